What follows belongs to an exercise in optimizing a design on an open flow for small area and a short achievable clock period; a production flow would make more cautious choices. Where RTL was checked, it was by simulation tests only, not by an equivalence proof against the original. Runs are listed by start time; runs that overlapped did not see each other's results, and the first one shown may already differ from the original design. The series may have gaps, and a smaller design here may also do less where the tests do not look. For runs 2, 3 and 11, only the layout was checked, not whether the RTL still works. No activity file was given, so power comes from the tool's default toggle rates.

**flow/design.v**
```verilog
package data_ram_bytelane_pkg;
    localparam int DEFAULT_DATA_BUS_WIDTH    = 16;
    localparam int DEFAULT_ADDRESS_BUS_WIDTH = 16;
    typedef enum logic [0:0] {
        ST_CLEAR = 1'b0,
        ST_RUN   = 1'b1
    } state_e;
    function automatic int clog2(input int unsigned value);
        int result;
        result = 0;
        for (int i = 0; i < 32; i++) begin
            if ((32'd1 << i) < value) begin
                result = i + 1;
            end
        end
        clog2 = result;
    endfunction
endpackage
module data_ram_bytelane_byte_array #(
    parameter int NUM_BYTES      = 64,
    parameter int BYTES_PER_WORD = 2,
    parameter int IDX_W          = 6
) (
    input  logic                          clk,
    input  logic                          rst_n,
    input  logic [BYTES_PER_WORD-1:0]     i_wr_en,
    input  logic [IDX_W-1:0]              i_base,
    input  logic [8*BYTES_PER_WORD-1:0]   i_wr_data,
    input  logic                          i_rd_en,
    output logic [8*BYTES_PER_WORD-1:0]   o_rd_data
);
    logic [7:0]                  r_mem [NUM_BYTES];
    logic [8*BYTES_PER_WORD-1:0] r_rd_data;
    logic [IDX_W-1:0]            w_idx [BYTES_PER_WORD];
    logic [8*BYTES_PER_WORD-1:0] w_rd_word;
    always_comb begin
        w_rd_word = {(8*BYTES_PER_WORD){1'b0}};
        for (int i = 0; i < BYTES_PER_WORD; i++) begin
            w_idx[i]          = i_base + IDX_W'(i);
            w_rd_word[8*i +: 8] = r_mem[w_idx[i]];
        end
    end
    always_ff @(posedge clk) begin
        for (int i = 0; i < BYTES_PER_WORD; i++) begin
            if (i_wr_en[i]) begin
                r_mem[w_idx[i]] <= i_wr_data[8*i +: 8];
            end
        end
    end
    always_ff @(posedge clk or negedge rst_n) begin
        if (!rst_n) begin
            r_rd_data <= {(8*BYTES_PER_WORD){1'b0}};
        end else if (i_rd_en) begin
            r_rd_data <= w_rd_word;
        end
    end
    assign o_rd_data = r_rd_data;
endmodule
module data_ram_bytelane #(
    parameter int DATA_BUS_WIDTH    = data_ram_bytelane_pkg::DEFAULT_DATA_BUS_WIDTH,
    parameter int ADDRESS_BUS_WIDTH = data_ram_bytelane_pkg::DEFAULT_ADDRESS_BUS_WIDTH,
    parameter int NUM_BYTES         = 64
) (
    input  logic                          clk,
    input  logic                          rst_n,
    input  logic                          clear_req,
    input  logic                          req_valid,
    output logic                          req_ready,
    input  logic                          read_not_write,
    input  logic [ADDRESS_BUS_WIDTH-1:0]  address,
    input  logic [DATA_BUS_WIDTH/8-1:0]   byte_en,
    input  logic [DATA_BUS_WIDTH-1:0]     write_data,
    output logic                          rsp_valid,
    output logic                          rsp_err,
    output logic [DATA_BUS_WIDTH-1:0]     read_data,
    output logic                          busy
);
    localparam int BYTES_PER_WORD = DATA_BUS_WIDTH / 8;
    localparam int IDX_W          = (data_ram_bytelane_pkg::clog2(NUM_BYTES) < 1) ? 1 : data_ram_bytelane_pkg::clog2(NUM_BYTES);
    localparam int PTR_W          = data_ram_bytelane_pkg::clog2(NUM_BYTES) + 1;
    localparam int AW1            = ADDRESS_BUS_WIDTH + 1;
    localparam logic [PTR_W-1:0] LAST_PTR  = PTR_W'(NUM_BYTES - BYTES_PER_WORD);
    localparam logic [PTR_W-1:0] PTR_STEP  = PTR_W'(BYTES_PER_WORD);
    localparam logic [AW1-1:0]   LAST_BYTE = AW1'(NUM_BYTES - 1);
    localparam logic [AW1-1:0]   WORD_SPAN = AW1'(BYTES_PER_WORD - 1);
    data_ram_bytelane_pkg::state_e                     r_state;
    logic [PTR_W-1:0]           r_ptr;
    logic                       r_req_ready;
    logic                       r_busy;
    logic                       r_rsp_valid;
    logic                       r_rsp_err;
    logic [AW1-1:0]             w_last_addr;
    logic                       w_err;
    logic                       w_accept;
    logic                       w_rd_en;
    logic [BYTES_PER_WORD-1:0]  w_wr_en;
    logic [IDX_W-1:0]           w_base;
    logic [DATA_BUS_WIDTH-1:0]  w_wr_data;
    always_comb begin
        w_last_addr = {1'b0, address} + WORD_SPAN;
        w_err       = (w_last_addr > LAST_BYTE);
        w_accept    = req_valid && r_req_ready && !clear_req;
        w_rd_en     = w_accept && read_not_write && !w_err;
        if (r_state == data_ram_bytelane_pkg::ST_CLEAR) begin
            w_wr_en   = {BYTES_PER_WORD{1'b1}};
            w_base    = r_ptr[IDX_W-1:0];
            w_wr_data = {DATA_BUS_WIDTH{1'b0}};
        end else if (w_accept && !read_not_write && !w_err) begin
            w_wr_en   = byte_en;
            w_base    = address[IDX_W-1:0];
            w_wr_data = write_data;
        end else begin
            w_wr_en   = {BYTES_PER_WORD{1'b0}};
            w_base    = address[IDX_W-1:0];
            w_wr_data = write_data;
        end
    end
    always_ff @(posedge clk or negedge rst_n) begin
        if (!rst_n) begin
            r_state     <= data_ram_bytelane_pkg::ST_CLEAR;
            r_ptr       <= {PTR_W{1'b0}};
            r_req_ready <= 1'b0;
            r_busy      <= 1'b1;
            r_rsp_valid <= 1'b0;
            r_rsp_err   <= 1'b0;
        end else begin
            r_rsp_valid <= w_accept;
            r_rsp_err   <= w_accept && w_err;
            case (r_state)
                data_ram_bytelane_pkg::ST_CLEAR: begin
                    if (clear_req) begin
                        r_ptr <= {PTR_W{1'b0}};
                    end else if (r_ptr == LAST_PTR) begin
                        r_state     <= data_ram_bytelane_pkg::ST_RUN;
                        r_ptr       <= {PTR_W{1'b0}};
                        r_req_ready <= 1'b1;
                        r_busy      <= 1'b0;
                    end else begin
                        r_ptr <= r_ptr + PTR_STEP;
                    end
                end
                data_ram_bytelane_pkg::ST_RUN: begin
                    if (clear_req) begin
                        r_state     <= data_ram_bytelane_pkg::ST_CLEAR;
                        r_ptr       <= {PTR_W{1'b0}};
                        r_req_ready <= 1'b0;
                        r_busy      <= 1'b1;
                    end
                end
                default: begin
                    r_state     <= data_ram_bytelane_pkg::ST_CLEAR;
                    r_ptr       <= {PTR_W{1'b0}};
                    r_req_ready <= 1'b0;
                    r_busy      <= 1'b1;
                end
            endcase
        end
    end
    data_ram_bytelane_byte_array #(
        .NUM_BYTES      (NUM_BYTES),
        .BYTES_PER_WORD (BYTES_PER_WORD),
        .IDX_W          (IDX_W)
    ) u_array (
        .clk       (clk),
        .rst_n     (rst_n),
        .i_wr_en   (w_wr_en),
        .i_base    (w_base),
        .i_wr_data (w_wr_data),
        .i_rd_en   (w_rd_en),
        .o_rd_data (read_data)
    );
    assign req_ready = r_req_ready;
    assign busy      = r_busy;
    assign rsp_valid = r_rsp_valid;
    assign rsp_err   = r_rsp_err;
endmodule
```
**flow/run.sh**
```bash
#!/bin/bash
# synth_recipe.tcl (not shown) runs the flow's synth.tcl, then flattens the netlist and writes it again
# the make line also repeats each setting of config.mk as NAME=value (left out here)
make -C /OpenROAD-flow-scripts/flow DESIGN_CONFIG=/design/flow/config.mk WORK_HOME=/design/flow/orfs CLKGATE_MAP_FILE= SYNTH_SCRIPT=/design/flow/synth_recipe.tcl finish
```
**flow/config.mk**
```make
export PLATFORM = sky130hd
export DESIGN_NAME = data_ram_bytelane
export DESIGN_NICKNAME = data_ram_bytelane
export VERILOG_FILES = /design/flow/design.v
export SDC_FILE = /design/flow/constraint.sdc
export NUM_CORES = 4
export LEC_CHECK = 0
export CAP_MARGIN = 20
export CORE_MARGIN = 2
export CORE_UTILIZATION = 40
export SLEW_MARGIN = 20
```
**flow/constraint.sdc**
```tcl
create_clock -name core_clock -period 4.0 [get_ports {clk}]
set_input_delay 0.8000 -clock core_clock [delete_from_list [all_inputs] [get_ports {clk}]]
set_output_delay 0.8000 -clock core_clock [all_outputs]
set_load 0.01 [all_outputs]
```
==> results by group, run 1 <==
Run status
  • Status: no timing/DRC/antenna violations

Critical path
  • CP Launch Type: flop
  • Worst setup EP type: flop
  • Setup Crit Path Kind: flop to flop
  • Critical Path Fanout Max: 73
  • Crit path DAT: 4.38 ns
  • CP required: 4.54 ns

Yosys
  • Synth warn: 3
  • Top post-synthesis cells by area: edfxtp_1, mux2i_1, o21ai_0
  • Area leader, netlist: edfxtp_1
  • Syn Inst Count: 2,984
  • Area share of the leading cell type in the synthesized netlist: 0.477
  • Main flop type after synthesis: edfxtp_1
  • #FFs+latches synth: 539
  • Syn Nets: 3,027
  • Mean Syn Cell Area: between 10 and 15 um^2
  • Asr flop ratio synth: 0.0501
  • Synth cell types: between 90 and 100
  • Seq/Total Area, Yosys: 0.498
  • Post-synth EDFFs: just over 500
  • Post-synthesis cell area: 32,200 um^2

Die
  • Die Footprint: 82,900 um^2
  • DIE WIDTH: 288 um
  • DIE HEIGHT: 288 um
  • Core area: 80,200 um^2
  • Num rows: about 100
  • # IOs: slightly below 60
  • Starting Density: 0.402

STA
  • Tmin final: 3.84 ns
  • Fmax: 261 MHz
  • Final hold viol count: 0
  • Worst hold slack: 0.241 ns
  • Final setup TNS: 0 ns
  • Worst Skew: 0.0243 ns
  • RSZ-0062 raised after global routing: no
  • Least-Margin Pin Slew: 1.22 ns
  • Final critical-path share of the clock period: 0.959
  • Max-slew violations: 0
  • Finish-stage setup viols: 0
  • Relative slew slack: 0.186

Finish
  • Final instance area: a little over 40,000 um^2
  • Share of layout cells above drive strength 1: 0.256
  • Synth-to-layout area growth: 26.3%
  • Layout Cells excl Fill: 4,443
  • ANT cells: 0
  • Final nets: about 3.4k

Global route
  • First-pass GRT wire length: around 230 mm
  • Vias in the first global route: 29.1k
  • Largest net degree at the start of global routing: 74
  • Antenna violations before repair: 6
  • Grt total ovfl: 0
  • Total GRT Usage: 0.403

Pwr
  • Reg power frac: 0.444
  • Pint: between 10,000 and 15,000 uW
  • Clock Power Share: 0.423
  • Maximum VDD drop: 356 uV
  • Net switching share of the total power: 0.265
  • Switching pwr: 3710 uW
  • P_leak: 0.0150 uW
  • Cell Pwr Density: between 300 and 400 nW/um^2
  • Comb pwr share: 0.133
  • Pwr Total: 14,000 uW

Flow run
  • # Max-Cap Violations: 0

Clock tree
  • CTS tree: built
  • CTS max path bufs: 3
  • Root cell of the clock tree: clkbuf_16
  • Clock-pin slew on the worst setup and hold paths: 0.07 ns
  • Skew-Pair Late Insertion Delay: 0.66 ns
  • Num CTS Buffers: 61
  • H-tree levels: 2
  • CTS sink count: 539

Drt
  • Via-to-Cell Ratio: 6.89
  • DR WL/cell: between 30 and 40 um
  • Vias: 30.6k
  • Post-route ant nets: 0
  • Drt pass-1 iters: 9
  • DRC: 0
  • Final WL: 170 mm
  • Detailed router's first-iteration violation count: 5,151

Worst hold path
  • HP Class: input pin to async pin

Placement
  • Placed cell count: 4,330
  • Placed inst area: between 30,000 and 40,000 um^2
  • Count of buffers from port buffering: between 50 and 60
  • GP Congestion: 1.03
  • Hpwl dp: about 120 mm
## synthesized netlist by cell type, types with 5 or more instances
master / number
edfxtp_1: 512
a21oi_1: 103
nor3_1: 16
nand3_1: 306
nor2_1: 66
clkbuf_1: 177
nand2_2: 11
buf_4: 28
o2111ai_1: 5
nand4_1: 12
a222oi_1: 70
buf_6: 7
a31oi_1: 31
dfrtp_1: 26
nor2_8: 16
buf_2: 100
nor4_1: 7
o22ai_1: 34
nand2_1: 242
o21ai_1: 26
o21ai_0: 323
a211oi_1: 5
nor3_2: 5
a22o_1: 15
a221o_1: 26
o211ai_1: 22
and3_1: 12
nor2_4: 39
buf_1: 10
and2_1: 5
inv_1: 9
mux2i_1: 310
a311oi_1: 6
a2111oi_0: 6
mux2_2: 37
a221oi_1: 39
a22oi_1: 171
o21bai_1: 32
## cell type report
| class | instances | area (um^2) |
|---|---|---|
| well taps | 1060 | 1330 |
| repair buffers | 609 | 6190 |
| flip-flops and latches | 539 | 16100 |
| inverters | 11 | 41.3 |
| multi-input cells | 2111 | 15100 |
| clock buffers | 72 | 1570 |
| clock inverters | 41 | 468 |
| fillers | 7220 | 39500 |
## kinds of logic (layout without fill, tap and decap cells)
logic type                 Yosys count  in the layout  synth area share
adders and majority gates            4              4           0.00155
buffers and inverters              334            733            0.0480
and+or+nand+nor                    782            782             0.134
xor gates and xnor gates            11             11           0.00520
AOI/OAI and AO/OA                  960            960             0.200
muxes                              354            354             0.114
DFF                                539            539             0.498
## what timing repair did
item	CTS	global route
gates resized for setup	0	2
hold buffers	0	0
endpoints found under the setup margin	0	2
setup buffers	0	0
## registers in the layout, indices dropped and copies added (netlist names)
register           flops
u_array.r_rd_data     16
u_array.r_mem        512
r_rsp_valid            1
r_req_ready            1
r_ptr                  6
r_rsp_err              1
r_state                1
r_busy                 1
## metrics by stage
stage	setup slack (ns)	util
final	0.163	0.508
after global routing	0.0202	0.508
after CTS	0.0920	0.508
after detailed placement	-0.591	0.482
after global placement	-0.820	0.482
after floorplan	-0.0790	-
## critical path, stage by stage (launching register included)
cell and delay (ns):
dfrtp_4 0.46, buf_4 0.35, buf_4 0.73, o22ai_4 0.16
buf_4 0.23, buf_4 0.21, a222oi_1 0.32, nand2_1 0.09
a21oi_1 0.46, o22ai_1 0.24, nor4_1 0.33, a21oi_1 0.10
## routing by layer
layer / GRT usage / share of wire / up-vias
li1: - / - / 12400
met1: 0.533 / 0.38 / 15200
met2: 0.594 / 0.42 / 2435
met3: 0.103 / 0.12 / 546
met4: 0.237 / 0.071 / 6
met5: 0.0116 / 0.00090 / -
## cell usage in the layout (no fill, tap or decap), drive strengths merged, types with 7 or more instances in the layout
cell type,count
o21bai,32
edfxtp,512
o211ai,22
and3,13
xnor2,7
clkinv,27
clkdlybuf4s50,49
dfrtp,26
a221o,26
a21oi,106
nand2,253
a222oi,70
a22o,15
nor3,21
nor2,121
o21ai,353
mux2,39
nand2b,8
inv,14
nand3,306
bufinv,10
nor4,7
nand4,17
o22ai,36
a31oi,32
mux2i,312
a221oi,39
buf,560
a22oi,172
clkbuf,72
## power groups by stage
stage	Sequential (uW)	Clock (uW)	Combinational, uW
detailed placement	6340	0	1790
CTS	6220	5930	1790
global route	6220	6130	1880
global placement	6340	0	1780
finish	6230	5930	1870
floorplan	6300	0	734
## path summary, 6_finish.rpt
check                           depth (start not counted)               endpoint    start  slack [ns]
worst max-delay path                                   11  u_array.r_rd_data[10]  r_state        0.16
worst min-delay path                                    1              r_rsp_err    rst_n        0.24
worst max register to register                         11  u_array.r_rd_data[10]  r_state        0.16
worst min register to register                          2                 r_busy   r_busy        0.53
max in group asynchronous                               1                r_state    rst_n        3.13
min in group core_clock                                 2                 r_busy   r_busy        0.53
==> inputs of run 2 (changes only) <==
==> flow/design.v (replaced) <==
package data_ram_bytelane_pkg;
    localparam int DEFAULT_DATA_BUS_WIDTH    = 16;
    localparam int DEFAULT_ADDRESS_BUS_WIDTH = 16;
    function automatic int clog2(input int unsigned value);
        int result;
        result = 0;
        for (int i = 0; i < 32; i++) begin
            if ((32'd1 << i) < value) begin
                result = i + 1;
            end
        end
        clog2 = result;
    endfunction
endpackage
module data_ram_bytelane_byte_array #(
    parameter int NUM_ENTRIES = 32
) (
    input  logic                      clk,
    input  logic [NUM_ENTRIES-1:0]    i_wr_en,
    input  logic [7:0]                i_wr_data,
    output logic [8*NUM_ENTRIES-1:0]  o_bytes
);
    logic [7:0] r_mem [NUM_ENTRIES];
    always_ff @(posedge clk) begin
        for (int k = 0; k < NUM_ENTRIES; k++) begin
            if (i_wr_en[k]) begin
                r_mem[k] <= i_wr_data;
            end
        end
    end
    always_comb begin
        for (int k = 0; k < NUM_ENTRIES; k++) begin
            o_bytes[8*k +: 8] = r_mem[k];
        end
    end
endmodule
module data_ram_bytelane_rd_grp (
    input  logic [63:0] i_bytes,
    input  logic [7:0]  i_sel,
    output logic [7:0]  o_byte
);
    always_comb begin
        o_byte = 8'h00;
        for (int k = 0; k < 8; k++) begin
            o_byte = o_byte | (i_bytes[8*k +: 8] & {8{i_sel[k]}});
        end
    end
endmodule
module data_ram_bytelane_rd_out (
    input  logic [31:0] i_grp_o,
    input  logic [31:0] i_grp_e,
    input  logic [3:0]  i_sel_o,
    input  logic [3:0]  i_sel_e,
    input  logic        i_hold,
    input  logic [7:0]  i_cur,
    output logic [7:0]  o_next
);
    always_comb begin
        o_next = i_cur & {8{i_hold}};
        for (int g = 0; g < 4; g++) begin
            o_next = o_next | (i_grp_o[8*g +: 8] & {8{i_sel_o[g]}})
                            | (i_grp_e[8*g +: 8] & {8{i_sel_e[g]}});
        end
    end
endmodule
module data_ram_bytelane_rd_sel (
    input  logic [5:0] i_addr,
    input  logic       i_rd,
    output logic [7:0] o_mem_o,
    output logic [7:0] o_mem_e,
    output logic [3:0] o_l0_o,
    output logic [3:0] o_l0_e,
    output logic [3:0] o_l1_o,
    output logic [3:0] o_l1_e,
    output logic       o_hold
);
    logic       a0;
    logic [3:0] grp;
    logic [3:0] grp_e;
    logic       wrap;
    always_comb begin
        a0 = i_addr[0];
        for (int l = 0; l < 8; l++) o_mem_o[l] = (i_addr[3:1] == 3'(l));
        for (int h = 0; h < 4; h++) grp[h] = (i_addr[5:4] == 2'(h));
        o_mem_e = a0 ? {o_mem_o[6:0], o_mem_o[7]} : o_mem_o;
        wrap    = a0 && (i_addr[3:1] == 3'd7);
        grp_e   = wrap ? {grp[2:0], 1'b0} : grp;
        o_l0_o  = grp   & {4{i_rd &&  a0}};
        o_l0_e  = grp_e & {4{i_rd && !a0}};
        o_l1_o  = grp   & {4{i_rd && !a0}};
        o_l1_e  = grp_e & {4{i_rd &&  a0}};
        o_hold  = !i_rd;
    end
endmodule
module data_ram_bytelane #(
    parameter int DATA_BUS_WIDTH    = data_ram_bytelane_pkg::DEFAULT_DATA_BUS_WIDTH,
    parameter int ADDRESS_BUS_WIDTH = data_ram_bytelane_pkg::DEFAULT_ADDRESS_BUS_WIDTH,
    parameter int NUM_BYTES         = 64
) (
    input  logic                          clk,
    input  logic                          rst_n,
    input  logic                          clear_req,
    input  logic                          req_valid,
    output logic                          req_ready,
    input  logic                          read_not_write,
    input  logic [ADDRESS_BUS_WIDTH-1:0]  address,
    input  logic [DATA_BUS_WIDTH/8-1:0]   byte_en,
    input  logic [DATA_BUS_WIDTH-1:0]     write_data,
    output logic                          rsp_valid,
    output logic                          rsp_err,
    output logic [DATA_BUS_WIDTH-1:0]     read_data,
    output logic                          busy
);
    localparam int IDX_W = data_ram_bytelane_pkg::clog2(NUM_BYTES);
    localparam int HALF  = NUM_BYTES / 2;
    logic        r_busy;
    logic        r_ready;
    logic        r_rsp_valid;
    logic        r_rsp_err;
    logic [15:0] r_rd_data;
    logic        w_hi_zero;
    logic        w_top;
    logic        w_err;
    logic        w_accept;
    logic        w_wr;
    logic        w_rd;
    logic        w_a0;
    logic [3:0]  w_pd_hi;        
    logic [7:0]  w_pd_lo;        
    logic [HALF-1:0] w_dec;      
    logic [HALF-1:0] w_dec_up;   
    logic        w_we_e_lo;
    logic        w_we_e_hi;
    logic        w_we_o;
    logic [HALF-1:0] w_en_e;
    logic [HALF-1:0] w_en_o;
    logic [7:0]  w_wd_e;
    logic [7:0]  w_wd_o;
    logic [8*HALF-1:0] w_bytes_e;
    logic [8*HALF-1:0] w_bytes_o;
    logic [7:0]  w_mem_o;
    logic [7:0]  w_mem_e;
    logic [3:0]  w_l0_o;
    logic [3:0]  w_l0_e;
    logic [3:0]  w_l1_o;
    logic [3:0]  w_l1_e;
    logic        w_hold;
    logic [31:0] w_grp_o;
    logic [31:0] w_grp_e;
    logic [15:0] w_rd_next;
    always_comb begin
        w_hi_zero = (address[ADDRESS_BUS_WIDTH-1:IDX_W] == '0);
        w_top     = &address[IDX_W-1:0];
        w_err     = !w_hi_zero || w_top;
        w_accept  = req_valid && r_ready && !clear_req;
        w_wr      = w_accept && !read_not_write && w_hi_zero;
        w_rd      = w_accept && read_not_write && !w_err;
        w_a0      = address[0];
        for (int h = 0; h < 4; h++) w_pd_hi[h] = (address[5:4] == 2'(h));
        for (int l = 0; l < 8; l++) w_pd_lo[l] = (address[3:1] == 3'(l));
        for (int k = 0; k < HALF; k++) w_dec[k] = w_pd_hi[k / 8] && w_pd_lo[k % 8];
        w_dec_up  = {w_dec[HALF-2:0], 1'b0};
        w_we_e_lo = w_wr && !w_a0 && byte_en[0];
        w_we_e_hi = w_wr &&  w_a0 && byte_en[1];
        w_we_o    = w_wr && (w_a0 ? byte_en[0] : byte_en[1]);
        for (int k = 0; k < HALF; k++) begin
            w_en_e[k] = r_busy || (w_dec[k] && w_we_e_lo) || (w_dec_up[k] && w_we_e_hi);
            w_en_o[k] = r_busy || (w_dec[k] && w_we_o && !((k == HALF - 1) && w_a0));
        end
        w_wd_e = r_busy ? 8'h00 : (w_a0 ? write_data[15:8] : write_data[7:0]);
        w_wd_o = r_busy ? 8'h00 : (w_a0 ? write_data[7:0]  : write_data[15:8]);
    end
    data_ram_bytelane_byte_array #(
        .NUM_ENTRIES (HALF)
    ) u_even (
        .clk       (clk),
        .i_wr_en   (w_en_e),
        .i_wr_data (w_wd_e),
        .o_bytes   (w_bytes_e)
    );
    data_ram_bytelane_byte_array #(
        .NUM_ENTRIES (HALF)
    ) u_odd (
        .clk       (clk),
        .i_wr_en   (w_en_o),
        .i_wr_data (w_wd_o),
        .o_bytes   (w_bytes_o)
    );
    data_ram_bytelane_rd_sel u_rd_sel (
        .i_addr  (address[5:0]),
        .i_rd    (w_rd),
        .o_mem_o (w_mem_o),
        .o_mem_e (w_mem_e),
        .o_l0_o  (w_l0_o),
        .o_l0_e  (w_l0_e),
        .o_l1_o  (w_l1_o),
        .o_l1_e  (w_l1_e),
        .o_hold  (w_hold)
    );
    for (genvar g = 0; g < 4; g++) begin : g_grp
        data_ram_bytelane_rd_grp u_grp_o (
            .i_bytes (w_bytes_o[64*g +: 64]),
            .i_sel   (w_mem_o),
            .o_byte  (w_grp_o[8*g +: 8])
        );
        data_ram_bytelane_rd_grp u_grp_e (
            .i_bytes (w_bytes_e[64*g +: 64]),
            .i_sel   (w_mem_e),
            .o_byte  (w_grp_e[8*g +: 8])
        );
    end
    data_ram_bytelane_rd_out u_out_l0 (
        .i_grp_o (w_grp_o),
        .i_grp_e (w_grp_e),
        .i_sel_o (w_l0_o),
        .i_sel_e (w_l0_e),
        .i_hold  (w_hold),
        .i_cur   (r_rd_data[7:0]),
        .o_next  (w_rd_next[7:0])
    );
    data_ram_bytelane_rd_out u_out_l1 (
        .i_grp_o (w_grp_o),
        .i_grp_e (w_grp_e),
        .i_sel_o (w_l1_o),
        .i_sel_e (w_l1_e),
        .i_hold  (w_hold),
        .i_cur   (r_rd_data[15:8]),
        .o_next  (w_rd_next[15:8])
    );
    always_ff @(posedge clk or negedge rst_n) begin
        if (!rst_n) begin
            r_busy      <= 1'b1;
            r_ready     <= 1'b0;
            r_rsp_valid <= 1'b0;
            r_rsp_err   <= 1'b0;
            r_rd_data   <= 16'h0000;
        end else begin
            r_busy      <= clear_req;
            r_ready     <= !clear_req;
            r_rsp_valid <= w_accept;
            r_rsp_err   <= w_accept && w_err;
            r_rd_data   <= w_rd_next;
        end
    end
    assign req_ready = r_ready;
    assign busy      = r_busy;
    assign rsp_valid = r_rsp_valid;
    assign rsp_err   = r_rsp_err;
    assign read_data = r_rd_data;
endmodule
--- a/flow/config.mk
+++ b/flow/config.mk
@@ -8,4 +8,6 @@
 export CAP_MARGIN = 20
 export CORE_MARGIN = 2
-export CORE_UTILIZATION = 40
+export CORE_UTILIZATION = 50
+export SETUP_SLACK_MARGIN = 1.5
 export SLEW_MARGIN = 20
+export SYNTH_HIERARCHICAL = 1
==> run 2 against run 1 <==
Against the previous run:
- still clean
- wire length shrank 66%
- sequential share of layout area grew 24 points
- global-route usage shrank 14 points
- design area shrank 38%
- sequential power grew 5.8%
- worst setup slack gained 1.3 ns
- flip-flop and latch count shrank 7
- core utilization grew 11 points
- critical path depth shrank 1
- critical path type is now input pin to flop
- largest cell class unchanged
- largest power group unchanged
==> results by group, run 2 <==
Placement
  • Hpwl dp: 36.3 mm
  • GP Congestion: 0.949
  • Placed cell count: 1,819
  • Count of buffers from port buffering: 58

Yosys
  • Mean Syn Cell Area: 16.6 um^2
  • Seq/Total Area, Yosys: 0.763
  • Most frequent cell after synthesis: edfxtp_1
  • Area leader, netlist: edfxtp_1
  • List of most frequent post-synthesis cells: edfxtp_1, a22oi_1, nand4_1, clkbuf_1, nor2_1
  • Syn Nets: 1,289
  • Main flop type after synthesis: edfxtp_1
  • Synth cell types: between 40 and 50
  • Syn Inst Count: 1,250
  • Synth warn: 12
  • #FFs+latches synth: around 530
  • Asr flop ratio synth: 0.0376
  • Area share of the leading cell type in the synthesized netlist: 0.739
  • Top post-synthesis cells by area: edfxtp_1, a22oi_1, dfrtp_1
  • Post-synth EDFFs: about 510
  • Post-synthesis cell area: 20,800 um^2

Critical path
  • Reg2Reg Depth: 6
  • Crit Reg-Reg Startpoint: r_ready
  • R2r setup slk: 1.72 ns
  • Crit path DAT: 3.05 ns
  • Setup Crit Path Kind: input pin to flop
  • Critical Path Fanout Max: 8
  • FF-to-FF End: u_even.r_mem[14][5]
  • CP Launch Type: input pin
  • Worst setup EP type: flop
  • CP required: 4.53 ns

Worst hold path
  • Hold Path End: r_busy
  • HP Class: input pin to flop
  • Hold_sp: clear_req
  • Hold depth: 1

STA
  • Final critical-path share of the clock period: 0.632
  • Tmin final: about 2.5 ns
  • Worst Skew: 0.0150 ns
  • Max-slew violations: 0
  • Final setup TNS: 0 ns
  • Finish-stage setup viols: 0
  • Fmax: approximately 400 MHz
  • Relative slew slack: 0.338
  • Final hold viol count: 0
  • RSZ-0062 raised after global routing: yes
  • Least-Margin Pin Slew: between 0.9 and 1 ns

Global route
  • Total GRT Usage: 0.267
  • Antenna violations before repair: 0
  • First-pass GRT wire length: 84.5 mm
  • Grt total ovfl: 0
  • Vias in the first global route: 12.6k
  • Largest net degree at the start of global routing: 80

Finish
  • Share of layout cells above drive strength 1: 0.246
  • Multi-input gate area: 5050 um^2
  • Fillers: 3,008
  • Commonest non-fill, non-tap cell in the layout: edfxtp_1
  • FF+latch area: 15,900 um^2
  • Final nets: 1,426
  • Layout Cells excl Fill: 1,962
  • Most frequent cells in the layout: edfxtp_1, a22oi_1, buf_4
  • Synth-to-layout area growth: 21.0%

Drt
  • Drt pass-1 iters: 9
  • Vias: 12.9k
  • Detailed router's first-iteration violation count: around 1.4k
  • DRC: 0
  • Via-to-Cell Ratio: between 6 and 7
  • DR WL/cell: 29.6 um
  • Post-route ant nets: 0
  • Final WL: 58.1 mm

Clock tree
  • CTS max path bufs: 3
  • Clock-pin slew on the worst setup and hold paths: 0.06 ns
  • CTS tree: built
  • Skew-Pair Late Insertion Delay: 0.59 ns
  • # hold bufs at CTS: 0
  • CTS sink count: 532
  • H-tree levels: 2
  • Root cell of the clock tree: clkbuf_16
  • Num CTS Buffers: 52

Run status
  • Status: no timing/DRC/antenna violations

Die
  • Starting Density: 0.508
  • DIE HEIGHT: 208 um
  • Die Footprint: 43,300 um^2
  • # IOs: a little under 60
  • Num rows: 74
  • DIE WIDTH: 208 um
  • Core area: approximately 40,000 um^2

Flow run
  • # Max-Cap Violations: 0

Pwr
  • Cell Pwr Density: 504 nW/um^2
  • Maximum VDD drop: 418 uV
  • P_leak: roughly 0.0090 uW
-- run 2: cell types whose count changed in the layout (fill, tap and decap cells not counted), moves of 107 or more --
cell	before	now
buf_12	121	14
buf_4	430	97
mux2i_1	310	21
nand2_1	232	10
nand3_1	305	19
o21ai_0	315	0
-- run 2: cells by family (layout without fill, tap and decap cells) --
group           after synthesis  after routing  synth area share
other cells                   0              1                 0
xor+xnor                      1              1          0.000421
buf+inv                     113            289            0.0242
compound gates              390            390             0.150
simple gates                191            191            0.0516
mux                          23             26            0.0112
flops                       532            532             0.763
-- run 2: power breakdown --
part	leakage, uW	switching (uW)	internal (uW)
registers	0.00555	84.5	6500
clock network	0.000877	2040	3120
logic	0.00254	659	278
total	0.00897	2780	9900
-- run 2: how the worst max path moves through the flow --
stage	cells after the start	to	from	slack [ns]
floorplan	4	u_even.r_mem[11][0]	address[11]	1.35
global placement	9	r_rd_data[0]	address[1]	0.38
detailed placement	9	r_rd_data[8]	address[1]	0.39
CTS	8	u_odd.r_mem[13][6]	req_valid	1.50
global route	10	r_rd_data[9]	address[14]	1.43
finish	10	r_rd_data[12]	address[11]	1.47
-- run 2: timing repair --
item	in CTS	in global routing
hold endpoints to repair	0	0
endpoints found under the setup margin	512	414
gates resized for setup	102	47
cloned	5	0
pin swaps	36	16
setup buffers	36	5
-- run 2: per-stage QoR --
stage                     worst slack, ns  area [um^2]   util  power (uW)  hold slack [ns]
final                                1.47        25200  0.615       12700            0.421
after global routing                 1.43        25200  0.615       13000            0.406
after CTS                            1.50        25100  0.612       12700            0.649
after detailed placement            0.385        22500  0.550        7540            0.636
after global placement              0.376        22500  0.549        7520            0.633
after floorplan                      1.35        21000      -        7110            0.504
-- run 2: worst max-delay path, stage by stage --
cell      delay [ns]
buf_6           0.09
or4_4           0.57
a311oi_4        0.33
and3_4          0.32
buf_4           0.13
nand2b_2        0.11
nor3_1          0.21
buf_4           0.21
a222oi_1        0.14
nand3_1         0.12
-- run 2: layer usage --
metal	GRT usage	share of wire	vias up	routed length [um]
met4	0.106	0.033	0	1940
met3	0.0568	0.096	122	5570
met5	0	0	-	0
met2	0.401	0.45	667	26300
met1	0.385	0.42	6609	24200
li1	-	-	5514	-
-- run 2: final cells by class --
type,count,share of cell area
flip-flops and latches,532,0.631
multi-input cells,608,0.200
repair buffers,183,0.0688
clock buffers,57,0.0533
well taps,532,0.0264
clock inverters,39,0.0184
inverters,9,0.00164
repair inverters,1,0.000249
diodes,1,0.0000994
-- run 2: per-module statistics from Yosys (local to each module, per instance), a selection --
module / times used / flops+latches
data_ram_bytelane_rd_out: 2 / 0
data_ram_bytelane_rd_grp: 8 / 0
data_ram_bytelane_rd_sel: 1 / 0
data_ram_bytelane: 1 / 20
==> inputs of run 3 (changes only) <==
--- a/flow/config.mk
+++ b/flow/config.mk
@@ -9,4 +9,5 @@
 export CORE_MARGIN = 2
 export CORE_UTILIZATION = 50
+export CTS_BUF_LIST = sky130_fd_sc_hd__clkbuf_4 sky130_fd_sc_hd__clkbuf_8
 export SETUP_SLACK_MARGIN = 1.5
 export SLEW_MARGIN = 20
==> run 3 against run 2 <==
Against the previous run:
- still clean on timing, DRC and antenna
- clock skew increased by 0.024 ns
- final cell count up 2.9%
- combinational power about the same
- maximum frequency barely moved
- wire length shrank 0.95%
- global-route usage is 0.082 points lower
- design area decreased by 0.69%
- largest cell class unchanged
==> results by group, run 3 <==
STA
  • Least-Margin Pin Slew: 0.968 ns
  • Relative slew slack: 0.353
  • Final setup TNS: 0 ns
  • Max-slew violations: 0
  • Final critical-path share of the clock period: 0.632
  • Tmin final: 2.53 ns
  • Final hold viol count: 0
  • Fmax: ~400 MHz
  • Finish-stage setup viols: 0
  • RSZ-0062 raised after global routing: yes
  • Worst Skew: 0.0393 ns

Critical path
  • Crit Reg-Reg Startpoint: r_ready
  • Setup Crit Path Kind: input pin to flop
  • CP required: 4.49 ns
  • Crit-path slowest cell: a222oi_1
  • Crit path DAT: approximately 3.0 ns
  • R2r setup slk: about 1.8 ns
  • Critical Path Fanout Max: 19
  • CP delay by family, top: compound AO/OA/AOI/OAI gates
  • Reg2Reg Depth: 6
  • FF-to-FF End: u_even.r_mem[6][7]
  • Crit path largest cell delay: approximately 0.65 ns
  • WP depth: 10
  • WP buf/inv: 4
  • CP most frequent cell: buf_6
  • CP Launch Type: input pin
  • Worst setup EP type: flop
  • CP Cell Sequence: dlygate4sd2_1 -> buf_6 -> buf_12 -> nand2b_4 -> nor2_4 -> buf_6 -> a22oi_1 -> nand4_1 -> a222oi_1 -> nand3_1

Die
  • # IOs: 59
  • DIE WIDTH: 208 um
  • DIE HEIGHT: roughly 210 um
  • Starting Density: 0.508
  • Core area: around 40,000 um^2
  • Die Footprint: around 43,000 um^2
  • Num rows: 74

Yosys
  • Syn Nets: 1,289
  • Asr flop ratio synth: 0.0376
  • Main flop type after synthesis: edfxtp_1
  • Xor-xnor portion of the synthesized cell area: 0.000421
  • Mux cell area share after synthesis: 0.0112
  • Top post-synthesis cells by area: edfxtp_1, a22oi_1, dfrtp_1
  • Largest family of logic cells by synthesized area: compound AO/OA/AOI/OAI gates
  • Mean Syn Cell Area: ~17 um^2
  • Synth warn: 12
  • Compound-cell area share of the yosys netlist: 0.150
  • List of most frequent post-synthesis cells: edfxtp_1, a22oi_1, nand4_1, clkbuf_1, nor2_1
  • Post-synthesis adder-cell area fraction: 0
  • Synth cell types: 47
  • Post-synth EDFFs: 512
  • Most frequent cell after synthesis: edfxtp_1
  • Simple-gate share of the synthesized area: 0.0516
  • Syn Inst Count: about 1.3k
  • Area leader, netlist: edfxtp_1
  • Post-synthesis cell area: 20,800 um^2
  • #FFs+latches synth: 532
  • Area share of the leading cell type in the synthesized netlist: 0.739
  • Seq/Total Area, Yosys: 0.763

Finish
  • Share of layout cells above drive strength 1: 0.258
  • Layout Cells excl Fill: 2,019
  • Synth-to-layout area growth: 20.1%
  • Commonest non-fill, non-tap cell in the layout: edfxtp_1
  • Final nets: ~1.5k
  • ANT cells: 0
  • Most frequent cells in the layout: edfxtp_1, a22oi_1, buf_4

Flow run
  • # Max-Cap Violations: 0

Worst hold path
  • Hold Path End: r_busy
  • Hold_sp: clear_req
  • Hold depth: 1
  • HP Class: input pin to flop

Clock tree
  • H-tree levels: 3
  • Root cell of the clock tree: clkbuf_8
  • CTS sink count: 532
  • Clock-pin slew on the worst setup and hold paths: 0.06 ns
  • CTS tree: built
  • CTS max path bufs: 3
  • Skew-Pair Late Insertion Delay: 0.64 ns
  • Num CTS Buffers: 86
  • # hold bufs at CTS: 0

Run status
  • Status: no timing/DRC/antenna violations

Global route
  • First-pass GRT wire length: roughly 84 mm
  • Total GRT Usage: 0.266
  • Grt total ovfl: 0
  • Largest net degree at the start of global routing: 80
  • Antenna violations before repair: 0
  • Vias in the first global route: 12.6k

Pwr
  • Cell Pwr Density: 479 nW/um^2
  • P_leak: 0.00894 uW
  • Maximum VDD drop: 311 uV
  • Pwr Total: around 12,000 uW

Placement
  • Count of buffers from port buffering: 58
  • Placed cell count: approximately 1.8k
  • Hpwl dp: 36.3 mm
  • GP Congestion: 0.949

Drt
  • DR WL/cell: roughly 28 um
  • Via-to-Cell Ratio: roughly 6.4
  • Drt pass-1 iters: 6
  • DRC: 0
  • Vias: 13.0k
  • Post-route ant nets: 0
  • Final WL: approximately 58 mm
  • Detailed router's first-iteration violation count: between 1k and 1.5k
==> run 3: cell counts after synthesis <==
No cell type changed its count.
==> run 3: power by group <==
part | leakage (uW) | total [uW] | internal (uW) | switching (uW)
logic | 0.00253 | 935 | 281 | 654
clock network | 0.000851 | 4450 | 2370 | 2080
registers | 0.00555 | 6590 | 6510 | 84.7
==> run 3: metrics by stage <==
step	worst slack, ns	util	hold slack, ns	instance area, um^2
floorplan	1.35	-	0.504	21000
global placement	0.376	0.549	0.633	22500
detailed placement	0.385	0.550	0.636	22500
CTS	1.50	0.607	0.624	24900
global route	1.46	0.611	0.347	25000
finish	1.47	0.611	0.384	25000
==> run 3: worst reg2reg max path, cell delays in order, from the launching register on <==
cell      delay [ns]
dfrtp_1         0.37
nor4bb_4        0.28
buf_4           0.18
nand2_2         0.08
or4b_4          0.68
o21bai_4        0.18
buf_12          0.15
==> run 3: routing by layer <==
layer,global-route usage,share of wire,wire length [um],vias to the layer above
met2,0.408,0.46,26600,675
met5,0,0,0,-
met1,0.390,0.43,24600,6634
met3,0.0500,0.085,4890,97
met4,0.0849,0.025,1420,0
li1,-,-,-,5584
==> run 3: worst max path at each step <==
stage                     start                   to  slack [ns]
floorplan           address[11]  u_even.r_mem[11][0]        1.35
global placement     address[1]         r_rd_data[0]        0.38
detailed placement   address[1]         r_rd_data[8]        0.39
CTS                   req_valid   u_even.r_mem[6][7]        1.50
global route         address[8]         r_rd_data[9]        1.46
finish               address[3]         r_rd_data[4]        1.47
==> run 3: area by class of cell <==
| cell class | instances | area [um^2] |
|---|---|---|
| timing repair buffer | 181 | 1750 |
| tap | 532 | 666 |
| clock buffer | 107 | 1360 |
| inverter | 9 | 46.3 |
| fill | 3078 | 15900 |
| clock inverter | 51 | 279 |
| sequential | 532 | 15900 |
| multi-input combinational | 607 | 5020 |
==> run 3: kinds of logic after synthesis <==
kind of cell,after synthesis
DFF,532
AOI/OAI and AO/OA,390
and+or+nand+nor,191
buffers and inverters,113
muxes,23
xor gates and xnor gates,1
==> run 3: modules after synthesis, one instance, submodules excluded, excerpt <==
module / times used / cells / area, um^2 / flops+latches
data_ram_bytelane: 1 / 201 / 1670 / 20
data_ram_bytelane_rd_out: 2 / 49 / 437 / 0
data_ram_bytelane_rd_sel: 1 / 55 / 333 / 0
data_ram_bytelane_rd_grp: 8 / 48 / 320 / 0
==> run 3: timing repair <==
action | CTS | global route
setup endpoints to repair | 469 | 382
gates cloned | 2 | 0
pin swaps | 35 | 26
setup buffers | 33 | 7
gates resized for setup | 96 | 31
==> inputs of run 4 (changes only) <==
--- a/flow/design.v
+++ b/flow/design.v
@@ -65,15 +65,19 @@
 endmodule
 module data_ram_bytelane_rd_sel (
-    input  logic [5:0] i_addr,
-    input  logic       i_rd,
-    output logic [7:0] o_mem_o,
-    output logic [7:0] o_mem_e,
-    output logic [3:0] o_l0_o,
-    output logic [3:0] o_l0_e,
-    output logic [3:0] o_l1_o,
-    output logic [3:0] o_l1_e,
-    output logic       o_hold
+    input  logic [15:0] i_addr,
+    input  logic        i_req_valid,
+    input  logic        i_ready,
+    input  logic        i_clear_req,
+    input  logic        i_rnw,
+    output logic [7:0]  o_mem_o,
+    output logic [7:0]  o_mem_e,
+    output logic [3:0]  o_l0_o,
+    output logic [3:0]  o_l0_e,
+    output logic [3:0]  o_l1_o,
+    output logic [3:0]  o_l1_e,
+    output logic        o_hold
 );
     logic       a0;
+    logic       rd;
     logic [3:0] grp;
     logic [3:0] grp_e;
@@ -81,4 +85,6 @@
     always_comb begin
         a0 = i_addr[0];
+        rd = i_req_valid && i_ready && !i_clear_req && i_rnw
+             && (i_addr[15:6] == 10'd0) && !(&i_addr[5:0]);
         for (int l = 0; l < 8; l++) o_mem_o[l] = (i_addr[3:1] == 3'(l));
         for (int h = 0; h < 4; h++) grp[h] = (i_addr[5:4] == 2'(h));
@@ -86,9 +92,45 @@
         wrap    = a0 && (i_addr[3:1] == 3'd7);
         grp_e   = wrap ? {grp[2:0], 1'b0} : grp;
-        o_l0_o  = grp   & {4{i_rd &&  a0}};
-        o_l0_e  = grp_e & {4{i_rd && !a0}};
-        o_l1_o  = grp   & {4{i_rd && !a0}};
-        o_l1_e  = grp_e & {4{i_rd &&  a0}};
-        o_hold  = !i_rd;
+        o_l0_o  = grp   & {4{rd &&  a0}};
+        o_l0_e  = grp_e & {4{rd && !a0}};
+        o_l1_o  = grp   & {4{rd && !a0}};
+        o_l1_e  = grp_e & {4{rd &&  a0}};
+        o_hold  = !rd;
+    end
+endmodule
+module data_ram_bytelane_wr_dec (
+    input  logic [15:0] i_addr,
+    input  logic [1:0]  i_byte_en,
+    input  logic        i_req_valid,
+    input  logic        i_ready,
+    input  logic        i_clear_req,
+    input  logic        i_rnw,
+    input  logic        i_busy,
+    output logic [31:0] o_en_e,
+    output logic [31:0] o_en_o
+);
+    logic        a0;
+    logic        wr;
+    logic        we_e_lo;
+    logic        we_e_hi;
+    logic        we_o;
+    logic [3:0]  hi;
+    logic [7:0]  lo;
+    logic [31:0] dec;
+    logic [31:0] dec_up;
+    always_comb begin
+        a0 = i_addr[0];
+        wr = i_req_valid && i_ready && !i_clear_req && !i_rnw && (i_addr[15:6] == 10'd0);
+        for (int h = 0; h < 4; h++) hi[h] = (i_addr[5:4] == 2'(h));
+        for (int l = 0; l < 8; l++) lo[l] = (i_addr[3:1] == 3'(l));
+        for (int k = 0; k < 32; k++) dec[k] = hi[k / 8] && lo[k % 8];
+        dec_up  = {dec[30:0], 1'b0};
+        we_e_lo = wr && !a0 && i_byte_en[0];
+        we_e_hi = wr &&  a0 && i_byte_en[1];
+        we_o    = wr && (a0 ? i_byte_en[0] : i_byte_en[1]);
+        for (int k = 0; k < 32; k++) begin
+            o_en_e[k] = i_busy || (dec[k] && we_e_lo) || (dec_up[k] && we_e_hi);
+            o_en_o[k] = i_busy || (dec[k] && we_o && !((k == 31) && a0));
+        end
     end
 endmodule
@@ -119,18 +161,7 @@
     logic        r_rsp_err;
     logic [15:0] r_rd_data;
-    logic        w_hi_zero;
-    logic        w_top;
     logic        w_err;
     logic        w_accept;
-    logic        w_wr;
-    logic        w_rd;
     logic        w_a0;
-    logic [3:0]  w_pd_hi;        
-    logic [7:0]  w_pd_lo;        
-    logic [HALF-1:0] w_dec;      
-    logic [HALF-1:0] w_dec_up;   
-    logic        w_we_e_lo;
-    logic        w_we_e_hi;
-    logic        w_we_o;
     logic [HALF-1:0] w_en_e;
     logic [HALF-1:0] w_en_o;
@@ -150,25 +181,21 @@
     logic [15:0] w_rd_next;
     always_comb begin
-        w_hi_zero = (address[ADDRESS_BUS_WIDTH-1:IDX_W] == '0);
-        w_top     = &address[IDX_W-1:0];
-        w_err     = !w_hi_zero || w_top;
-        w_accept  = req_valid && r_ready && !clear_req;
-        w_wr      = w_accept && !read_not_write && w_hi_zero;
-        w_rd      = w_accept && read_not_write && !w_err;
-        w_a0      = address[0];
-        for (int h = 0; h < 4; h++) w_pd_hi[h] = (address[5:4] == 2'(h));
-        for (int l = 0; l < 8; l++) w_pd_lo[l] = (address[3:1] == 3'(l));
-        for (int k = 0; k < HALF; k++) w_dec[k] = w_pd_hi[k / 8] && w_pd_lo[k % 8];
-        w_dec_up  = {w_dec[HALF-2:0], 1'b0};
-        w_we_e_lo = w_wr && !w_a0 && byte_en[0];
-        w_we_e_hi = w_wr &&  w_a0 && byte_en[1];
-        w_we_o    = w_wr && (w_a0 ? byte_en[0] : byte_en[1]);
-        for (int k = 0; k < HALF; k++) begin
-            w_en_e[k] = r_busy || (w_dec[k] && w_we_e_lo) || (w_dec_up[k] && w_we_e_hi);
-            w_en_o[k] = r_busy || (w_dec[k] && w_we_o && !((k == HALF - 1) && w_a0));
-        end
-        w_wd_e = r_busy ? 8'h00 : (w_a0 ? write_data[15:8] : write_data[7:0]);
-        w_wd_o = r_busy ? 8'h00 : (w_a0 ? write_data[7:0]  : write_data[15:8]);
-    end
+        w_err    = (address[ADDRESS_BUS_WIDTH-1:IDX_W] != '0) || (&address[IDX_W-1:0]);
+        w_accept = req_valid && r_ready && !clear_req;
+        w_a0     = address[0];
+        w_wd_e   = r_busy ? 8'h00 : (w_a0 ? write_data[15:8] : write_data[7:0]);
+        w_wd_o   = r_busy ? 8'h00 : (w_a0 ? write_data[7:0]  : write_data[15:8]);
+    end
+    data_ram_bytelane_wr_dec u_wr_dec (
+        .i_addr      (address),
+        .i_byte_en   (byte_en),
+        .i_req_valid (req_valid),
+        .i_ready     (r_ready),
+        .i_clear_req (clear_req),
+        .i_rnw       (read_not_write),
+        .i_busy      (r_busy),
+        .o_en_e      (w_en_e),
+        .o_en_o      (w_en_o)
+    );
     data_ram_bytelane_byte_array #(
         .NUM_ENTRIES (HALF)
@@ -188,6 +215,9 @@
     );
     data_ram_bytelane_rd_sel u_rd_sel (
-        .i_addr  (address[5:0]),
-        .i_rd    (w_rd),
+        .i_addr      (address),
+        .i_req_valid (req_valid),
+        .i_ready     (r_ready),
+        .i_clear_req (clear_req),
+        .i_rnw       (read_not_write),
         .o_mem_o (w_mem_o),
         .o_mem_e (w_mem_e),
--- a/flow/config.mk
+++ b/flow/config.mk
@@ -9,5 +9,4 @@
 export CORE_MARGIN = 2
 export CORE_UTILIZATION = 50
-export CTS_BUF_LIST = sky130_fd_sc_hd__clkbuf_4 sky130_fd_sc_hd__clkbuf_8
 export SETUP_SLACK_MARGIN = 1.5
 export SLEW_MARGIN = 20
==> run 4 against run 3 <==
Against the previous run:
- still clean on timing, DRC and antenna
- global-route usage rose by 1.8 points
- die area rose by 0.42%
- critical path depth rose by 1
==> results by group, run 4 <==
Clock tree
  • Root cell of the clock tree: clkbuf_16
  • H-tree levels: 2
  • CTS tree: built
  • Skew-Pair Late Insertion Delay: between 0.6 and 0.7 ns
  • Num CTS Buffers: between 50 and 60
  • CTS max path bufs: 3
  • Clock-pin slew on the worst setup and hold paths: 0.06 ns
  • CTS sink count: roughly 530

Global route
  • Vias in the first global route: 12.9k
  • Total GRT Usage: 0.285
  • Largest net degree at the start of global routing: 36
  • Grt total ovfl: 0
  • Antenna violations before repair: 0
  • First-pass GRT wire length: between 80 and 90 mm

Critical path
  • Crit path largest cell delay: 0.65 ns
  • Critical Path Fanout Max: 7
  • CP Cell Sequence: clkbuf_2 -> buf_6 -> buf_4 -> nor3b_4 -> mux2_4 -> buf_4 -> a22oi_1 -> nand4_1 -> a22o_1 -> a221oi_2 -> nand3_1
  • Crit path DAT: 3.00 ns
  • Crit-path slowest cell: nor3b_4
  • Setup Crit Path Kind: input pin to flop
  • CP most frequent cell: buf_4
  • CP required: 4.54 ns
  • CP Launch Type: input pin
  • Worst setup EP type: flop

STA
  • Least-Margin Pin Slew: 0.924 ns
  • RSZ-0062 raised after global routing: yes
  • Worst Setup Slack, final: between 1.5 and 2 ns
  • Final critical-path share of the clock period: 0.617
  • Final setup TNS: 0 ns
  • Relative slew slack: 0.383
  • Fmax: 405 MHz
  • Max-slew violations: 0
  • Worst Skew: 0.0278 ns
  • Tmin final: 2.47 ns
  • Final hold viol count: 0
  • Finish-stage setup viols: 0

Drt
  • Post-route ant nets: 0
  • Detailed router's first-iteration violation count: between 1.5k and 2k
  • Drt pass-1 iters: 6
  • DR WL/cell: ~32 um
  • Final WL: 63.0 mm
  • Vias: 13.4k
  • Via-to-Cell Ratio: about 6.7
  • DRC: 0

Worst hold path
  • HP Class: input pin to async pin

Pwr
  • Pwr Total: 12,500 uW
  • Net switching share of the total power: 0.228
  • Cell Pwr Density: 496 nW/um^2
  • P_leak: 0.00889 uW
  • Reg power frac: 0.526
  • Maximum VDD drop: a little over 400 uV
  • Comb pwr share: 0.078
  • Switching pwr: 2860 uW
  • Pint: 9690 uW
  • Clock Power Share: 0.396

Finish
  • Final nets: 1,460
  • ANT cells: 0
  • Share of layout cells above drive strength 1: 0.239
  • Commonest non-fill, non-tap cell in the layout: edfxtp_1
  • Most frequent cells in the layout: edfxtp_1, a22oi_1, buf_4
  • Synth-to-layout area growth: 20.9%

Yosys
  • Post-synthesis cell area: 20,900 um^2
  • Area share of the leading cell type in the synthesized netlist: 0.736
  • Synth warn: 13
  • Syn Inst Count: 1,255
  • List of most frequent post-synthesis cells: edfxtp_1, a22oi_1, nand4_1, clkbuf_1, nor2_1
  • Mean Syn Cell Area: 16.7 um^2
  • Asr flop ratio synth: 0.0376
  • #FFs+latches synth: 532
  • Most frequent cell after synthesis: edfxtp_1
  • Synth cell types: 50
  • Area leader, netlist: edfxtp_1
  • Syn Nets: 1,294
  • Top post-synthesis cells by area: edfxtp_1, a22oi_1, dfrtp_1
  • Seq/Total Area, Yosys: 0.760
  • Main flop type after synthesis: edfxtp_1
  • Post-synth EDFFs: 512

Die
  • Core area: just over 40,000 um^2
  • DIE HEIGHT: between 200 and 250 um
  • Starting Density: 0.510
  • DIE WIDTH: 208 um
  • Die Footprint: 43,500 um^2
  • Num rows: 74
  • # IOs: 59

Placement
  • GP Congestion: slightly above 0.9
  • Place WS: 0.299 ns
  • Count of buffers from port buffering: 58
  • Hpwl dp: 37.8 mm

Flow run
  • # Max-Cap Violations: 0

Run status
  • Status: no timing/DRC/antenna violations
==> run 4: cell types whose count changed after synthesis, moves of 6 or more <==
cell      delta
mux2_2       +6
clkbuf_1     -8
o21bai_1    -29
o21ai_0     +23
nand2_1      -9
a21o_1      -30
a41o_2       +7
o21ai_1     +32
==> run 4: per-layer routing <==
metal  vias to the layer above  part of all wire  track usage
met3                       119             0.086       0.0482
met4                         0             0.034        0.104
li1                       5642                 -            -
met2                       780              0.49        0.465
met1                      6852              0.39        0.388
met5                         -                 0            0
==> run 4: area by class of cell <==
type	instances	area, um^2
sequential	532	15900
fill	2960	15700
multi-input combinational	623	5020
timing repair buffer	206	1960
clock buffer	66	1420
tap	532	666
clock inverter	31	304
inverter	5	26.3
==> run 4: worst max-delay path, delay by kind of cell <==
kind            cells  cell delay [ns]
buf+inv             4             0.60
compound gates      3             0.35
simple gates        3             0.94
mux                 1             0.31
==> run 4: logic make-up after synthesis <==
family / after synthesis / synth area share
DFF: 532 / 0.760
AOI/OAI and AO/OA: 394 / 0.145
and+or+nand+nor: 193 / 0.0568
buffers and inverters: 110 / 0.0257
muxes: 24 / 0.0120
xor gates and xnor gates: 2 / 0.000838
==> run 4: final timing paths <==
| kind | startpoint | end | slack [ns] | cells after the start |
|---|---|---|---|---|
| worst min register to register | r_ready | r_rsp_valid | 0.65 | 1 |
| max in group asynchronous | rst_n | r_rd_data[8] | 3.43 | 1 |
| worst max register to register | r_ready | r_rd_data[2] | 1.94 | 7 |
| worst max-delay path | address[1] | r_rd_data[6] | 1.53 | 11 |
| worst min-delay path | rst_n | r_rd_data[0] | 0.18 | 1 |
| min in group core_clock | address[1] | r_rsp_err | 0.62 | 4 |
==> run 4: power groups by stage <==
stage / logic (uW) / registers [uW] / clock network, uW
2_1_floorplan: 421 / 6680 / 0
3_3_place_gp: 849 / 6700 / 0
3_5_place_dp: 859 / 6710 / 0
4_1_cts: 937 / 6590 / 5010
5_1_grt: 1030 / 6620 / 5230
6_report: 983 / 6600 / 4970
==> run 4: metrics by stage <==
stage | hold WS [ns] | instances | util | area, um^2
4_1_cts | 0.632 | 1980 | 0.607 | 24900
3_5_place_dp | 0.618 | 1845 | 0.550 | 22500
5_1_grt | 0.212 | 1995 | 0.616 | 25300
6_report | 0.176 | 1995 | 0.616 | 25300
3_3_place_gp | 0.599 | 1845 | 0.550 | 22500
2_1_floorplan | 0.504 | 1255 | - | 20900
==> run 4: repair_timing <==
action	in CTS	in global routing
cloned	8	6
hold buffers	0	0
setup buffers	30	9
gates resized for setup	62	52
setup endpoints to repair	421	243
pin swaps	26	21
==> run 4: modules after synthesis, one instance, submodules excluded, excerpt <==
module | cells inside | flops+latches | times used | cell area [um^2]
data_ram_bytelane_rd_out | 49 | 0 | 2 | 437
data_ram_bytelane_wr_dec | 133 | 0 | 1 | 855
data_ram_bytelane_rd_sel | 62 | 0 | 1 | 420
data_ram_bytelane | 66 | 20 | 1 | 815
data_ram_bytelane_rd_grp | 48 | 0 | 8 | 320
==> inputs of run 5 (changes only) <==
--- a/flow/config.mk
+++ b/flow/config.mk
@@ -9,4 +9,6 @@
 export CORE_MARGIN = 2
 export CORE_UTILIZATION = 50
+export CTS_CLUSTER_DIAMETER = 100
+export CTS_CLUSTER_SIZE = 30
 export SETUP_SLACK_MARGIN = 1.5
 export SLEW_MARGIN = 20
==> run 5 against run 4 <==
Against the previous run:
- still clean on timing, DRC and antenna
- via count fell by 1.3%
- combinational power rose by 4%
- non-clock buffer count rose by 17
- synthesized area did not move
- global-route usage rose by 0.34 points
- total power fell by 18%
- critical path type unchanged
- critical endpoint is now r_rd_data[8]
- largest power group unchanged
==> results by group, run 5 <==
Drt
  • Drt pass-1 iters: 6
  • Via-to-Cell Ratio: 6.77
  • Final WL: 63.4 mm
  • DR WL/cell: approximately 32 um
  • Post-route ant nets: 0
  • Detailed router's first-iteration violation count: approximately 1.8k
  • Vias: 13.2k
  • DRC: 0

Die
  • # IOs: 59
  • DIE WIDTH: 208 um
  • DIE HEIGHT: 208 um
  • Die Footprint: roughly 43,000 um^2
  • Starting Density: 0.510
  • Core area: 41,000 um^2
  • Num rows: 74

Clock tree
  • Root cell of the clock tree: clkbuf_16
  • CTS max path bufs: 3
  • Clock-pin slew on the worst setup and hold paths: 0.12 ns
  • Num CTS Buffers: 21
  • Skew-Pair Late Insertion Delay: 0.58 ns
  • # hold bufs at CTS: 0
  • H-tree levels: 1
  • CTS sink count: ~530
  • CTS tree: built

Placement
  • Hpwl dp: 37.8 mm
  • GP Congestion: 0.919
  • Count of buffers from port buffering: 58

STA
  • Worst hold slack: 0.195 ns
  • Worst Skew: between 0.02 and 0.03 ns
  • Finish-stage setup viols: 0
  • Final critical-path share of the clock period: 0.638
  • Fmax: a little under 400 MHz
  • Least-Margin Pin Slew: between 0.9 and 1 ns
  • Tmin final: 2.55 ns
  • Final hold viol count: 0
  • Final setup TNS: 0 ns
  • RSZ-0062 raised after global routing: yes
  • Relative slew slack: 0.375
  • Max-slew violations: 0

Finish
  • Share of layout cells above drive strength 1: 0.224
  • Commonest non-fill, non-tap cell in the layout: edfxtp_1
  • Final nets: 1,447
  • Synth-to-layout area growth: 16.9%
  • Most frequent cells in the layout: edfxtp_1, a22oi_1, buf_4

Yosys
  • #FFs+latches synth: 532
  • List of most frequent post-synthesis cells: edfxtp_1, a22oi_1, nand4_1, clkbuf_1, nor2_1
  • Area share of the leading cell type in the synthesized netlist: 0.736
  • Area leader, netlist: edfxtp_1
  • Mean Syn Cell Area: approximately 17 um^2
  • Syn Nets: 1,294
  • Seq/Total Area, Yosys: 0.760
  • Post-synth EDFFs: approximately 500
  • Top post-synthesis cells by area: edfxtp_1, a22oi_1, dfrtp_1
  • Asr flop ratio synth: 0.0376
  • Synth warn: 13
  • Synth cell types: 50
  • Syn Inst Count: 1,255
  • Most frequent cell after synthesis: edfxtp_1
  • Post-synthesis cell area: 20,900 um^2
  • Main flop type after synthesis: edfxtp_1

Critical path
  • Critical Path Fanout Max: 16
  • Setup Crit Path Kind: input pin to flop
  • Worst setup EP type: flop
  • CP required: 4.43 ns
  • Crit path DAT: 2.98 ns
  • CP Launch Type: input pin

Global route
  • Grt total ovfl: 0
  • First-pass GRT wire length: 90.3 mm
  • Vias in the first global route: 12.7k
  • Antenna violations before repair: 0
  • Total GRT Usage: 0.288
  • Largest net degree at the start of global routing: 33

Flow run
  • # Max-Cap Violations: 0

Run status
  • Status: no timing/DRC/antenna violations

Pwr
  • Cell Pwr Density: around 420 nW/um^2
  • P_leak: 0.00846 uW
  • Maximum VDD drop: around 370 uV

Worst hold path
  • HP Class: input pin to async pin
run 5: cell counts after synthesis:
Identical to the previous run, type by type.
run 5: cell type report:
| cell class | instances | area [um^2] |
|---|---|---|
| Antenna cell | 1 | 2.50 |
| Clock buffer | 35 | 578 |
| Clock inverter | 1 | 8.76 |
| Fill cell | 3051 | 16600 |
| Inverter | 5 | 26.3 |
| Multi-Input combinational cell | 625 | 5110 |
| Sequential cell | 532 | 15900 |
| Tap cell | 532 | 666 |
| Timing Repair Buffer | 223 | 2170 |
run 5: layer usage:
layer | part of all wire | global-route usage | routed length [um] | vias to the layer above
li1 | - | - | - | 5587
met1 | 0.40 | 0.392 | 25100 | 6814
met2 | 0.49 | 0.483 | 31100 | 718
met3 | 0.079 | 0.0460 | 5040 | 101
met4 | 0.035 | 0.0863 | 2190 | 0
met5 | 0 | 0 | 0 | -
run 5: cell families after synthesis:
logic type      count (synthesis)  share of synthesized area
flops                         532                      0.760
buf+inv                       110                     0.0257
mux                            24                     0.0120
compound gates                394                      0.145
xor+xnor                        2                   0.000838
simple gates                  193                     0.0568
run 5: worst max-delay path, stage by stage:
cell,delay (ns)
clkbuf_2,0.12
buf_6,0.13
buf_6,0.13
nor3b_4,0.09
buf_4,0.16
buf_12,0.14
a22oi_1,0.19
nand4_1,0.27
a222oi_1,0.77
nand3_1,0.14
run 5: worst paths after layout:
path	startpoint	end	slack (ns)	cells after the start
worst min register to register	r_ready	r_rsp_valid	0.66	1
min in group core_clock	address[1]	r_rsp_err	0.64	4
worst max register to register	r_ready	r_rd_data[8]	1.81	6
worst min-delay path	rst_n	r_rd_data[6]	0.19	1
max in group asynchronous	rst_n	r_rd_data[3]	3.42	1
worst max-delay path	address[1]	r_rd_data[8]	1.45	10
run 5: report_power, final:
part           internal (uW)  switching (uW)  total (uW)  leakage (uW)
Sequential              6490            95.9        6590       0.00555
Combinational            319             704        1020       0.00263
Clock                   1010            1620        2640      0.000280
Total                   7820            2420       10200       0.00846
run 5: modules after synthesis (local to each module, per instance), a selection:
| module | cell area (um^2) | flip-flops and latches |
|---|---|---|
| data_ram_bytelane_rd_grp | 320 | 0 |
| data_ram_bytelane | 815 | 20 |
| data_ram_bytelane_rd_sel | 420 | 0 |
| data_ram_bytelane_rd_out | 437 | 0 |
| data_ram_bytelane_wr_dec | 855 | 0 |
run 5: stage by stage:
step / instances / worst slack [ns] / util / cell area, um^2 / power (uW)
4_1_cts: 1944 / 1.50 / 0.589 / 24200 / 10200
6_report: 1954 / 1.45 / 0.596 / 24400 / 10200
3_3_place_gp: 1845 / 0.335 / 0.550 / 22500 / 7540
2_1_floorplan: 1255 / 1.43 / - / 20900 / 7100
5_1_grt: 1953 / 1.48 / 0.596 / 24400 / 10500
3_5_place_dp: 1845 / 0.299 / 0.550 / 22500 / 7570
run 5: repair_timing:
action,in CTS,in global routing
gates cloned,15,2
pin swaps,49,25
setup endpoints to repair,478,200
setup buffers,48,7
gates resized for setup,91,43
==> inputs of run 6 (changes only) <==
--- a/flow/config.mk
+++ b/flow/config.mk
@@ -9,7 +9,5 @@
 export CORE_MARGIN = 2
 export CORE_UTILIZATION = 50
-export CTS_CLUSTER_DIAMETER = 100
-export CTS_CLUSTER_SIZE = 30
-export SETUP_SLACK_MARGIN = 1.5
+export SETUP_SLACK_MARGIN = 2.0
 export SLEW_MARGIN = 20
 export SYNTH_HIERARCHICAL = 1
==> run 6 against run 5 <==
Against the previous run:
- still clean
- die area did not move
- synthesized cell count did not move
- total power rose by 22%
- first-iteration DRC count fell by 11%
- maximum frequency rose by 5.1%
- non-clock buffer count rose by 63
- clock skew fell by 0.0012 ns
- worst setup slack improved by 0.12 ns
- final cell count rose by 6.3%
- sequential power barely moved
- synthesized area did not move
- critical path type unchanged
==> results by group, run 6 <==
Run status
  • Status: no timing/DRC/antenna violations

Global route
  • Total GRT Usage: 0.308
  • Largest net degree at the start of global routing: 42
  • Grt total ovfl: 0
  • Antenna violations before repair: 0
  • Vias in the first global route: 13.9k
  • First-pass GRT wire length: 96.0 mm

Yosys
  • Post-synthesis cell area: 20,900 um^2
  • Most frequent cell after synthesis: edfxtp_1
  • Mean Syn Cell Area: roughly 17 um^2
  • Syn Inst Count: between 1k and 1.5k
  • Post-synth EDFFs: 512
  • Synth warn: 13
  • List of most frequent post-synthesis cells: edfxtp_1, a22oi_1, nand4_1, clkbuf_1, nor2_1
  • Syn Nets: 1,294
  • Main flop type after synthesis: edfxtp_1
  • Area share of the leading cell type in the synthesized netlist: 0.736
  • Top post-synthesis cells by area: edfxtp_1, a22oi_1, dfrtp_1
  • Asr flop ratio synth: 0.0376
  • #FFs+latches synth: 532
  • Synth cell types: 50
  • Seq/Total Area, Yosys: 0.760
  • Area leader, netlist: edfxtp_1

Critical path
  • Worst setup EP type: flop
  • WP buf/inv: 7
  • CP Cell Sequence: buf_8 -> buf_12 -> nor3b_4 -> buf_12 -> buf_16 -> buf_12 -> a22oi_2 -> nand4_1 -> buf_6 -> a222oi_1 -> buf_4 -> nand3_1
  • CP Launch Type: input pin
  • Setup Crit Path Kind: input pin to flop
  • Crit path DAT: 2.88 ns
  • Crit Reg-Reg Startpoint: r_ready
  • CP required: 4.45 ns
  • Crit path from: address[3]
  • CP delay by family, top: buffers and inverters
  • R2r setup slk: 1.86 ns
  • Crit-path slowest cell: a222oi_1
  • Crit path largest cell delay: roughly 0.5 ns
  • Critical Path Fanout Max: 8
  • CP most frequent cell: buf_12

Clock tree
  • # hold bufs at CTS: 0
  • CTS tree: built
  • CTS max path bufs: 3
  • Root cell of the clock tree: clkbuf_16
  • CTS sink count: about 530
  • Skew-Pair Late Insertion Delay: 0.59 ns
  • Clock-pin slew on the worst setup and hold paths: 0.07 ns
  • H-tree levels: 2
  • Num CTS Buffers: 53

STA
  • Max-slew violations: 0
  • Finish-stage setup viols: 0
  • Final critical-path share of the clock period: 0.607
  • Worst Skew: 0.0267 ns
  • Tmin final: 2.43 ns
  • Final setup TNS: 0 ns
  • RSZ-0062 raised after global routing: yes
  • Final hold viol count: 0
  • Relative slew slack: 0.427
  • Least-Margin Pin Slew: 0.858 ns
  • Fmax: 412 MHz
  • Worst Setup Slack, final: 1.57 ns

Die
  • Starting Density: 0.510
  • DIE HEIGHT: ~210 um
  • Die Footprint: 43,500 um^2
  • Core area: approximately 41,000 um^2
  • Num rows: 74
  • # IOs: just under 60
  • DIE WIDTH: 208 um

Placement
  • Place WS: 0.303 ns
  • Hpwl dp: 36.1 mm
  • GP Congestion: 0.950
  • Count of buffers from port buffering: 58

Flow run
  • # Max-Cap Violations: 0

Finish
  • Commonest non-fill, non-tap cell in the layout: edfxtp_1
  • Most frequent cells in the layout: edfxtp_1, a22oi_1, buf_4
  • ANT cells: 0
  • Final nets: about 1.5k
  • Synth-to-layout area growth: 33.6%
  • Share of layout cells above drive strength 1: 0.383
  • Final core occ: 0.681

Pwr
  • Maximum VDD drop: 438 uV
  • Clock Power Share: 0.372
  • Reg power frac: 0.528
  • Pint: between 9000 and 10,000 uW
  • Comb pwr share: 0.100
  • Pwr Total: between 10,000 and 15,000 uW
  • P_leak: 0.00980 uW
  • Switching pwr: about 2900 uW
  • Net switching share of the total power: 0.232
  • Cell Pwr Density: 449 nW/um^2

Drt
  • Post-route ant nets: 0
  • Via-to-Cell Ratio: 6.76
  • Detailed router's first-iteration violation count: 1,627
  • Vias: 14.0k
  • DRC: 0
  • Final WL: 68.1 mm
  • DR WL/cell: 32.8 um
  • Drt pass-1 iters: 9

Worst hold path
  • HP Class: input pin to async pin
-- run 6: cell counts after synthesis --
Identical to the previous run, type by type.
-- run 6: through the flow --
step / area, um^2 / instances / hold WS, ns
6_report: 27900 / 2077 / 0.194
5_1_grt: 27900 / 2077 / 0.204
3_3_place_gp: 22900 / 1800 / 0.590
4_1_cts: 27200 / 2047 / 0.477
2_1_floorplan: 21700 / 1255 / 0.504
3_5_place_dp: 22900 / 1801 / 0.603
-- run 6: cell families (layout without fill, tap and decap cells) --
kind of cell | Yosys count | in the layout | share of synthesized area
buffers and inverters | 110 | 386 | 0.0257
XOR/XNOR | 2 | 2 | 0.000838
AO/OA/AOI/OAI | 394 | 395 | 0.145
multiplexers | 24 | 35 | 0.0120
flip-flops | 532 | 532 | 0.760
AND/OR/NAND/NOR | 193 | 195 | 0.0568
-- run 6: path summary, 6_finish.rpt --
path | end | cells past startpoint
max in group asynchronous | r_rd_data[10] | 1
worst max register to register | r_rd_data[12] | 6
worst min-delay path | r_rsp_valid | 1
worst max-delay path | r_rd_data[5] | 12
worst min register to register | r_rsp_valid | 1
min in group core_clock | r_busy | 1
-- run 6: worst reg2reg max path: cells and delay by family, from the launching register on --
family	cells	cell delay, ns
buf+inv	1	0.19
simple gates	4	0.76
flops	1	0.42
compound gates	1	0.61
-- run 6: power by group through the flow --
stage / clock network, uW / registers (uW) / logic, uW
2_1_floorplan: 0 / 6680 / 489
3_3_place_gp: 0 / 6690 / 854
3_5_place_dp: 0 / 6700 / 869
4_1_cts: 4710 / 6600 / 1180
5_1_grt: 4920 / 6630 / 1300
6_report: 4660 / 6610 / 1260
-- run 6: layout make-up --
type,instances,area [um^2]
flip-flops and latches,532,15900
fillers,2648,13100
multi-input cells,627,6180
repair buffers,286,3550
clock buffers,72,1410
well taps,532,666
clock inverters,23,190
inverters,5,50.0
-- run 6: Yosys stat by module, one instance, submodules excluded, a selection --
module | cell area [um^2] | flops+latches
data_ram_bytelane_rd_sel | 420 | 0
data_ram_bytelane | 815 | 20
data_ram_bytelane_rd_grp | 320 | 0
data_ram_bytelane_rd_out | 437 | 0
data_ram_bytelane_wr_dec | 855 | 0
-- run 6: layer usage --
| layer | vias to the layer above | part of all wire | track usage |
|---|---|---|---|
| met5 | - | 0 | 0 |
| met2 | 752 | 0.49 | 0.506 |
| met3 | 200 | 0.089 | 0.0604 |
| met4 | 0 | 0.044 | 0.123 |
| li1 | 5827 | - | - |
| met1 | 7261 | 0.38 | 0.405 |
-- run 6: timing repair --
| item | 4_1_cts | 5_1_grt |
|---|---|---|
| setup buffers | 127 | 25 |
| pin swaps | 135 | 69 |
| gates cloned | 24 | 5 |
| endpoints found under the setup margin | 696 | 659 |
| resized for setup | 299 | 123 |
==> inputs of run 7 (changes only) <==
--- a/flow/config.mk
+++ b/flow/config.mk
@@ -9,5 +9,8 @@
 export CORE_MARGIN = 2
 export CORE_UTILIZATION = 50
-export SETUP_SLACK_MARGIN = 2.0
+export CTS_CLUSTER_DIAMETER = 100
+export CTS_CLUSTER_SIZE = 20
+export PLACE_DENSITY = 0.8
+export SETUP_SLACK_MARGIN = 1.5
 export SLEW_MARGIN = 20
 export SYNTH_HIERARCHICAL = 1
==> run 7 against run 6 <==
Against the previous run:
- first-iteration DRC count is 23% higher
- clock skew is 0.0069 ns lower
- register-to-register slack worse by 0.04 ns
- critical path type unchanged
- synthesized cell count stayed put
- largest power group unchanged
==> results by group, run 7 <==
Worst hold path
  • Hold_sp: clear_req
  • HP Class: input pin to flop
  • Hold Path End: r_busy
  • Hold depth: 1

STA
  • Tmin final: 2.55 ns
  • Fmax: 393 MHz
  • Least-Margin Pin Slew: 1.08 ns
  • Finish-stage setup viols: 0
  • Final setup TNS: 0 ns
  • Max-slew violations: 0
  • RSZ-0062 raised after global routing: yes
  • Final hold viol count: 0
  • Final critical-path share of the clock period: 0.637
  • Relative slew slack: 0.281
  • Worst Skew: 0.0197 ns
  • Worst hold slack: 0.382 ns

Critical path
  • R2r setup slk: ~1.8 ns
  • Critical Path Fanout Max: 8
  • Setup Crit Path Kind: input pin to flop
  • CP required: 4.43 ns
  • Reg2Reg Depth: 6
  • FF-to-FF End: r_rd_data[11]
  • Crit Reg-Reg Startpoint: r_ready
  • Crit path DAT: 2.98 ns
  • CP Launch Type: input pin
  • Crit path from: address[4]
  • Worst setup EP type: flop

Global route
  • Largest net degree at the start of global routing: 35
  • Total GRT Usage: 0.258
  • First-pass GRT wire length: 83.1 mm
  • Antenna violations before repair: 1
  • Vias in the first global route: 12.8k
  • Grt total ovfl: 0

Yosys
  • Top post-synthesis cells by area: edfxtp_1, a22oi_1, dfrtp_1
  • Mean Syn Cell Area: 16.7 um^2
  • Post-synth EDFFs: slightly above 500
  • Asr flop ratio synth: 0.0376
  • List of most frequent post-synthesis cells: edfxtp_1, a22oi_1, nand4_1, clkbuf_1, nor2_1
  • Area leader, netlist: edfxtp_1
  • Post-synthesis cell area: approximately 21,000 um^2
  • Syn Inst Count: ~1.3k
  • Main flop type after synthesis: edfxtp_1
  • Syn Nets: 1,294
  • Synth cell types: 50
  • Most frequent cell after synthesis: edfxtp_1
  • Synth warn: 13
  • #FFs+latches synth: around 530
  • Area share of the leading cell type in the synthesized netlist: 0.736
  • Seq/Total Area, Yosys: 0.760

Finish
  • Commonest non-fill, non-tap cell in the layout: edfxtp_1
  • Synth-to-layout area growth: 15.3%
  • Final core occ: 0.587
  • Fillers: 2,967
  • Final nets: 1,431
  • Most frequent cells in the layout: edfxtp_1, a22oi_1, buf_4
  • Share of layout cells above drive strength 1: 0.201

Die
  • Num rows: 74
  • # IOs: between 50 and 60
  • Starting Density: 0.510
  • Core area: a little over 40,000 um^2
  • DIE WIDTH: 208 um
  • Die Footprint: 43,500 um^2
  • DIE HEIGHT: 208 um

Clock tree
  • # hold bufs at CTS: 0
  • Root cell of the clock tree: clkbuf_16
  • CTS max path bufs: 3
  • CTS sink count: approximately 530
  • Clock-pin slew on the worst setup and hold paths: ~0.09 ns
  • H-tree levels: 1
  • Skew-Pair Late Insertion Delay: 0.60 ns
  • CTS tree: built
  • Num CTS Buffers: 30

Pwr
  • Reg power frac: 0.618
  • Net switching share of the total power: 0.229
  • Maximum VDD drop: 458 uV
  • Switching pwr: 2440 uW
  • Pint: just over 8000 uW
  • P_leak: 0.00835 uW
  • Clock Power Share: 0.296
  • Cell Pwr Density: 442 nW/um^2
  • Comb pwr share: 0.086

Drt
  • Routed length on met2: about 28 mm
  • Vias: 13.3k
  • Detailed router's first-iteration violation count: 1,996
  • DRC: 0
  • Post-route ant nets: 0
  • Via-to-Cell Ratio: 6.84
  • Drt pass-1 iters: 9
  • Final WL: 57.7 mm
  • DR WL/cell: 29.6 um
  • Metal3 WL: a little under 7 mm
  • Max Used Layer: met4
  • Met1 WL: 20.8 mm

Run status
  • Status: no timing/DRC/antenna violations

Placement
  • Hpwl dp: 36.7 mm
  • Count of buffers from port buffering: 58
  • GP Congestion: 0.996

Flow run
  • # Max-Cap Violations: 0
==> run 7: changes by cell type in the layout (fill, tap and decap cells not counted), sizes merged <==
cell           change
bufinv             -3
buf              -101
dlymetal6s2s       +9
clkinv            -16
inv                -1
mux2              -10
clkinvlp           -2
dlygate4sd2        +1
clkdlybuf4s50     +26
bufbuf             -4
clkdlybuf4s15      -1
diode              +1
clkbuf            -27
==> run 7: layer usage <==
layer | vias to the layer above | track usage
met1 | 6673 | 0.343
met2 | 913 | 0.416
met3 | 183 | 0.0620
li1 | 5561 | -
met4 | 0 | 0.0985
met5 | - | 0
==> run 7: timing repair <==
item                                    CTS  global route
endpoints found under the setup margin  378           137
pin swaps                                10            10
gates cloned                              3             2
setup buffers                            16             8
gates resized for setup                  52            28
==> run 7: final cells by class <==
class / instances / area (um^2) / area share
Tap cell: 532 / 666 / 0.0276
Multi-Input combinational cell: 617 / 4840 / 0.201
Sequential cell: 532 / 15900 / 0.659
Timing Repair Buffer: 206 / 1800 / 0.0748
Inverter: 5 / 22.5 / 0.000935
Clock inverter: 1 / 8.76 / 0.000364
Clock buffer: 55 / 866 / 0.0359
Antenna cell: 1 / 2.50 / 0.000104
==> run 7: worst max path at each step <==
| stage | depth (start not counted) | to |
|---|---|---|
| after global placement | 9 | r_rd_data[7] |
| after floorplan | 4 | u_odd.r_mem[24][0] |
| final | 7 | r_rd_data[11] |
| after detailed placement | 9 | r_rd_data[12] |
| after global routing | 6 | r_rd_data[3] |
| after CTS | 6 | u_odd.r_mem[23][2] |
==> run 7: cells by family after synthesis <==
logic type / count (synthesis) / share of synthesized area
AND/OR/NAND/NOR: 193 / 0.0568
AO/OA/AOI/OAI: 394 / 0.145
buffers and inverters: 110 / 0.0257
XOR/XNOR: 2 / 0.000838
multiplexers: 24 / 0.0120
flip-flops: 532 / 0.760
==> run 7: critical path, cell delays in order <==
cell and delay, ns:
clkdlybuf4s50_1 0.61, nor3b_2 0.29, nand4_4 0.16, nor3_1 0.06, buf_4 0.19, a222oi_1 0.70
nand3_1 0.17
==> run 7: metrics by stage <==
stage	worst slack, ns	cells	total power, uW	instance area, um^2
floorplan	1.43	1255	7100	20900
global placement	0.0825	1863	7500	22700
detailed placement	0.0665	1863	7550	22700
CTS	1.50	1938	10600	23900
global route	1.46	1948	10900	24100
finish	1.45	1949	10700	24100
==> run 7: power by group through the flow <==
stage	registers, uW	clock network (uW)	logic, uW
finish	6590	3150	916
global route	6610	3370	956
CTS	6590	3170	877
detailed placement	6720	0	830
global placement	6700	0	803
floorplan	6680	0	421
==> run 7: per-module statistics from Yosys, one instance, submodules excluded, excerpt <==
module	flip-flops and latches	copies in the design	cells	area, um^2
data_ram_bytelane_rd_sel	0	1	62	420
data_ram_bytelane_rd_grp	0	8	48	320
data_ram_bytelane_wr_dec	0	1	133	855
data_ram_bytelane	20	1	66	815
data_ram_bytelane_rd_out	0	2	49	437
==> inputs of run 8 (changes only) <==
--- a/flow/config.mk
+++ b/flow/config.mk
@@ -8,9 +8,9 @@
 export CAP_MARGIN = 20
 export CORE_MARGIN = 2
-export CORE_UTILIZATION = 50
+export CORE_UTILIZATION = 60
 export CTS_CLUSTER_DIAMETER = 100
 export CTS_CLUSTER_SIZE = 20
-export PLACE_DENSITY = 0.8
-export SETUP_SLACK_MARGIN = 1.5
+export PLACE_DENSITY = 0.75
+export SETUP_SLACK_MARGIN = 1.7
 export SLEW_MARGIN = 20
 export SYNTH_HIERARCHICAL = 1
==> run 8 against run 7 <==
Against the previous run:
- still clean
- clock power about the same
- maximum frequency is 3.9% higher
- critical endpoint is now u_odd.r_mem[18][1]
- synthesized area stayed put
- largest cell class unchanged
- flip-flop and latch count is the same
- first-iteration DRC count grew 39%
- critical path type unchanged
- largest power group unchanged
- synthesized cell count did not move
- global-route usage up 6.7 points
==> results by group, run 8 <==
Run status
  • Status: no timing/DRC/antenna violations

Critical path
  • CP Launch Type: input pin
  • CP Cell Sequence: clkdlybuf4s50_1 -> mux2_2 -> nand3b_1 -> o21ai_2
  • CP required: 4.23 ns
  • Crit path largest cell delay: approximately 0.65 ns
  • WP buf/inv: 1
  • Reg2Reg Depth: 7
  • Critical Path Fanout Max: 8
  • CP delay by family, top: compound AO/OA/AOI/OAI gates
  • Crit-path slowest cell: o21ai_2
  • R2r setup slk: 1.79 ns
  • Worst setup EP type: flop
  • Setup Crit Path Kind: input pin to flop
  • Crit path DAT: approximately 2.7 ns
  • FF-to-FF End: r_rd_data[0]
  • Crit Reg-Reg Startpoint: r_ready

Yosys
  • Syn Inst Count: 1,255
  • Top post-synthesis cells by area: edfxtp_1, a22oi_1, dfrtp_1
  • List of most frequent post-synthesis cells: edfxtp_1, a22oi_1, nand4_1, clkbuf_1, nor2_1
  • Mean Syn Cell Area: 16.7 um^2
  • Post-synth EDFFs: 512
  • #FFs+latches synth: 532
  • Area share of the leading cell type in the synthesized netlist: 0.736
  • Syn Nets: 1,294
  • Synth cell types: 50
  • Seq/Total Area, Yosys: 0.760
  • Most frequent cell after synthesis: edfxtp_1
  • Main flop type after synthesis: edfxtp_1
  • Area leader, netlist: edfxtp_1
  • Post-synthesis cell area: 20,900 um^2
  • Asr flop ratio synth: 0.0376
  • Synth warn: 13

Pwr
  • Maximum VDD drop: 487 uV
  • Clock Power Share: 0.291
  • Comb pwr share: 0.097
  • Net switching share of the total power: 0.232
  • Switching pwr: 2500 uW
  • Pint: 8280 uW
  • Cell Pwr Density: 428 nW/um^2
  • Reg power frac: 0.612
  • P_leak: 0.00880 uW

Clock tree
  • H-tree levels: 1
  • Num CTS Buffers: 30
  • Root cell of the clock tree: clkbuf_16
  • CTS max path bufs: 3
  • CTS tree: built
  • Skew-Pair Late Insertion Delay: 0.60 ns
  • CTS sink count: 532
  • Clock-pin slew on the worst setup and hold paths: 0.09 ns

STA
  • Final setup TNS: 0 ns
  • Final hold viol count: 0
  • Least-Margin Pin Slew: around 1 ns
  • Max-slew violations: 0
  • Final critical-path share of the clock period: 0.613
  • Fmax: 408 MHz
  • Relative slew slack: 0.313
  • RSZ-0062 raised after global routing: yes
  • Tmin final: 2.45 ns
  • Finish-stage setup viols: 0
  • Worst Skew: 0.0116 ns

Die
  • Core area: 34,500 um^2
  • DIE HEIGHT: roughly 190 um
  • Starting Density: 0.607
  • # IOs: 59
  • Die Footprint: about 36,000 um^2
  • DIE WIDTH: 191 um
  • Num rows: 68

Finish
  • Fillers: 2,014
  • Synth-to-layout area growth: 20.5%
  • Share of layout cells above drive strength 1: 0.281
  • Most frequent cells in the layout: edfxtp_1, a22oi_1, buf_4
  • Final nets: 1,463
  • Commonest non-fill, non-tap cell in the layout: edfxtp_1
  • Layout Cells excl Fill: 1,903
  • Multi-input gate area: 5490 um^2
  • FF+latch area: 15,900 um^2
  • ANT cells: 0

Global route
  • Total GRT Usage: 0.325
  • Antenna violations before repair: 5
  • Largest net degree at the start of global routing: 35
  • Vias in the first global route: 12.9k
  • First-pass GRT wire length: 85.1 mm
  • Grt total ovfl: 0

Flow run
  • # Max-Cap Violations: 0

Drt
  • Vias: 14.0k
  • Drt pass-1 iters: 14
  • Via-to-Cell Ratio: between 7 and 8
  • Detailed router's first-iteration violation count: 2,782
  • Post-route ant nets: 0
  • DRC: 0
  • Final WL: 63.2 mm
  • DR WL/cell: ~33 um

Placement
  • Placed cell count: 1,741
  • Hpwl dp: approximately 35 mm
  • GP Congestion: 0.942
  • Count of buffers from port buffering: 58

Worst hold path
  • HP Class: input pin to async pin
run 8: changes by cell type in the layout (fill, tap and decap cells not counted), sizes merged, moves of 2 or more:
cell,delta
bufbuf,+2
clkinv,+3
clkdlybuf4s50,-23
dlymetal6s2s,-9
dlygate4sd2,+26
nor2,-2
buf,+19
clkbuf,+7
mux2,+7
clkdlybuf4s15,+2
run 8: how the worst max path moves through the flow:
stage | start | endpoint | slack, ns | cells after the start
2_1_floorplan | address[4] | u_odd.r_mem[21][0] | 1.52 | 4
3_3_place_gp | address[2] | r_rd_data[12] | 0.21 | 7
3_5_place_dp | address[2] | r_rd_data[15] | 0.12 | 7
4_1_cts | byte_en[1] | u_odd.r_mem[27][5] | 1.68 | 4
5_1_grt | byte_en[1] | u_odd.r_mem[18][5] | 1.55 | 4
6_report | byte_en[1] | u_odd.r_mem[18][1] | 1.55 | 4
run 8: cell families after synthesis:
logic type | share of synthesized area
flip-flops | 0.760
buffers and inverters | 0.0257
multiplexers | 0.0120
AO/OA/AOI/OAI | 0.145
AND/OR/NAND/NOR | 0.0568
XOR/XNOR | 0.000838
run 8: cell type report:
type / instances / share of cell area
Clock buffer: 54 / 0.0342
Clock inverter: 2 / 0.000497
Inverter: 5 / 0.00184
Multi-Input combinational cell: 623 / 0.218
Sequential cell: 532 / 0.630
Tap cell: 455 / 0.0226
Timing Repair Buffer: 231 / 0.0923
Timing Repair inverter: 1 / 0.000348
run 8: layer usage:
metal | global-route usage | share of wire
met2 | 0.528 | 0.47
met4 | 0.116 | 0.060
met3 | 0.0769 | 0.12
met5 | 0 | 0.00084
met1 | 0.435 | 0.35
run 8: through the flow:
stage	hold slack [ns]	total power (uW)	setup WS (ns)	instance area, um^2	util
after floorplan	0.504	7130	1.52	21300	-
after global placement	0.596	7470	0.207	22500	0.652
after detailed placement	0.604	7520	0.119	22500	0.652
after CTS	0.468	10600	1.68	24100	0.699
after global routing	0.200	11000	1.55	25200	0.731
final	0.173	10800	1.55	25200	0.731
run 8: modules after synthesis (local to each module, per instance), excerpt:
module | cell area [um^2] | times used | flops+latches
data_ram_bytelane_wr_dec | 855 | 1 | 0
data_ram_bytelane | 815 | 1 | 20
data_ram_bytelane_rd_grp | 320 | 8 | 0
data_ram_bytelane_rd_sel | 420 | 1 | 0
data_ram_bytelane_rd_out | 437 | 2 | 0
run 8: power groups by stage:
stage | logic [uW] | registers, uW | clock network (uW)
global route | 1070 | 6620 | 3320
finish | 1040 | 6600 | 3140
global placement | 784 | 6690 | 0
detailed placement | 807 | 6710 | 0
floorplan | 454 | 6680 | 0
CTS | 880 | 6580 | 3150
run 8: worst reg2reg max path, stage by stage, from the launching register on:
cell and delay, ns:
dfrtp_1 0.43, and4b_2 0.30, nand4_4 0.12, nor2_1 0.07
buf_4 0.18, a222oi_1 0.68, buf_4 0.24, nand3_1 0.07
run 8: timing repair:
| item | in CTS | in global routing |
|---|---|---|
| gates cloned | 11 | 11 |
| setup buffers | 28 | 56 |
| hold buffers | 0 | 0 |
| endpoints found under the setup margin | 546 | 338 |
| pin swaps | 17 | 54 |
| resized for setup | 128 | 97 |
==> inputs of run 9 (changes only) <==
--- a/flow/config.mk
+++ b/flow/config.mk
@@ -12,5 +12,5 @@
 export CTS_CLUSTER_SIZE = 20
 export PLACE_DENSITY = 0.75
-export SETUP_SLACK_MARGIN = 1.7
+export SETUP_SLACK_MARGIN = 1.5
 export SLEW_MARGIN = 20
 export SYNTH_HIERARCHICAL = 1
==> run 9 against run 8 <==
Against the previous run:
- still clean
- largest cell class unchanged
- maximum frequency down 2.0%
- combinational power fell by 15%
- critical endpoint is now r_rd_data[14]
- highest routed layer is now met4
- sequential power about the same
- clock-buffer cell count increased by 1
- worst hold slack improved by 0.023 ns
==> results by group, run 9 <==
Run status
  • Status: no timing/DRC/antenna violations

Die
  • # IOs: 59
  • Starting Density: 0.607
  • Core area: ~34,000 um^2
  • Die Footprint: 36,300 um^2
  • Num rows: 68
  • DIE WIDTH: 191 um
  • DIE HEIGHT: roughly 190 um

Yosys
  • Syn Nets: 1,294
  • Top post-synthesis cells by area: edfxtp_1, a22oi_1, dfrtp_1
  • Asr flop ratio synth: 0.0376
  • #FFs+latches synth: 532
  • Most frequent cell after synthesis: edfxtp_1
  • Synth cell types: 50
  • Synth warn: 13
  • List of most frequent post-synthesis cells: edfxtp_1, a22oi_1, nand4_1, clkbuf_1, nor2_1
  • Post-synthesis adder-cell area fraction: 0
  • Compound-cell area share of the yosys netlist: 0.145
  • Post-synthesis cell area: roughly 21,000 um^2
  • Main flop type after synthesis: edfxtp_1
  • Area share of the leading cell type in the synthesized netlist: 0.736
  • Largest family of logic cells by synthesized area: compound AO/OA/AOI/OAI gates
  • Simple-gate share of the synthesized area: 0.0568
  • Mean Syn Cell Area: between 15 and 20 um^2
  • Mux cell area share after synthesis: 0.0120
  • Area leader, netlist: edfxtp_1
  • Xor-xnor portion of the synthesized cell area: 0.000838
  • Seq/Total Area, Yosys: 0.760
  • Post-synth EDFFs: 512
  • Syn Inst Count: 1,255

Drt
  • Final WL: 56.1 mm
  • Drt pass-1 iters: 8
  • DR WL/cell: roughly 31 um
  • Post-route ant nets: 0
  • Vias: 13.1k
  • Via-to-Cell Ratio: between 7 and 8
  • DRC: 0
  • Detailed router's first-iteration violation count: between 2k and 2.5k

Finish
  • ANT cells: 0
  • Final core occ: 0.684
  • Final nets: 1,392
  • Synth-to-layout area growth: 12.9%
  • Most frequent cells in the layout: edfxtp_1, a22oi_1, buf_4
  • Share of layout cells above drive strength 1: 0.178
  • Commonest non-fill, non-tap cell in the layout: edfxtp_1

Critical path
  • Setup Crit Path Kind: input pin to flop
  • CP required: 4.45 ns
  • FF-to-FF End: u_odd.r_mem[28][1]
  • Worst Setup EP: r_rd_data[14]
  • Reg2Reg Depth: 5
  • Crit Reg-Reg Startpoint: r_busy
  • Crit path DAT: between 2 and 3 ns
  • Worst setup EP type: flop
  • Critical Path Fanout Max: 16
  • Crit path from: address[1]
  • CP Launch Type: input pin
  • R2r setup slk: 1.78 ns

STA
  • Final setup TNS: 0 ns
  • Max-slew violations: 0
  • Final critical-path share of the clock period: 0.625
  • Finish-stage setup viols: 0
  • Fmax: around 400 MHz
  • Relative slew slack: 0.448
  • Final hold viol count: 0
  • Least-Margin Pin Slew: approximately 0.83 ns
  • RSZ-0062 raised after global routing: yes
  • Worst Skew: 0.0189 ns
  • Worst Setup Slack, final: 1.50 ns
  • Tmin final: 2.50 ns

Pwr
  • Maximum VDD drop: 497 uV
  • P_leak: 0.00807 uW
  • Cell Pwr Density: approximately 450 nW/um^2
  • Pwr Total: 10,600 uW

Global route
  • First-pass GRT wire length: 80.2 mm
  • Grt total ovfl: 0
  • Vias in the first global route: 12.2k
  • Total GRT Usage: 0.305
  • Antenna violations before repair: 0
  • Largest net degree at the start of global routing: 33

Clock tree
  • H-tree levels: 1
  • # hold bufs at CTS: 0
  • Skew-Pair Late Insertion Delay: 0.59 ns
  • Num CTS Buffers: 30
  • CTS tree: built
  • CTS sink count: 532
  • CTS max path bufs: 3
  • Root cell of the clock tree: clkbuf_16
  • Clock-pin slew on the worst setup and hold paths: 0.09 ns

Placement
  • Hpwl dp: roughly 35 mm
  • Count of buffers from port buffering: 58
  • GP Congestion: 0.910
  • Place WS: 0.252 ns

Flow run
  • # Max-Cap Violations: 0

Worst hold path
  • HP Class: input pin to async pin
-- run 9: cell counts after synthesis --
No cell type changed its count.
-- run 9: per-module statistics from Yosys (local to each module, per instance), a selection --
module,cells inside,area [um^2],copies in the design,flip-flops and latches
data_ram_bytelane_rd_grp,48,320,8,0
data_ram_bytelane_rd_out,49,437,2,0
data_ram_bytelane,66,815,1,20
data_ram_bytelane_rd_sel,62,420,1,0
data_ram_bytelane_wr_dec,133,855,1,0
-- run 9: cell families (layout without fill, tap and decap cells) --
| kind of cell | count (synthesis) | after routing |
|---|---|---|
| flip-flops | 532 | 532 |
| AO/OA/AOI/OAI | 394 | 395 |
| AND/OR/NAND/NOR | 193 | 193 |
| buffers and inverters | 110 | 228 |
| multiplexers | 24 | 27 |
| XOR/XNOR | 2 | 2 |
-- run 9: final cells by class --
class	instances	area, um^2
well taps	455	569
clock buffers	55	876
clock inverters	1	8.76
repair buffers	167	1440
inverters	5	18.8
fillers	2240	10900
flip-flops and latches	532	15900
multi-input cells	617	4800
-- run 9: per-stage QoR --
stage / hold slack (ns) / instances / instance area (um^2)
after floorplan: 0.504 / 1255 / 20900
after CTS: 0.644 / 1825 / 23500
final: 0.196 / 1832 / 23600
after detailed placement: 0.621 / 1760 / 22300
after global placement: 0.599 / 1760 / 22300
after global routing: 0.214 / 1832 / 23600
-- run 9: how the worst min path moves through the flow --
stage | startpoint | end | slack (ns) | depth (start not counted)
floorplan | rst_n | r_rd_data[0] | 0.50 | 0
global placement | r_ready | r_rsp_valid | 0.60 | 1
detailed placement | r_ready | r_rsp_valid | 0.62 | 1
finish | rst_n | r_rd_data[2] | 0.20 | 1
CTS | r_ready | r_rsp_valid | 0.64 | 1
global route | rst_n | r_rd_data[0] | 0.21 | 1
-- run 9: critical path, stage by stage --
cell	delay, ns
buf_2	0.25
buf_4	0.23
nor3_2	0.11
mux2_4	0.44
a22oi_1	0.29
nand4_1	0.22
a22o_1	0.26
a221oi_2	0.20
nand3_1	0.13
-- run 9: routing by layer --
metal | track usage | up-vias | part of all wire
met5 | 0 | - | 0
met4 | 0.101 | 0 | 0.036
met3 | 0.0506 | 142 | 0.10
met2 | 0.495 | 891 | 0.49
met1 | 0.427 | 6566 | 0.37
li1 | - | 5481 | -
-- run 9: repair_timing --
item	CTS	global route
setup buffers	7	4
hold endpoints to repair	0	0
cloned	2	3
pin swaps	8	6
setup endpoints to repair	337	24
resized for setup	52	18
-- run 9: where the power goes --
| group | internal (uW) | switching, uW |
|---|---|---|
| sequential | 6490 | 91.4 |
| clock | 1480 | 1660 |
| combinational | 240 | 645 |
| total | 8210 | 2400 |
==> inputs of run 10 (changes only) <==
--- a/flow/config.mk
+++ b/flow/config.mk
@@ -12,5 +12,5 @@
 export CTS_CLUSTER_SIZE = 20
 export PLACE_DENSITY = 0.75
-export SETUP_SLACK_MARGIN = 1.5
+export SETUP_SLACK_MARGIN = 1.3
 export SLEW_MARGIN = 20
 export SYNTH_HIERARCHICAL = 1
==> run 10 against run 9 <==
Against the previous run:
- still clean
- register-to-register slack improved by 0.06 ns
- largest cell class unchanged
- maximum frequency decreased by 6.4%
- clock-buffer cell count is the same
- non-clock buffer count grew 30
- critical path type unchanged
- critical path depth is 3 lower
- global-route usage rose by 1.6 points
- critical endpoint is now u_even.r_mem[31][4]
==> results by group, run 10 <==
STA
  • Worst Setup Slack, final: 1.33 ns
  • Final setup TNS: 0 ns
  • Max-slew violations: 0
  • Finish-stage setup viols: 0
  • Fmax: 374 MHz
  • Relative slew slack: 0.343
  • Worst Skew: a little under 0.02 ns
  • RSZ-0062 raised after global routing: yes
  • Least-Margin Pin Slew: 0.983 ns
  • Final hold viol count: 0
  • Worst hold slack: 0.187 ns
  • Final critical-path share of the clock period: 0.668
  • Tmin final: ~2.7 ns

Pwr
  • Cell Pwr Density: between 400 and 500 nW/um^2
  • P_leak: 0.00830 uW
  • Maximum VDD drop: 347 uV

Critical path
  • Setup Crit Path Kind: input pin to flop
  • Critical Path Fanout Max: 10
  • Reg2Reg Depth: 5
  • R2r setup slk: 1.84 ns
  • FF-to-FF End: u_even.r_mem[31][4]
  • CP required: 4.30 ns
  • Worst setup EP type: flop
  • Crit path DAT: 2.97 ns
  • Crit Reg-Reg Startpoint: r_ready
  • CP Launch Type: input pin

Yosys
  • #FFs+latches synth: about 530
  • Syn Nets: 1,294
  • Syn Inst Count: 1,255
  • List of most frequent post-synthesis cells: edfxtp_1, a22oi_1, nand4_1, clkbuf_1, nor2_1
  • Asr flop ratio synth: 0.0376
  • Post-synth EDFFs: 512
  • Mean Syn Cell Area: between 15 and 20 um^2
  • Synth cell types: 50
  • Area leader, netlist: edfxtp_1
  • Synth warn: 13
  • Area share of the leading cell type in the synthesized netlist: 0.736
  • Seq/Total Area, Yosys: 0.760
  • Main flop type after synthesis: edfxtp_1
  • Post-synthesis cell area: 20,900 um^2
  • Top post-synthesis cells by area: edfxtp_1, a22oi_1, dfrtp_1
  • Most frequent cell after synthesis: edfxtp_1

Drt
  • Vias: 13.4k
  • Post-route ant nets: 0
  • Final WL: around 59 mm
  • Detailed router's first-iteration violation count: approximately 2.4k
  • Via-to-Cell Ratio: 7.14
  • DR WL/cell: 31.6 um
  • DRC: 0
  • Drt pass-1 iters: 6

Clock tree
  • CTS max path bufs: 3
  • H-tree levels: 1
  • Skew-Pair Late Insertion Delay: 0.59 ns
  • CTS tree: built
  • CTS sink count: 532
  • # hold bufs at CTS: 0
  • Clock-pin slew on the worst setup and hold paths: 0.09 ns
  • Num CTS Buffers: 30
  • Root cell of the clock tree: clkbuf_16

Die
  • Die Footprint: 36,300 um^2
  • Starting Density: 0.607
  • # IOs: 59
  • Core area: around 34,000 um^2
  • DIE HEIGHT: about 190 um
  • Num rows: between 60 and 70
  • DIE WIDTH: 191 um

Global route
  • Vias in the first global route: 12.7k
  • Largest net degree at the start of global routing: 36
  • Grt total ovfl: 0
  • Total GRT Usage: 0.321
  • First-pass GRT wire length: 84.2 mm
  • Antenna violations before repair: 1

Finish
  • ANT cells: 0
  • Commonest non-fill, non-tap cell in the layout: edfxtp_1
  • Final core occ: 0.696
  • Final instance area: 24,000 um^2
  • Most frequent cells in the layout: edfxtp_1, a22oi_1, buf_4
  • Synth-to-layout area growth: 14.8%
  • Final nets: 1,429
  • Fillers: approximately 2.2k
  • Share of layout cells above drive strength 1: 0.209

Worst hold path
  • HP Class: input pin to async pin

Placement
  • Place WS: 0.194 ns
  • GP Congestion: approximately 1.0
  • Placed inst area: 22,400 um^2
  • Hpwl dp: between 30 and 40 mm
  • Count of buffers from port buffering: between 50 and 60

Run status
  • Status: no timing/DRC/antenna violations

Flow run
  • # Max-Cap Violations: 0
-- run 10: changes by cell type in the layout (fill, tap and decap cells not counted), sizes merged --
| cell | before | now |
|---|---|---|
| inv | 5 | 6 |
| buf | 113 | 141 |
| clkbuf | 56 | 55 |
| a41o | 9 | 8 |
| dlygate4sd2 | 4 | 1 |
| clkinv | 1 | 0 |
| clkdlybuf4s50 | 47 | 51 |
| dlymetal6s2s | 2 | 4 |
| mux2 | 11 | 19 |
-- run 10: per-layer routing --
layer / vias to the layer above / part of all wire / track usage
li1: 5555 / - / -
met1: 6646 / 0.36 / 0.445
met2: 968 / 0.47 / 0.514
met3: 180 / 0.12 / 0.0602
met4: 2 / 0.051 / 0.120
met5: - / 0.00015 / 0
-- run 10: cell type report --
class                   count  area (um^2)  area share
clock inverters             1         8.76    0.000365
inverters                   5         18.8    0.000782
multi-input cells         624         4950       0.206
repair buffers            197         1710      0.0711
clock buffers              55          866      0.0361
well taps                 455          569      0.0237
flip-flops and latches    532        15900       0.662
-- run 10: Yosys stat by module, one instance, submodules excluded, a selection --
| module | cells | flip-flops and latches | cell area [um^2] |
|---|---|---|---|
| data_ram_bytelane_wr_dec | 133 | 0 | 855 |
| data_ram_bytelane | 66 | 20 | 815 |
| data_ram_bytelane_rd_out | 49 | 0 | 437 |
| data_ram_bytelane_rd_sel | 62 | 0 | 420 |
| data_ram_bytelane_rd_grp | 48 | 0 | 320 |
-- run 10: worst max path at each step --
stage                                endpoint  depth (start not counted)   startpoint
after floorplan            u_odd.r_mem[24][0]                          4   address[6]
after global placement          r_rd_data[13]                          8   address[1]
after detailed placement        r_rd_data[13]                          8   address[1]
after CTS                       r_rd_data[14]                         11   address[1]
after global routing            r_rd_data[12]                          7  address[10]
final                     u_even.r_mem[31][4]                          6   address[7]
-- run 10: cell families (layout without fill, tap and decap cells) --
| logic type | Yosys count | count (layout) | share of synthesized area |
|---|---|---|---|
| muxes | 24 | 35 | 0.0120 |
| DFF | 532 | 532 | 0.760 |
| buffers and inverters | 110 | 258 | 0.0257 |
| xor gates and xnor gates | 2 | 2 | 0.000838 |
| AOI/OAI and AO/OA | 394 | 394 | 0.145 |
| and+or+nand+nor | 193 | 193 | 0.0568 |
-- run 10: power by group --
group | internal (uW) | switching, uW | leakage [uW]
clock network | 1460 | 1680 | 0.000415
registers | 6490 | 99.8 | 0.00555
logic | 285 | 680 | 0.00233
total | 8240 | 2460 | 0.00830
-- run 10: timing repair --
action                     4_1_cts  5_1_grt
pin swaps                       29       11
setup buffers                   24       11
setup endpoints to repair      150       98
gates cloned                     7        4
gates resized for setup         48       40
-- run 10: worst max-delay path: stages --
cell and delay [ns]:
clkdlybuf4s50_1 0.67, and4bb_2 0.42, nand4_2 0.25, buf_4 0.27
o21ai_1 0.30, buf_4 0.24
-- run 10: stage by stage --
step | power [uW] | instances
finish | 10700 | 1869
global route | 11000 | 1869
CTS | 10600 | 1854
detailed placement | 7540 | 1767
global placement | 7500 | 1767
floorplan | 7100 | 1255
==> inputs of run 11 (changes only) <==
--- a/flow/design.v
+++ b/flow/design.v
@@ -89,5 +89,7 @@
         for (int l = 0; l < 8; l++) o_mem_o[l] = (i_addr[3:1] == 3'(l));
         for (int h = 0; h < 4; h++) grp[h] = (i_addr[5:4] == 2'(h));
-        o_mem_e = a0 ? {o_mem_o[6:0], o_mem_o[7]} : o_mem_o;
+        for (int l = 0; l < 8; l++)
+            o_mem_e[l] = ({i_addr[3:1], a0} == {3'(l), 1'b0})
+                      || ({i_addr[3:1], a0} == {3'((l + 7) % 8), 1'b1});
         wrap    = a0 && (i_addr[3:1] == 3'd7);
         grp_e   = wrap ? {grp[2:0], 1'b0} : grp;
--- a/flow/config.mk
+++ b/flow/config.mk
@@ -12,5 +12,5 @@
 export CTS_CLUSTER_SIZE = 20
 export PLACE_DENSITY = 0.75
-export SETUP_SLACK_MARGIN = 1.3
+export SETUP_SLACK_MARGIN = 1.5
 export SLEW_MARGIN = 20
 export SYNTH_HIERARCHICAL = 1
==> run 11 against run 10 <==
Against the previous run:
- worst setup slack better by 0.11 ns
- design area is 0.28% lower
- worst hold slack improved by 0.00076 ns
- final cell count shrank 0.96%
- total power down 0.84%
- sequential power about the same
- core utilization down 0.19 points
- clock skew decreased by 0.0012 ns
- clock-buffer cell count fell by 1
- die area up 0.27%
- synthesized cell count stayed put
- flip-flop and latch count is the same
- critical path type unchanged
- largest cell class unchanged
- highest routed layer is now met4
==> results by group, run 11 <==
Die
  • DIE HEIGHT: 191 um
  • # IOs: between 50 and 60
  • Num rows: 68
  • Die Footprint: 36,400 um^2
  • DIE WIDTH: 191 um
  • Starting Density: 0.608
  • Core area: 34,500 um^2

Critical path
  • CP required: 4.44 ns
  • WP buf/inv: 3
  • Crit path largest cell delay: 0.85 ns
  • Crit-path slowest cell: a222oi_1
  • Worst setup EP type: flop
  • Crit path from: address[2]
  • CP delay by family, top: compound AO/OA/AOI/OAI gates
  • Setup Crit Path Kind: input pin to flop
  • Crit Reg-Reg Startpoint: r_busy
  • CP Launch Type: input pin
  • Critical Path Fanout Max: 22
  • CP Cell Sequence: clkdlybuf4s15_1 -> buf_4 -> and3_4 -> buf_12 -> a22oi_1 -> nand4_1 -> a222oi_1 -> nand3_1
  • Crit path DAT: 3.00 ns

Global route
  • Grt total ovfl: 0
  • Antenna violations before repair: 2
  • First-pass GRT wire length: 82.4 mm
  • Largest net degree at the start of global routing: 33
  • Total GRT Usage: 0.311
  • Vias in the first global route: 12.7k

Clock tree
  • Skew-Pair Late Insertion Delay: 0.59 ns
  • H-tree levels: 1
  • Num CTS Buffers: 30
  • CTS sink count: 532
  • CTS tree: built
  • Clock-pin slew on the worst setup and hold paths: 0.08 ns
  • # hold bufs at CTS: 0
  • Root cell of the clock tree: clkbuf_16
  • CTS max path bufs: 3

Placement
  • Hpwl dp: 35.9 mm
  • Count of buffers from port buffering: 58
  • GP Congestion: about 0.96

Drt
  • Drt pass-1 iters: 9
  • Final WL: 56.5 mm
  • Detailed router's first-iteration violation count: approximately 2k
  • Post-route ant nets: 0
  • DRC: 0
  • Vias: ~13k
  • DR WL/cell: 30.5 um
  • Via-to-Cell Ratio: 7.10

STA
  • Relative slew slack: 0.299
  • Max-slew violations: 0
  • Least-Margin Pin Slew: 1.05 ns
  • Final hold viol count: 0
  • Finish-stage setup viols: 0
  • RSZ-0062 raised after global routing: yes
  • Worst Skew: 0.0181 ns
  • Final setup TNS: 0 ns
  • Final critical-path share of the clock period: 0.640
  • Tmin final: about 2.6 ns
  • Fmax: 391 MHz

Pwr
  • Pwr Total: around 11,000 uW
  • Maximum VDD drop: between 300 and 400 uV
  • P_leak: 0.00821 uW
  • Cell Pwr Density: 443 nW/um^2

Worst hold path
  • HP Class: input pin to async pin

Yosys
  • Main flop type after synthesis: edfxtp_1
  • Synth cell types: between 50 and 60
  • Area leader, netlist: edfxtp_1
  • Post-synthesis cell area: 21,000 um^2
  • Synth warn: 13
  • Area share of the leading cell type in the synthesized netlist: 0.734
  • Seq/Total Area, Yosys: 0.758
  • Mean Syn Cell Area: 16.7 um^2
  • Asr flop ratio synth: 0.0376
  • List of most frequent post-synthesis cells: edfxtp_1, a22oi_1, nand4_1, clkbuf_1, buf_1
  • Post-synth EDFFs: between 500 and 600
  • Syn Inst Count: around 1.3k
  • Most frequent cell after synthesis: edfxtp_1
  • Top post-synthesis cells by area: edfxtp_1, a22oi_1, dfrtp_1
  • Syn Nets: 1,294
  • #FFs+latches synth: 532

Finish
  • Commonest non-fill, non-tap cell in the layout: edfxtp_1
  • Share of layout cells above drive strength 1: 0.204
  • Final nets: 1,411
  • Final core occ: 0.695
  • Synth-to-layout area growth: 14.2%
  • Fillers: 2,208
  • Most frequent cells in the layout: edfxtp_1, a22oi_1, buf_4

Run status
  • Status: no timing/DRC/antenna violations

Flow run
  • # Max-Cap Violations: 0
## run 11: cell count changes in the layout (fill, tap and decap cells not counted), moves of 5 or more
| cell | change |
|---|---|
| mux2_4 | -12 |
| a22oi_1 | +6 |
| clkdlybuf4s50_1 | -12 |
| dlygate4sd2_1 | +8 |
| o21ai_1 | +5 |
| buf_4 | -10 |
| a22oi_2 | -6 |
| buf_12 | +6 |
| nor3_2 | +5 |
## run 11: timing repair
action	CTS	global route
pin swaps	22	19
setup buffers	22	7
endpoints found under the setup margin	364	194
resized for setup	74	32
gates cloned	2	2
## run 11: per-layer routing
| layer | GRT usage | wire, um | share of wire | up-vias |
|---|---|---|---|---|
| met5 | 0.00549 | 0 | 0 | - |
| met4 | 0.0981 | 2120 | 0.038 | 0 |
| met3 | 0.0545 | 5570 | 0.098 | 153 |
| met2 | 0.522 | 27900 | 0.49 | 807 |
| met1 | 0.416 | 20900 | 0.37 | 6671 |
| li1 | - | - | - | 5510 |
## run 11: kinds of logic (layout without fill, tap and decap cells)
logic type | Yosys count | after routing | synth area share
DFF | 532 | 532 | 0.758
other | 0 | 1 | 0
and+or+nand+nor | 191 | 192 | 0.0596
buffers and inverters | 113 | 251 | 0.0266
xor gates and xnor gates | 2 | 2 | 0.000836
AOI/OAI and AO/OA | 397 | 398 | 0.146
muxes | 20 | 20 | 0.00979
## run 11: final timing paths
check | to | slack [ns] | cells past startpoint
setup / recovery | r_rd_data[0] | 1.44 | 8
hold / removal | r_rsp_err | 0.19 | 1
setup reg to reg | u_odd.r_mem[22][5] | 1.64 | 5
hold reg to reg | r_rd_data[14] | 0.62 | 2
max in group asynchronous | r_rd_data[11] | 3.44 | 1
min in group core_clock | r_busy | 0.38 | 1
## run 11: worst reg2reg max path, stage by stage (launching register included)
cell and delay (ns):
dfstp_4 0.63, buf_4 0.24, inv_1 0.38, buf_4 0.37, o21ai_0 0.21, buf_4 0.24
## run 11: Yosys stat by module (local to each module, per instance), excerpt
module	cell area, um^2	copies in the design	cells inside	flops+latches
data_ram_bytelane_rd_grp	320	8	48	0
data_ram_bytelane_rd_sel	477	1	62	0
data_ram_bytelane_wr_dec	855	1	133	0
data_ram_bytelane_rd_out	437	2	49	0
data_ram_bytelane	815	1	66	20
## run 11: per-stage QoR
stage | instances | hold slack [ns] | setup WS [ns] | area, um^2
floorplan | 1255 | 0.504 | 1.43 | 21000
detailed placement | 1762 | 0.592 | 0.190 | 22500
CTS | 1841 | 0.609 | 1.48 | 23800
global route | 1851 | 0.216 | 1.42 | 23900
global placement | 1762 | 0.586 | 0.290 | 22500
finish | 1851 | 0.187 | 1.44 | 23900
## run 11: final cells by class
type                    instances  area [um^2]  share of cell area
repair buffers                191         1720              0.0719
multi-input cells             612         4870               0.203
flip-flops and latches        532        15900               0.664
diodes                          1         2.50            0.000105
clock inverters                 1         8.76            0.000366
well taps                     455          569              0.0238
inverters                       5         22.5            0.000941
clock buffers                  54          862              0.0360
## run 11: power by group
part	total (uW)	internal (uW)	switching, uW
logic	894	255	639
clock network	3130	1460	1670
registers	6590	6490	97.4
==> inputs of run 12 (changes only) <==
--- a/flow/design.v
+++ b/flow/design.v
@@ -89,7 +89,5 @@
         for (int l = 0; l < 8; l++) o_mem_o[l] = (i_addr[3:1] == 3'(l));
         for (int h = 0; h < 4; h++) grp[h] = (i_addr[5:4] == 2'(h));
-        for (int l = 0; l < 8; l++)
-            o_mem_e[l] = ({i_addr[3:1], a0} == {3'(l), 1'b0})
-                      || ({i_addr[3:1], a0} == {3'((l + 7) % 8), 1'b1});
+        o_mem_e = a0 ? {o_mem_o[6:0], o_mem_o[7]} : o_mem_o;
         wrap    = a0 && (i_addr[3:1] == 3'd7);
         grp_e   = wrap ? {grp[2:0], 1'b0} : grp;
--- a/flow/config.mk
+++ b/flow/config.mk
@@ -11,5 +11,5 @@
 export CTS_CLUSTER_DIAMETER = 100
 export CTS_CLUSTER_SIZE = 20
-export PLACE_DENSITY = 0.75
+export PLACE_DENSITY = 0.85
 export SETUP_SLACK_MARGIN = 1.5
 export SLEW_MARGIN = 20
==> run 12 against run 11 <==
Against the previous run:
- synthesized area shrank 0.27%
- clock power is essentially flat
- still clean
- design area grew 0.43%
==> results by group, run 12 <==
Run status
  • Status: no timing/DRC/antenna violations

Finish
  • Synth-to-layout area growth: 15.0%
  • Share of layout cells above drive strength 1: 0.206
  • Layout Cells excl Fill: approximately 1.9k
  • Fillers: 2,058
  • Final instance area: 24,000 um^2
  • Final nets: 1,434
  • Commonest non-fill, non-tap cell in the layout: edfxtp_1
  • Most frequent cells in the layout: edfxtp_1, a22oi_1, buf_4

Flow run
  • # Max-Cap Violations: 0

Yosys
  • Seq/Total Area, Yosys: 0.760
  • Area leader, netlist: edfxtp_1
  • Syn Inst Count: between 1k and 1.5k
  • #FFs+latches synth: 532
  • Synth warn: 13
  • Syn Nets: 1,294
  • Mean Syn Cell Area: between 15 and 20 um^2
  • Asr flop ratio synth: 0.0376
  • Post-synth EDFFs: 512
  • Post-synthesis cell area: 20,900 um^2
  • Main flop type after synthesis: edfxtp_1
  • Most frequent cell after synthesis: edfxtp_1
  • Area share of the leading cell type in the synthesized netlist: 0.736
  • Synth cell types: 50
  • Top post-synthesis cells by area: edfxtp_1, a22oi_1, dfrtp_1
  • List of most frequent post-synthesis cells: edfxtp_1, a22oi_1, nand4_1, clkbuf_1, nor2_1

Die
  • DIE WIDTH: approximately 190 um
  • Num rows: 68
  • Die Footprint: 36,300 um^2
  • # IOs: 59
  • Starting Density: 0.607
  • Core area: 34,500 um^2
  • DIE HEIGHT: 191 um

Critical path
  • Crit path DAT: roughly 3.1 ns
  • Crit Reg-Reg Startpoint: r_busy
  • CP required: 4.52 ns
  • R2r setup slk: 1.54 ns
  • CP Launch Type: input pin
  • FF-to-FF End: u_odd.r_mem[15][2]
  • Setup Crit Path Kind: input pin to flop
  • Reg2Reg Depth: 5
  • Worst setup EP type: flop
  • Critical Path Fanout Max: 16
  • Crit path from: address[2]

Drt
  • Detailed router's first-iteration violation count: 3,031
  • Max Used Layer: met4
  • Metal3 WL: 8.14 mm
  • DR WL/cell: approximately 32 um
  • Met1 WL: 19.7 mm
  • DRC: 0
  • Via-to-Cell Ratio: 7.41
  • Vias: 13.9k
  • Post-route ant nets: 0
  • Routed length on met2: 27.8 mm
  • Drt pass-1 iters: 12
  • Final WL: 59.7 mm

STA
  • Final hold viol count: 0
  • Relative slew slack: 0.448
  • Worst Skew: 0.0297 ns
  • Least-Margin Pin Slew: 0.827 ns
  • Tmin final: 2.57 ns
  • Max-slew violations: 0
  • Final critical-path share of the clock period: 0.642
  • Finish-stage setup viols: 0
  • Final setup TNS: 0 ns
  • RSZ-0062 raised after global routing: yes
  • Fmax: 389 MHz

Placement
  • Hpwl dp: roughly 35 mm
  • Placed cell count: 1,755
  • Placed inst area: 22,300 um^2
  • Count of buffers from port buffering: 58
  • GP Congestion: about 1.0

Clock tree
  • Skew-Pair Late Insertion Delay: 0.59 ns
  • CTS tree: built
  • Clock-pin slew on the worst setup and hold paths: 0.09 ns
  • Root cell of the clock tree: clkbuf_16
  • H-tree levels: 1
  • CTS max path bufs: 3
  • Num CTS Buffers: 30
  • CTS sink count: approximately 530

Pwr
  • Maximum VDD drop: 417 uV
  • Cell Pwr Density: approximately 450 nW/um^2
  • P_leak: 0.00838 uW
  • Pwr Total: 10,700 uW

Global route
  • Total GRT Usage: 0.327
  • Largest net degree at the start of global routing: 37
  • Vias in the first global route: 13.6k
  • Grt total ovfl: 0
  • First-pass GRT wire length: 86.5 mm
  • Antenna violations before repair: 1

Worst hold path
  • HP Class: input pin to async pin
## run 12: changes by cell type after synthesis, sizes merged, moves of 2 or more
| cell | change |
|---|---|
| mux2 | +4 |
| nor3 | -4 |
| buf | -3 |
| nor2 | +3 |
| nor3b | +3 |
| nand2 | +2 |
| nand3b | +2 |
| nor4 | -2 |
| nor4b | -2 |
## run 12: per-layer routing
layer / vias up / GRT usage
li1: 5561 / -
met1: 6769 / 0.422
met2: 1269 / 0.519
met3: 302 / 0.0793
met4: 0 / 0.175
met5: - / 0.00137
## run 12: cell families (layout without fill, tap and decap cells)
group                     after synthesis  in the layout  share of synthesized area
other                                   0              1                          0
xor gates and xnor gates                2              2                   0.000838
AOI/OAI and AO/OA                     394            395                      0.145
buffers and inverters                 110            267                     0.0257
DFF                                   532            532                      0.760
and+or+nand+nor                       193            193                     0.0568
muxes                                  24             30                     0.0120
## run 12: repair_timing
action / 4_1_cts / 5_1_grt
gates cloned: 7 / 2
setup endpoints to repair: 471 / 293
gates resized for setup: 69 / 37
pin swaps: 34 / 17
hold buffers: 0 / 0
setup buffers: 39 / 15
## run 12: worst max-delay path, cell delays in order
cell and delay [ns]:
clkbuf_4 0.23, nor3_2 0.62, mux2_2 0.68, a22oi_1 0.19, nand4_1 0.28, a22oi_1 0.15
nand3_1 0.12
## run 12: worst max path at each step
stage / end / depth (start not counted)
5_1_grt: r_rd_data[9] / 7
3_5_place_dp: r_rd_data[15] / 8
2_1_floorplan: u_odd.r_mem[24][0] / 4
6_report: r_rd_data[12] / 7
4_1_cts: r_rd_data[7] / 11
3_3_place_gp: r_rd_data[15] / 8
## run 12: through the flow
step           setup slack (ns)   util  hold WS, ns
2_1_floorplan              1.43      -        0.504
3_3_place_gp              0.325  0.647        0.581
3_5_place_dp              0.183  0.647        0.606
4_1_cts                    1.41  0.690        0.623
5_1_grt                    1.44  0.697        0.194
6_report                   1.43  0.698        0.179
## run 12: layout make-up
class / count / area (um^2) / area share
flip-flops and latches: 532 / 15900 / 0.661
multi-input cells: 620 / 4890 / 0.204
repair buffers: 205 / 1780 / 0.0742
clock buffers: 55 / 866 / 0.0360
well taps: 455 / 569 / 0.0237
inverters: 5 / 30.0 / 0.00125
clock inverters: 1 / 8.76 / 0.000364
repair inverters: 1 / 5.00 / 0.000208
diodes: 1 / 2.50 / 0.000104
## run 12: power by group
part           switching (uW)  total [uW]  internal [uW]
clock network            1680        3140           1460
registers                 107        6600           6490
logic                     683         958            276
## run 12: modules after synthesis, one instance, submodules excluded, excerpt
| module | area (um^2) | cells | flops+latches | copies in the design |
|---|---|---|---|---|
| data_ram_bytelane_rd_sel | 420 | 62 | 0 | 1 |
| data_ram_bytelane | 815 | 66 | 20 | 1 |
| data_ram_bytelane_wr_dec | 855 | 133 | 0 | 1 |
| data_ram_bytelane_rd_out | 437 | 49 | 0 | 2 |
| data_ram_bytelane_rd_grp | 320 | 48 | 0 | 8 |

what the ideal ports hide:
How much do the figures lean on ideal ports? The routed layouts below were timed once more, with nothing changed but the port constraints.
Step 1 assumes that a clkbuf_16 drives the clock port and a buf_2 every other input.
Step 2 also shifts input and output timing later by t, the mid clock arrival at the registers, as if the neighbouring blocks saw the same clock.
Slacks: no drivers / after step 1 / after step 2; pairs: no drivers / after step 1.
run | shift t [ns] | setup slack, ns | worst hold slack (ns) | worst register clock-pin slew, ns | worst data-port slew with drivers (ns)
run 1 | 0.724 | 0.163 / 0.163 / -0.484 | 0.241 / 0.195 / 0.527 | 0.07 / 0.07 | 0.04
run 2 | 0.637 | 1.471 / 1.494 / 0.856 | 0.421 / 0.388 / 0.676 | 0.06 / 0.06 | 0.05
run 3 | 0.674 | 1.471 / 1.474 / 0.822 | 0.384 / 0.355 / 0.613 | 0.06 / 0.06 | 0.06
run 4 | 0.654 | 1.532 / 1.483 / 0.884 | 0.176 / 0.212 / 0.645 | 0.07 / 0.07 | 0.10
run 5 | 0.617 | 1.446 / 1.467 / 0.850 | 0.195 / 0.233 / 0.655 | 0.12 / 0.12 | 0.10
run 6 | 0.635 | 1.571 / 1.578 / 0.943 | 0.194 / 0.166 / 0.641 | 0.07 / 0.07 | 0.09
run 7 | 0.641 | 1.453 / 1.446 / 0.805 | 0.382 / 0.353 / 0.646 | 0.09 / 0.09 | 0.10
run 8 | 0.643 | 1.548 / 1.559 / 0.916 | 0.173 / 0.152 / 0.637 | 0.09 / 0.09 | 0.11
run 9 | 0.629 | 1.498 / 1.507 / 0.891 | 0.196 / 0.220 / 0.665 | 0.09 / 0.09 | 0.07
run 10 | 0.636 | 1.327 / 1.358 / 0.722 | 0.187 / 0.212 / 0.645 | 0.09 / 0.09 | 0.08
run 11 | 0.639 | 1.440 / 1.455 / 0.816 | 0.187 / 0.156 / 0.624 | 0.09 / 0.09 | 0.06
run 12 | 0.631 | 1.430 / 1.449 / 0.818 | 0.179 / 0.230 / 0.628 | 0.09 / 0.09 | 0.10
Met with ideal ports but missed after step 2: setup timing in run 1. For run 3, which loses most, drivers alone change the setup slack by +0.003 ns; drivers and shift together by -0.649 ns.
